This design comes from an exercise in tuning for small area on the open sky130 flow, not from production work.
At most, simulation tests tie the RTL to the original design; equivalence was not proved.
Order is by start time. A run may have started before the one above it ended, and the first run may already hold edits.
Some runs may be left out. An edit can pass the tests and still lose a function that they never use.
For runs 1 and 3, only the layout was checked, not whether the RTL still works.
Power is estimated from default activity; no workload was simulated.

<file path="design/flow/config.mk">
export PLATFORM = sky130hd
export DESIGN_NAME = chess_top
export DESIGN_NICKNAME = chess_top
export VERILOG_FILES = /design/flow/design.v
export SDC_FILE = /design/flow/constraint.sdc
export NUM_CORES = 4
export LEC_CHECK = 0
export CAP_MARGIN = 20
export CORE_MARGIN = 2
export CORE_UTILIZATION = 40
export SLEW_MARGIN = 20
</file>
<file path="design/flow/constraint.sdc">
create_clock -name core_clock -period 5.5 [get_ports {CLK}]
set_input_delay 1.1000 -clock core_clock [delete_from_list [all_inputs] [get_ports {CLK}]]
set_output_delay 1.1000 -clock core_clock [all_outputs]
set_load 0.01 [all_outputs]
</file>
<file path="design/flow/design.v">
`timescale 1ns/1ps
module chess_top #(
    parameter logic [5:0] CURSOR_START = {3'd6, 3'd4}  
) (
    input  logic       CLK,
    input  logic       RESET,
    input  logic       cmd_req,
    input  logic [2:0] cmd,         
    input  logic [5:0] peek_sq,     
    output logic       cmd_ack,
    output logic [3:0] peek_piece,  
    output logic [5:0] cursor,      
    output logic [5:0] selected,    
    output logic       piece_held,
    output logic       side         
);
    localparam logic [255:0] INIT =
        256'h42365324111111110000000000000000000000000000000099999999cabedbac;
    logic [1:0]   st;
    logic [2:0]   op;      
    logic [2:0]   skind;   
    logic         fresh;   
    logic [255:0] board;
    wire busy = st[1];
    always_ff @(posedge CLK or posedge RESET) begin
        if (RESET) begin
            cmd_ack <= 1'b0;
            op      <= 3'd7;
        end else begin
            cmd_ack <= cmd_req && (cmd_ack || !busy);
            op      <= (!cmd_ack && cmd_req && !busy) ? cmd : 3'd7;
        end
    end
    always_ff @(posedge CLK or posedge RESET) begin
        if (RESET) begin
            cursor <= CURSOR_START;
        end else begin
            case (op)
                3'd0: if (cursor[2:0] != 3'd0) cursor[2:0] <= cursor[2:0] - 3'd1;
                3'd1: if (cursor[2:0] != 3'd7) cursor[2:0] <= cursor[2:0] + 3'd1;
                3'd2: if (cursor[5:3] != 3'd0) cursor[5:3] <= cursor[5:3] - 3'd1;
                3'd3: if (cursor[5:3] != 3'd7) cursor[5:3] <= cursor[5:3] + 3'd1;
                default: ;
            endcase
        end
    end
    wire [3:0] cur;
    wire       dst_empty = (cur[2:0] == 3'd0);
    wire       cur_own   = !dst_empty && (cur[3] == side);
    wire signed [3:0] h = $signed({1'b0, cursor[2:0]}) - $signed({1'b0, selected[2:0]});
    wire signed [3:0] v = $signed({1'b0, cursor[5:3]}) - $signed({1'b0, selected[5:3]});
    wire [2:0] ah = h[3] ? 3'(-h) : h[2:0];
    wire [2:0] av = v[3] ? 3'(-v) : v[2:0];
    wire signed [3:0] fwd = side ? 4'sd1 : -4'sd1;
    wire diag_ok = (ah == av) && (ah != 3'd0);
    wire line_ok = (h == 4'sd0) != (v == 4'sd0);
    wire [2:0] mid_kind = board[{side ? 3'd2 : 3'd5, cursor[2:0], 2'b00} +: 3];
    wire       home     = (selected[5:3] == (side ? 3'd1 : 3'd6));
    wire pawn_ok =
        (h == 4'sd0 && v == fwd && dst_empty)
        || (h == 4'sd0 && v == 4'sd2 * fwd && home && dst_empty && mid_kind == 3'd0)
        || (ah == 3'd1 && v == fwd && !dst_empty);
    logic legal;
    always_comb begin
        case (skind)
            3'd1:    legal = pawn_ok;
            3'd2:    legal = (ah == 3'd2 && av == 3'd1) || (ah == 3'd1 && av == 3'd2);
            3'd3:    legal = diag_ok;
            3'd4:    legal = line_ok;
            3'd5:    legal = diag_ok || line_ok;
            3'd6:    legal = (ah <= 3'd1) && (av <= 3'd1) && ((ah | av) != 3'd0);
            default: legal = 1'b0;
        endcase
    end
    wire select_hit = (op == 3'd4);
    wire pick       = select_hit && cur_own && !busy;
    always_ff @(posedge CLK or posedge RESET) begin
        if (RESET) begin
            st       <= 2'd0;
            side     <= 1'b0;
            selected <= '0;
        end else begin
            if (pick)
                selected <= cursor;
            case (st)
                2'd0: if (pick) st <= 2'd1;
                2'd1: if (select_hit && !cur_own && legal) st <= 2'd2;
                2'd2: st <= 2'd3;
                2'd3: begin
                    side <= !side;
                    st   <= 2'd0;
                end
            endcase
        end
    end
    always_ff @(posedge CLK) begin
        if (pick)
            skind <= cur[2:0];
    end
    assign piece_held = (st == 2'd1);
    always_ff @(posedge CLK or posedge RESET) begin
        if (RESET) fresh <= 1'b1;
        else       fresh <= 1'b0;
    end
    wire [5:0] wa = st[0] ? selected : cursor;
    wire [3:0] wd = st[0] ? 4'd0 : {side, skind};
    wire [3:0] wd0 = wd & {4{!fresh}};
    wire [3:0] wd1 = wd | {4{fresh}};
    always_ff @(posedge CLK) begin
        for (int i = 0; i < 64; i++) begin
            if (fresh || (busy && wa == 6'(i)))
                for (int b = 0; b < 4; b++)
                    board[4 * i + b] <= INIT[4 * i + b] ? wd1[b] : wd0[b];
        end
    end
    function automatic logic [3:0] rd(input logic [255:0] bd, input logic [5:0] a);
        rd = bd[{a, 2'b00} +: 4];
    endfunction
    assign cur = rd(board, cursor);
    assign peek_piece = fresh ? INIT[{peek_sq, 2'b00} +: 4] : rd(board, peek_sq);
endmodule
</file>
<file path="design/flow/run.sh">
#!/bin/bash
# synth_recipe.tcl (not shown) runs the flow's synth.tcl, then flattens the netlist and writes it again
# the make line also repeats each setting of config.mk as NAME=value (left out here)
make -C /OpenROAD-flow-scripts/flow DESIGN_CONFIG=/design/flow/config.mk WORK_HOME=/design/flow/orfs CLKGATE_MAP_FILE= SYNTH_SCRIPT=/design/flow/synth_recipe.tcl finish
</file>
==> results of run 1 <==
## critical path: cells and delay by family
family | cells | cell delay [ns]
multiplexers | 2 | 0.34
buffers and inverters | 3 | 1.48
AO/OA/AOI/OAI | 3 | 1.04
## area by class of cell
class                           instances  area, um2  area share
Inverter                               25       93.8     0.00572
Clock inverter                         25        272      0.0166
Sequential cell                       279       8290       0.506
Tap cell                              468        586      0.0357
Multi-Input combinational cell        594       5920       0.361
Clock buffer                           31        754      0.0460
Timing Repair Buffer                   50        480      0.0293
## power groups by stage
stage               Sequential [W]  Clock [W]  Combinational, W
floorplan                  0.00295          0           0.00189
global placement           0.00314          0           0.00258
detailed placement         0.00314          0           0.00260
CTS                        0.00310    0.00211           0.00261
global route               0.00315    0.00219           0.00282
finish                     0.00310    0.00208           0.00262
## metal layers
| layer | up-vias | global-route usage | part of all wire |
|---|---|---|---|
| li1 | 3986 | - | - |
| met1 | 4727 | 0.288 | 0.41 |
| met2 | 402 | 0.346 | 0.48 |
| met3 | 64 | 0.0437 | 0.082 |
| met4 | 0 | 0.0670 | 0.030 |
| met5 | - | 0 | 0 |
## stage by stage
step / instance area (um2) / instances / worst slack, ns
6_report: 16400 / 1472 / 0.430
5_1_grt: 16400 / 1472 / 0.161
4_1_cts: 16400 / 1472 / 0.415
3_5_place_dp: 15400 / 1416 / 0.428
3_3_place_gp: 15400 / 1416 / 0.450
2_1_floorplan: 14600 / 969 / 1.17
## logic make-up (layout without fill, tap and decap cells)
logic type	after synthesis	count (layout)	share of synthesized area
DFF	279	279	0.567
and+or+nand+nor	182	182	0.0601
adders and majority gates	22	22	0.0209
xor gates and xnor gates	8	8	0.00479
muxes	160	160	0.220
AOI/OAI and AO/OA	221	221	0.0987
other	1	1	0.000256
buffers and inverters	96	131	0.0291
## layout by cell type, fill, tap and decap left out, types with 8 or more instances in the layout
cell type | Yosys | routed
sky130_fd_sc_hd__nor3_1 | 12 | 11
sky130_fd_sc_hd__ha_1 | 18 | 18
sky130_fd_sc_hd__nor2b_1 | 9 | 9
sky130_fd_sc_hd__nand3_1 | 13 | 13
sky130_fd_sc_hd__buf_4 | 3 | 18
sky130_fd_sc_hd__mux2i_1 | 26 | 26
sky130_fd_sc_hd__nand2_1 | 63 | 63
sky130_fd_sc_hd__a21oi_1 | 21 | 21
sky130_fd_sc_hd__clkinv_1 | 4 | 11
sky130_fd_sc_hd__a22oi_1 | 8 | 8
sky130_fd_sc_hd__edfxtp_1 | 259 | 259
sky130_fd_sc_hd__o21ai_0 | 99 | 98
sky130_fd_sc_hd__clkbuf_16 | 0 | 30
sky130_fd_sc_hd__nor2_1 | 39 | 39
sky130_fd_sc_hd__a211oi_1 | 12 | 12
sky130_fd_sc_hd__mux4_2 | 124 | 124
sky130_fd_sc_hd__dfrtp_1 | 13 | 11
sky130_fd_sc_hd__inv_1 | 20 | 20
sky130_fd_sc_hd__clkdlybuf4s50_1 | 0 | 28
sky130_fd_sc_hd__nand2b_1 | 9 | 9
## registers in the layout, summed over array words and instances, names as in the netlist
| signal | cells |
|---|---|
| selected | 6 |
| fresh | 1 |
| skind | 3 |
| st | 2 |
| side | 1 |
| cursor | 6 |
| cmd_ack | 1 |
| board | 256 |
| op | 3 |
## how the worst min path moves through the flow
stage                     startpoint       to  slack (ns)  cells past startpoint
after global placement       cmd_ack  cmd_ack        0.51                      1
after detailed placement     cmd_ack  cmd_ack        0.53                      1
after global routing         cmd_ack  cmd_ack        0.57                      1
after CTS                    cmd_ack  cmd_ack        0.54                      1
final                        cmd_ack  cmd_ack        0.53                      1
after floorplan              cmd_ack  cmd_ack        0.55                      1
==> summary.md, run 1 <==
| Metric | Value |
|---|---|
| Result of the run | no timing/DRC/antenna violations |
| Setup tns final | 0 ns |
| Effective utilization at floorplan | 0.402 |
| Worst path arrival time | 3.97 ns |
| Vert. Die Dim | 195 um |
| Count of antenna-violating nets left after detailed routing | 0 |
| Cell with the most instances after synthesis | sky130_fd_sc_hd__edfxtp_1 |
| MaxCap Viol Count | 0 |
| Number of rows in the core area | 70 |
| Clk Latency, worst-skew pair | 0.57 ns |
| PostCTS Resize Cnt | 0 |
| Area added between synthesis and finish | 12.1% |
| Hold_buf cts | 0 |
| Number of endpoints failing setup at the final stage | 0 |
| Fillcell total | 3,162 |
| Post-layout util | 0.451 |
| Core region area | 36,300 um2 |
| Final worst-path cycle share | 0.922 |
| Power share of the sequential group | 0.398 |
| Post-detailed-route DRC marker count | 0 |
| Slew at the pin closest to its max-slew limit | between 0.9 and 1 ns |
| CP required | 4.40 ns |
| Fmax | 197 MHz |
| CP peak stage delay | 0.60 ns |
| Global-route wire length before repair | 60,300 um |
| RSZ-0062 raised after global routing | no |
| Proportion of total power due to net switching | 0.345 |
| Leading cell types by count after synthesis | sky130_fd_sc_hd__edfxtp_1, sky130_fd_sc_hd__mux4_2, sky130_fd_sc_hd__o21ai_0, sky130_fd_sc_hd__nand2_1, sky130_fd_sc_hd__nor2_1 |
| Total internal power | roughly 0.0051 W |
| Total count of max-transition violations in the final report | 0 |
| Clk buf depth | 3 |
| Net count reported at finish | 1,014 |
| Portion of the post-synthesis area used by sequential elements | 0.567 |
| Die footprint | 38,100 um2 |
| Slowest stage cell on the critical path | sky130_fd_sc_hd__clkdlybuf4s50_1 |
| GP Congestion | roughly 0.87 |
| Number of vias in the routed layout | about 9.2k |
| Worst reg-to-reg path cell count | 14 |
| Top-Level Pins | 31 |
| Inserted Diodes | 0 |
| Largest net degree at the start of global routing | between 50 and 60 |
| WL final | 40,200 um |
| Cell Pwr Density | 476 nW/um2 |
| Hold crit path type | reg2reg |
| Post-synthesis register bit count | 279 |
| Layout cell share with drive strength beyond 1 | 0.224 |
| Worst setup EP type | output pin |
| NetSw | approximately 0.0027 W |
| Count of flip-flops with a built-in enable after synthesis | 259 |
| Power Total | 0.00780 W |
| Peak supply drop | 0.212 mV |
| Average routed wire per standard cell | 27.3 um |
| Capturing instance or port of the critical path | peek_piece[1] |
| HPWL after detailed placement | 27,400 um |
| Number of global-route vias before repair | between 9k and 10k |
| Netlist cell types | 74 |
| Tightest hold margin | 0.531 ns |
| Cell count after synthesis | 969 |
| Type of the setup path with the least slack | in2out |
| Number of buffers added by the clock tree synthesis step | 30 |
| Initial DRT Pass Iterations | 5 |
| Post-CTS setup repair buffer count | 0 |
| DRC marker count from the first detailed-route iteration | 962 |
| Master cell of the clock root buffer | sky130_fd_sc_hd__clkbuf_16 |
| Clock power share | 0.266 |
| Total track usage | 0.212 |
| Combinational share of power | 0.336 |
| Max-slew headroom at the worst pin | 0.337 |
| Antenna violations before repair | 0 |
| Clock Sink Count | 279 |
| Cell seen most often among critical-path stages | sky130_fd_sc_hd__o21ai_0 |
| Area of the mapped netlist | about 15,000 um2 |
| Clk slew on worst S/H paths | 0.06 ns |
| Top area cells in the synthesized netlist | sky130_fd_sc_hd__edfxtp_1, sky130_fd_sc_hd__mux4_2, sky130_fd_sc_hd__o21ai_0, sky130_fd_sc_hd__dfrtp_1, sky130_fd_sc_hd__mux2i_1 |
| Cell-by-cell listing of the critical path | buf_2 > buf_12 > mux4_2 > mux2i_1 > o311ai_0 > o21ai_0 > o21ai_0 > clkdlybuf4s50_1 |
| Total congestion overflow after global routing | 0 |
| Synthesis warning total | 1 |
| Worst reg2reg endpoint | st[0] |
| H-Tree Level Count | 1 |
| Avg Inst Size Synth | 15.1 um2 |
| Tmin final | 5.07 ns |
| Critical Path Source | peek_sq[1] |
| Die W | about 200 um |
| Dominant synthesized flop cell | sky130_fd_sc_hd__edfxtp_1 |
| Setup Skew | 0.0187 ns |
| Share of the synthesized area in the top cell type | 0.532 |
| CP Max Fanout | 45 |
| Static power due to leakage | about 5.7 nW |
| Leading area contributor after synthesis | sky130_fd_sc_hd__edfxtp_1 |
| Startpoint type of the worst setup path | input port |
| Proportion of register bits with asynchronous set or reset after synthesis | 0.0717 |
| Port Buffer Count | 30 |
| Clock tree from TritonCTS | built |
| Internal reg-to-reg setup slack | 0.95 ns |
| Final hold violation count | 0 |
| Via density per instance | 6.24 |
| Launch point of the worst reg-to-reg path | cursor[4] |
==> run 2, diff against run 1 <==
==> design/flow/design.v (replaced) <==
`timescale 1ns/1ps
module dec3n (
    input  logic [2:0] a,
    output logic [7:0] yn
);
    for (genvar r = 0; r < 8; r++) begin : g
        assign yn[r] = !(a == 3'(r));
    end
endmodule
module dec3n_en (
    input  logic [2:0] a,
    input  logic       en,
    input  logic       force_all,
    output logic [7:0] yn
);
    for (genvar r = 0; r < 8; r++) begin : g
        assign yn[r] = !(force_all || (en && a == 3'(r)));
    end
endmodule
module nor2_cell (
    input  logic a,
    input  logic b,
    output logic y
);
    assign y = !(a || b);
endmodule
module aoi222_cell (
    input  logic a0, b0, a1, b1, a2, b2,
    output logic y
);
    assign y = !((a0 && b0) || (a1 && b1) || (a2 && b2));
endmodule
module onehot64 (
    input  logic [7:0]  rn,
    input  logic [7:0]  cn,
    output logic [63:0] oh
);
    for (genvar i = 0; i < 64; i++) begin : g
        nor2_cell u (.a(rn[i / 8]), .b(cn[i % 8]), .y(oh[i]));
    end
endmodule
module rd_bit (
    input  logic [63:0] oh,
    input  logic [63:0] d,
    output logic        y
);
    logic [21:0] t;
    for (genvar k = 0; k < 21; k++) begin : g
        aoi222_cell u (
            .a0(oh[3 * k]),     .b0(d[3 * k]),
            .a1(oh[3 * k + 1]), .b1(d[3 * k + 1]),
            .a2(oh[3 * k + 2]), .b2(d[3 * k + 2]),
            .y (t[k])
        );
    end
    assign t[21] = !(oh[63] && d[63]);
    assign y = !(&t);
endmodule
module board_read (
    input  logic [5:0]   a,
    input  logic [255:0] board,
    output logic [3:0]   q
);
    logic [7:0]  rn, cn;
    logic [63:0] oh;
    dec3n    u_row (.a(a[5:3]), .yn(rn));
    dec3n    u_col (.a(a[2:0]), .yn(cn));
    onehot64 u_oh  (.rn(rn), .cn(cn), .oh(oh));
    for (genvar b = 0; b < 4; b++) begin : g
        logic [63:0] d;
        for (genvar i = 0; i < 64; i++) begin : s
            assign d[i] = board[4 * i + b];
        end
        rd_bit u (.oh(oh), .d(d), .y(q[b]));
    end
endmodule
module board_wsel (
    input  logic [5:0]  a,
    input  logic        en,
    input  logic        force_all,
    output logic [63:0] we
);
    logic [7:0] rn, cn;
    dec3n_en u_row (.a(a[5:3]), .en(en),   .force_all(force_all), .yn(rn));
    dec3n_en u_col (.a(a[2:0]), .en(1'b1), .force_all(force_all), .yn(cn));
    onehot64 u_oh  (.rn(rn), .cn(cn), .oh(we));
endmodule
`timescale 1ns/1ps
module chess_top #(
    parameter logic [5:0] CURSOR_START = {3'd6, 3'd4}  
) (
    input  logic       CLK,
    input  logic       RESET,
    input  logic       cmd_req,
    input  logic [2:0] cmd,         
    input  logic [5:0] peek_sq,     
    output logic       cmd_ack,
    output logic [3:0] peek_piece,  
    output logic [5:0] cursor,      
    output logic [5:0] selected,    
    output logic       piece_held,
    output logic       side         
);
    localparam logic [255:0] INIT =
        256'h42365324111111110000000000000000000000000000000099999999cabedbac;
    logic [1:0]   st;
    logic [2:0]   op;      
    logic [2:0]   skind;   
    logic         fresh;   
    logic [255:0] board;
    wire busy = st[1];
    always_ff @(posedge CLK or posedge RESET) begin
        if (RESET) begin
            cmd_ack <= 1'b0;
            op      <= 3'd7;
        end else begin
            cmd_ack <= cmd_req && (cmd_ack || !busy);
            op      <= (!cmd_ack && cmd_req && !busy) ? cmd : 3'd7;
        end
    end
    function automatic logic [2:0] inc3(input logic [2:0] x);
        case (x)
            3'd0: inc3 = 3'd1; 3'd1: inc3 = 3'd2; 3'd2: inc3 = 3'd3; 3'd3: inc3 = 3'd4;
            3'd4: inc3 = 3'd5; 3'd5: inc3 = 3'd6; default: inc3 = 3'd7;
        endcase
    endfunction
    function automatic logic [2:0] dec3(input logic [2:0] x);
        case (x)
            3'd7: dec3 = 3'd6; 3'd6: dec3 = 3'd5; 3'd5: dec3 = 3'd4; 3'd4: dec3 = 3'd3;
            3'd3: dec3 = 3'd2; 3'd2: dec3 = 3'd1; default: dec3 = 3'd0;
        endcase
    endfunction
    always_ff @(posedge CLK or posedge RESET) begin
        if (RESET) begin
            cursor <= CURSOR_START;
        end else begin
            case (op)
                3'd0: cursor[2:0] <= dec3(cursor[2:0]);
                3'd1: cursor[2:0] <= inc3(cursor[2:0]);
                3'd2: cursor[5:3] <= dec3(cursor[5:3]);
                3'd3: cursor[5:3] <= inc3(cursor[5:3]);
                default: ;
            endcase
        end
    end
    wire [3:0] cur;
    board_read u_cur (.a(cursor), .board(board), .q(cur));
    wire       dst_empty = (cur[2:0] == 3'd0);
    wire       cur_own   = !dst_empty && (cur[3] == side);
    function automatic logic [2:0] absdiff(input logic [2:0] a, input logic [2:0] b);
        logic [2:0] r;
        r = '0;
        for (int i = 0; i < 8; i++)
            for (int j = 0; j < 8; j++)
                if (a == 3'(i) && b == 3'(j))
                    r = 3'(i > j ? i - j : j - i);
        absdiff = r;
    endfunction
    wire [2:0] sr = selected[5:3];
    wire [2:0] sc = selected[2:0];
    wire [2:0] cr = cursor[5:3];
    wire [2:0] cc = cursor[2:0];
    wire [2:0] ah = absdiff(cc, sc);
    wire [2:0] av = absdiff(cr, sr);
    wire h0 = (cc == sc);
    wire v0 = (cr == sr);
    wire diag_ok = (ah == av) && !h0;
    wire line_ok = h0 != v0;
    wire fwd1 = side ? (av == 3'd1 && cr > sr) : (av == 3'd1 && cr < sr);
    wire fwd2 = side ? (sr == 3'd1 && cr == 3'd3) : (sr == 3'd6 && cr == 3'd4);
    wire [2:0] mid_kind = board[{side ? 3'd2 : 3'd5, cc, 2'b00} +: 3];
    wire pawn_ok =
        (h0 && fwd1 && dst_empty)
        || (h0 && fwd2 && dst_empty && mid_kind == 3'd0)
        || (ah == 3'd1 && fwd1 && !dst_empty);
    logic legal;
    always_comb begin
        case (skind)
            3'd1:    legal = pawn_ok;
            3'd2:    legal = (ah == 3'd2 && av == 3'd1) || (ah == 3'd1 && av == 3'd2);
            3'd3:    legal = diag_ok;
            3'd4:    legal = line_ok;
            3'd5:    legal = diag_ok || line_ok;
            3'd6:    legal = (ah <= 3'd1) && (av <= 3'd1) && !(h0 && v0);
            default: legal = 1'b0;
        endcase
    end
    wire select_hit = (op == 3'd4);
    wire pick       = select_hit && cur_own && !busy;
    always_ff @(posedge CLK or posedge RESET) begin
        if (RESET) begin
            st       <= 2'd0;
            side     <= 1'b0;
            selected <= '0;
        end else begin
            if (pick)
                selected <= cursor;
            case (st)
                2'd0: if (pick) st <= 2'd1;
                2'd1: if (select_hit && !cur_own && legal) st <= 2'd2;
                2'd2: st <= 2'd3;
                2'd3: begin
                    side <= !side;
                    st   <= 2'd0;
                end
            endcase
        end
    end
    always_ff @(posedge CLK) begin
        if (pick)
            skind <= cur[2:0];
    end
    assign piece_held = (st == 2'd1);
    always_ff @(posedge CLK or posedge RESET) begin
        if (RESET) fresh <= 1'b1;
        else       fresh <= 1'b0;
    end
    wire [5:0]  wa = st[0] ? selected : cursor;
    wire [3:0]  wd = st[0] ? 4'd0 : {side, skind};
    wire [63:0] we;
    board_wsel u_wsel (.a(wa), .en(busy), .force_all(fresh), .we(we));
    wire [3:0] wd0 = wd & {4{!fresh}};
    wire [3:0] wd1 = wd | {4{fresh}};
    always_ff @(posedge CLK) begin
        for (int i = 0; i < 64; i++) begin
            if (we[i])
                for (int b = 0; b < 4; b++)
                    board[4 * i + b] <= INIT[4 * i + b] ? wd1[b] : wd0[b];
        end
    end
    wire [3:0] peek_q;
    board_read u_peek (.a(peek_sq), .board(board), .q(peek_q));
    assign peek_piece = fresh ? INIT[{peek_sq, 2'b00} +: 4] : peek_q;
endmodule
--- a/design/flow/config.mk
+++ b/design/flow/config.mk
@@ -6,6 +6,13 @@
 export NUM_CORES = 4
 export LEC_CHECK = 0
 export CAP_MARGIN = 20
+export CELL_PAD_IN_SITES_DETAIL_PLACEMENT = 1
+export CELL_PAD_IN_SITES_GLOBAL_PLACEMENT = 1
 export CORE_MARGIN = 2
 export CORE_UTILIZATION = 40
+export CTS_BUF_LIST = sky130_fd_sc_hd__clkbuf_16
+export CTS_CLUSTER_DIAMETER = 100
+export CTS_CLUSTER_SIZE = 20
 export SLEW_MARGIN = 20
+export SYNTH_HIERARCHICAL = 1
+export SYNTH_MINIMUM_KEEP_SIZE = 0
==> summary.md, run 2 <==
| Metric | Value |
|---|---|
| Proportion of register bits with asynchronous set or reset after synthesis | 0.0717 (unchanged) |
| Effective utilization at floorplan | 0.406 (+0.00391) |
| Clk Latency, worst-skew pair | 0.52 ns (-0.05 ns) |
| Power Total | 0.00631 W (-19%) |
| Worst reg-to-reg path cell count | 13 (-1) |
| Cell Pwr Density | 418 nW/um2 (-12%) |
| Clk slew on worst S/H paths | 0.09 ns (+0.03 ns) |
| Count of antenna-violating nets left after detailed routing | 0 (unchanged) |
| Slew at the pin closest to its max-slew limit | 1.10 ns (+0.109 ns) |
| DRC marker count from the first detailed-route iteration | 2,441 (+150%) |
| Setup Skew | 0.0181 ns (-0.000560 ns) |
| Net count reported at finish | 1,148 (+13%) |
| Antenna violations before repair | 0 (unchanged) |
| WL final | 51,700 um (+29%) |
| Total track usage | 0.298 (+0.0852) |
| Capturing instance or port of the critical path | peek_piece[1] |
| Worst path arrival time | 4.30 ns (+0.33 ns) |
| Worst reg2reg endpoint | st[1] |
| Avg Inst Size Synth | 12.7 um2 (-16%) |
| Die W | 186 um (-4.7%) |
| Initial DRT Pass Iterations | 10 (+5) |
| Share of the synthesized area in the top cell type | 0.587 (+0.0551) |
| Slowest stage cell on the critical path | sky130_fd_sc_hd__nor4_1 |
| Setup tns final | 0 ns (unchanged) |
| Static power due to leakage | 4.96 nW (-13%) |
| Core region area | 32,600 um2 (-10%) |
| Buffering stage count on the worst path with inverters included | 5 (+2) |
| Leading cell types by count after synthesis | sky130_fd_sc_hd__edfxtp_1, sky130_fd_sc_hd__nor2_1, sky130_fd_sc_hd__a222oi_1, sky130_fd_sc_hd__nand2_1, sky130_fd_sc_hd__nand4_1 |
| Cell with the most instances after synthesis | sky130_fd_sc_hd__edfxtp_1 |
| Top-Level Pins | 31 (unchanged) |
| Cell-by-cell listing of the critical path | clkdlybuf4s50_1 > buf_4 > nand3b_1 > buf_4 > nor2_1 > a222oi_1 > nand4_1 > nor4_1 > nand2_1 > inv_1 > o22ai_1 > clkdlybuf4s50_1 |
| H-Tree Level Count | 1 (unchanged) |
| Critical Path Source | peek_sq[5] |
| Most frequent standard cell in the layout excluding fill and tap cells | sky130_fd_sc_hd__edfxtp_1 |
| Commonest cells after routing, fill and taps aside | sky130_fd_sc_hd__edfxtp_1, sky130_fd_sc_hd__nor2_1, sky130_fd_sc_hd__a222oi_1, sky130_fd_sc_hd__buf_4, sky130_fd_sc_hd__nand2_1 |
| Leading area contributor after synthesis | sky130_fd_sc_hd__edfxtp_1 |
| Portion of the post-synthesis area used by sequential elements | 0.625 (+0.0587) |
| NetSw | 0.00225 W (-16%) |
| Proportion of total power due to net switching | 0.357 (+0.0117) |
| Internal reg-to-reg setup slack | 0.62 ns (-0.33 ns) |
| Largest regs | board x256, cursor x6, selected x6 |
| Max FFs per register | 256 (unchanged) |
| Clock Sink Count | 279 (unchanged) |
| Combinational share of power | 0.284 (-0.052) |
| Tmin final | 5.40 ns (+0.333 ns) |
| Worst setup EP type | output pin |
| Average routed wire per standard cell | 32.8 um (+20%) |
| Total congestion overflow after global routing | 0 (unchanged) |
| Power share of the sequential group | 0.487 (+0.089) |
| Largest register by flop count | board |
| Max-slew headroom at the worst pin | 0.264 (-0.0726) |
| Total internal power | 0.00406 W (-21%) |
| RSZ-0062 raised after global routing | no |
| Via density per instance | 7.08 (+14%) |
| Final worst-path cycle share | 0.982 (+0.0606) |
| Area of the mapped netlist | 13,300 um2 (-9.4%) |
| Number of vias in the routed layout | 11.2k (+22%) |
| Clock tree from TritonCTS | built |
| Synthesis warning total | 7 (+6) |
| CP Max Fanout | 11 (-76%) |
| MaxCap Viol Count | 0 (unchanged) |
| CP required | 4.40 ns (about the same) |
| Post-synthesis register bit count | 279 (unchanged) |
| Area added between synthesis and finish | 14.1% |
| Vert. Die Dim | 186 um (-4.7%) |
| WP depth | 12 (+4) |
| Hold_buf cts | 0 (unchanged) |
| Hold crit path type | reg2reg |
| Dominant synthesized flop cell | sky130_fd_sc_hd__edfxtp_1 |
| Fmax | 185 MHz (-6.2%) |
| Clk buf depth | 3 (unchanged) |
| Result of the run | no timing/DRC/antenna violations |
| Total count of max-transition violations in the final report | 0 (unchanged) |
| Number of endpoints failing setup at the final stage | 0 (unchanged) |
| Port Buffer Count | 30 (unchanged) |
| Clock power share | 0.229 (-0.037) |
| CP peak stage delay | 0.54 ns (-0.06 ns) |
| Final hold violation count | 0 (unchanged) |
| Startpoint type of the worst setup path | input port |
| Inserted Diodes | 0 (unchanged) |
| Layout cell share with drive strength beyond 1 | 0.0988 (-0.125) |
| Type of the setup path with the least slack | in2out |
| Die footprint | 34,600 um2 (-9.2%) |
| Number of rows in the core area | 66 (-5.7%) |
| Master cell of the clock root buffer | sky130_fd_sc_hd__clkbuf_16 |
| Cell count after synthesis | 1,043 (+7.6%) |
| GP Congestion | 0.991 (+14%) |
| Number of global-route vias before repair | 10.7k (+16%) |
| Post-detailed-route DRC marker count | 0 (unchanged) |
| Number of buffers added by the clock tree synthesis step | 18 (-40%) |
| Largest net degree at the start of global routing | 57 (unchanged) |
| HPWL after detailed placement | 37,100 um (+35%) |
| Peak supply drop | 0.243 mV (+14%) |
| Delay-heaviest family, CP | buffers and inverters |
| Top area cells in the synthesized netlist | sky130_fd_sc_hd__edfxtp_1, sky130_fd_sc_hd__a222oi_1, sky130_fd_sc_hd__nor2_1, sky130_fd_sc_hd__dfrtp_1, sky130_fd_sc_hd__nand4_1 |
| Count of flip-flops with a built-in enable after synthesis | 259 (unchanged) |
| Netlist cell types | 59 (-20%) |
| Global-route wire length before repair | 74,200 um (+23%) |
| Launch point of the worst reg-to-reg path | cursor[5] |
run 2: cell types whose count changed after synthesis, moves of 14 or more:
cell / delta
sky130_fd_sc_hd__clkbuf_1: -27
sky130_fd_sc_hd__mux4_2: -124
sky130_fd_sc_hd__nor2_1: +172
sky130_fd_sc_hd__nand4_1: +31
sky130_fd_sc_hd__o21ai_0: -79
sky130_fd_sc_hd__mux2i_1: -24
sky130_fd_sc_hd__nor4_1: +18
sky130_fd_sc_hd__a222oi_1: +168
sky130_fd_sc_hd__or3b_1: +14
sky130_fd_sc_hd__nand2_1: -20
sky130_fd_sc_hd__nand3b_1: +15
run 2: worst min-delay path by stage:
stage	start	end	slack, ns	cells after the start
final	cmd_ack	cmd_ack	0.53	1
after global routing	cmd_ack	cmd_ack	0.56	1
after CTS	cmd_ack	cmd_ack	0.53	1
after detailed placement	cmd_ack	cmd_ack	0.51	1
after global placement	cmd_ack	cmd_ack	0.48	1
after floorplan	cmd_ack	cmd_ack	0.54	1
run 2: per-module statistics from Yosys (local to each module, per instance), a selection:
module / times used / flops+latches
nor2_cell: 192 / 0
board_wsel: 1 / 0
rd_bit: 8 / 0
dec3n_en: 2 / 0
dec3n: 4 / 0
chess_top: 1 / 279
aoi222_cell: 168 / 0
run 2: cells by family after synthesis:
group / synth area share
AOI/OAI and AO/OA: 0.178
xor gates and xnor gates: 0.00859
adders and majority gates: 0.00944
buffers and inverters: 0.0131
DFF: 0.625
muxes: 0.00633
other: 0.000567
and+or+nand+nor: 0.158
run 2: cell type report:
cell class	instances	area (um2)
Inverter	18	67.6
Sequential cell	279	8290
Clock inverter	9	95.1
Multi-Input combinational cell	729	4930
Fill cell	3357	17500
Timing Repair Buffer	80	713
Tap cell	442	553
Clock buffer	19	475
run 2: through the flow:
stage	utilization	instances	setup slack (ns)	cell area (um2)	hold WS (ns)
6_report	0.463	1576	0.0966	15100	0.529
5_1_grt	0.463	1576	0.00627	15100	0.561
4_1_cts	0.462	1575	0.0386	15100	0.531
3_5_place_dp	0.443	1546	-0.359	14500	0.510
3_3_place_gp	0.443	1546	-0.382	14500	0.484
2_1_floorplan	-	1047	1.90	13300	0.535
run 2: layer usage:
layer  up-vias  GRT usage  routed length (um)
li1       4622          -                   -
met4         0     0.0850                1790
met3       136     0.0309                4630
met1      5685      0.440               22300
met5         -          0                   0
met2       713      0.464               23000
run 2: power by group through the flow:
stage / sequential (W) / clock (W) / combinational (W)
2_1_floorplan: 0.00296 / 0 / 0.00103
3_3_place_gp: 0.00311 / 0 / 0.00171
3_5_place_dp: 0.00311 / 0 / 0.00174
4_1_cts: 0.00306 / 0.00147 / 0.00176
5_1_grt: 0.00310 / 0.00153 / 0.00190
6_report: 0.00307 / 0.00145 / 0.00179
run 2: repair_timing:
action	in CTS	in global routing
resized for setup	6	7
setup endpoints to repair	3	3
setup buffers	1	2
pin swaps	6	5
==> run 3, diff against run 2 <==
--- a/design/flow/design.v
+++ b/design/flow/design.v
@@ -143,8 +143,15 @@
             endcase
         end
     end
+    wire       sel_pulse = (op == 3'd4);
+    wire [2:0] rd_row    = sel_pulse ? cursor[5:3] : (side ? 3'd2 : 3'd5);
     wire [3:0] cur;
-    board_read u_cur (.a(cursor), .board(board), .q(cur));
+    logic      mid_empty;
+    board_read u_cur (.a({rd_row, cursor[2:0]}), .board(board), .q(cur));
+    always_ff @(posedge CLK) begin
+        if (!sel_pulse)
+            mid_empty <= fresh || (cur[2:0] == 3'd0);
+    end
     wire       dst_empty = (cur[2:0] == 3'd0);
     wire       cur_own   = !dst_empty && (cur[3] == side);
     function automatic logic [2:0] absdiff(input logic [2:0] a, input logic [2:0] b);
@@ -168,10 +175,9 @@
     wire line_ok = h0 != v0;
     wire fwd1 = side ? (av == 3'd1 && cr > sr) : (av == 3'd1 && cr < sr);
     wire fwd2 = side ? (sr == 3'd1 && cr == 3'd3) : (sr == 3'd6 && cr == 3'd4);
-    wire [2:0] mid_kind = board[{side ? 3'd2 : 3'd5, cc, 2'b00} +: 3];
     wire pawn_ok =
         (h0 && fwd1 && dst_empty)
-        || (h0 && fwd2 && dst_empty && mid_kind == 3'd0)
+        || (h0 && fwd2 && dst_empty && mid_empty)
         || (ah == 3'd1 && fwd1 && !dst_empty);
     logic legal;
     always_comb begin
@@ -185,7 +191,7 @@
             default: legal = 1'b0;
         endcase
     end
-    wire select_hit = (op == 3'd4);
+    wire select_hit = sel_pulse;
     wire pick       = select_hit && cur_own && !busy;
     always_ff @(posedge CLK or posedge RESET) begin
         if (RESET) begin
==> design/flow/flow/run.sh (new file) <==
#!/bin/bash
# The standard layout (standard.sh), with two changes passed to ORFS through
# its environment: port buffers are buf_2 cells instead of the delay buffer
# buffer_ports picks on its own, and clock tree synthesis adds no dummy loads.
# Every tool's full output stays in ORFS's own log folder (orfs/logs); the
# make output goes to standard.log.
set -uo pipefail
export BUFFER_PORTS_ARGS="-buffer_cell sky130_fd_sc_hd__buf_2"
export CTS_ARGS="-sink_clustering_enable -repair_clock_nets -dont_use_dummy_load -buf_list sky130_fd_sc_hd__clkbuf_16 -sink_clustering_size 20 -sink_clustering_max_diameter 100"
bash standard.sh > standard.log 2>&1
==> design/flow/standard.sh (new file) <==
#!/bin/bash
# synth_recipe.tcl (not shown) runs the flow's synth.tcl, then flattens the netlist and writes it again
# the make line also repeats each setting of config.mk as NAME=value (left out here)
make -C /OpenROAD-flow-scripts/flow DESIGN_CONFIG=/design/flow/config.mk WORK_HOME=/design/flow/orfs CLKGATE_MAP_FILE= SYNTH_SCRIPT=/design/flow/synth_recipe.tcl "${@:-finish}"
removed: design/flow/run.sh
==> summary.md, run 3 <==
| Metric | Value |
|---|---|
| MaxCap Viol Count | 0 (unchanged) |
| Average routed wire per standard cell | 30.9 um (-5.7%) |
| Max FFs per register | 256 (unchanged) |
| Total count of max-transition violations in the final report | 0 (unchanged) |
| Leading cell types by count after synthesis | sky130_fd_sc_hd__edfxtp_1, sky130_fd_sc_hd__nor2_1, sky130_fd_sc_hd__a222oi_1, sky130_fd_sc_hd__nand2_1, sky130_fd_sc_hd__nand4_1 |
| Cell count after synthesis | 1,018 (-2.4%) |
| Total track usage | 0.271 (-0.0268) |
| Worst reg2reg endpoint | st[0] |
| Area of the mapped netlist | 13,100 um2 (-0.81%) |
| Die W | 185 um (-0.40%) |
| Clk Latency, worst-skew pair | 0.53 ns (about the same) |
| Cell depth of the worst hold path | 1 (unchanged) |
| Post-synthesis register bit count | 280 (+0.36%) |
| Result of the run | no timing/DRC/antenna violations |
| Share of the synthesized area in the top cell type | 0.594 (+0.00709) |
| Die footprint | 34,300 um2 (-0.79%) |
| Capture endpoint of the worst hold path | cmd_ack |
| Count of flip-flops with a built-in enable after synthesis | 260 (+0.39%) |
| Power Total | 0.00571 W (-9.5%) |
| Antenna violations before repair | 0 (unchanged) |
| GP Congestion | 0.908 (-8.3%) |
| Post-CTS setup repair buffer count | 0 (-1) |
| Clock power share | 0.215 (-0.014) |
| Dominant synthesized flop cell | sky130_fd_sc_hd__edfxtp_1 |
| Slew at the pin closest to its max-slew limit | 1.17 ns (+0.0674 ns) |
| Hold_buf cts | 0 (unchanged) |
| NetSw | 0.00196 W (-13%) |
| Worst reg-to-reg path cell count | 18 (+5) |
| Hold crit path type | reg2reg |
| Core region area | 32,500 um2 (-0.51%) |
| Fillcell total | 3,396 (+1.2%) |
| Global routing's busiest layer | met2 |
| Number of rows in the core area | 66 (unchanged) |
| M2 GR Usage | 0.419 (-0.0459) |
| CP required | 5.88 ns (+1.48 ns) |
| Global-route wire length before repair | 67,600 um (-9.0%) |
| HPWL after detailed placement | 33,400 um (-10%) |
| Finished Layout Cells | 1,516 (-3.8%) |
| Tmin final | 5.22 ns (-0.181 ns) |
| Startpoint type of the worst setup path | register |
| Effective utilization at floorplan | 0.405 (-0.00125) |
| Worst setup EP type | register |
| Avg Inst Size Synth | 12.9 um2 (+1.6%) |
| Number of vias in the routed layout | 10.4k (-7.2%) |
| Cell Pwr Density | 396 nW/um2 (-5.3%) |
| Layout cell share with drive strength beyond 1 | 0.0996 (+0.000862) |
| Largest regs | board x256, cursor x6, selected x6 |
| Peak supply drop | 0.223 mV (-8.2%) |
| Number of global-route vias before repair | 10.0k (-6.1%) |
| Final hold violation count | 0 (unchanged) |
| Setup tns final | 0 ns (unchanged) |
| Fmax | 191 MHz (+3.5%) |
| Setup Skew | 0.0368 ns (+0.0187 ns) |
| Max-slew headroom at the worst pin | 0.217 (-0.0474) |
| Worst path arrival time | 5.60 ns (+1.30 ns) |
| Netlist cell types | 67 (+14%) |
| Vert. Die Dim | 185 um (-0.40%) |
| Clk slew on worst S/H paths | 0.10 ns (about the same) |
| Most frequent standard cell in the layout excluding fill and tap cells | sky130_fd_sc_hd__edfxtp_1 |
| Commonest cells after routing, fill and taps aside | sky130_fd_sc_hd__edfxtp_1, sky130_fd_sc_hd__nor2_1, sky130_fd_sc_hd__a222oi_1, sky130_fd_sc_hd__nand2_1, sky130_fd_sc_hd__nand4_1 |
| Number of endpoints failing setup at the final stage | 0 (unchanged) |
| Master cell of the clock root buffer | sky130_fd_sc_hd__clkbuf_16 |
| Largest net degree at the start of global routing | 49 (-14%) |
| Top area cells in the synthesized netlist | sky130_fd_sc_hd__edfxtp_1, sky130_fd_sc_hd__a222oi_1, sky130_fd_sc_hd__nor2_1, sky130_fd_sc_hd__dfrtp_1, sky130_fd_sc_hd__nand4_1 |
| RSZ-0062 raised after global routing | no |
| Internal reg-to-reg setup slack | 0.28 ns (-0.34 ns) |
| Proportion of total power due to net switching | 0.343 (-0.0141) |
| Largest register by flop count | board |
| Final worst-path cycle share | 0.950 (-0.0329) |
| PostCTS Resize Cnt | 0 (-6) |
| WL final | 46,900 um (-9.3%) |
| DRC marker count from the first detailed-route iteration | 2,065 (-15%) |
| Via density per instance | 6.83 (-3.5%) |
| Number of buffers added by the clock tree synthesis step | 17 (-1) |
| Clock tree from TritonCTS | built |
| GR Layer Usage met1 | 0.388 (-0.0517) |
| Net count reported at finish | 1,098 (-4.4%) |
| Count of antenna-violating nets left after detailed routing | 0 (unchanged) |
| Total internal power | 0.00375 W (-7.5%) |
| Portion of the post-synthesis area used by sequential elements | 0.633 (+0.00740) |
| H-Tree Level Count | 1 (unchanged) |
| Type of the setup path with the least slack | reg2reg |
| Met3 Track Usage GR | 0.0433 (+0.0123) |
| Post-detailed-route DRC marker count | 0 (unchanged) |
| Port Buffer Count | 30 (unchanged) |
| Combinational share of power | 0.261 (-0.023) |
| Initial DRT Pass Iterations | 8 (-2) |
| Launch point of the worst hold path | cmd_ack |
| Power share of the sequential group | 0.524 (+0.037) |
| Synthesis warning total | 7 (unchanged) |
| Clk buf depth | 3 (unchanged) |
| Total congestion overflow after global routing | 0 (unchanged) |
| Cell with the most instances after synthesis | sky130_fd_sc_hd__edfxtp_1 |
| Clock Sink Count | 280 (+0.36%) |
| Top-Level Pins | 31 (unchanged) |
| Static power due to leakage | 4.71 nW (-5.0%) |
| Post-layout util | 0.445 (-0.0186) |
| Proportion of register bits with asynchronous set or reset after synthesis | 0.0714 (-0.000256) |
| Area added between synthesis and finish | 9.83% |
| Launch point of the worst reg-to-reg path | op[0] |
| Post-Place Cells | 1,499 (-3.0%) |
| CP Max Fanout | 10 (-1) |
| Leading area contributor after synthesis | sky130_fd_sc_hd__edfxtp_1 |
| Inserted Diodes | 0 (unchanged) |
| Tightest hold margin | 0.518 ns (-0.0109 ns) |
run 3: cell types whose count changed in the layout (fill, tap and decap cells not counted), sizes merged, moves of 4 or more:
cell,delta
inv,-8
dlymetal6s2s,-5
or2b,+4
mux2i,+4
nor4,-8
a211o,+4
nand3b,-4
xnor2,-4
clkdlybuf4s50,-25
nor4b,-10
a31oi,-4
o21ai,-5
run 3: worst max path at each step:
stage                    from    end  slack [ns]
global route            op[0]  st[0]        0.03
global placement    cursor[4]  st[0]        0.28
finish                  op[0]  st[0]        0.28
CTS                 cursor[4]  st[0]        0.16
detailed placement  cursor[4]  st[0]        0.19
floorplan               op[0]  st[1]        1.57
run 3: power groups by stage:
stage | sequential (W) | clock (W) | combinational, W
final | 0.00299 | 0.00123 | 0.00149
after global placement | 0.00303 | 0 | 0.00146
after detailed placement | 0.00303 | 0 | 0.00148
after global routing | 0.00302 | 0.00130 | 0.00161
after floorplan | 0.00293 | 0 | 0.000924
after CTS | 0.00298 | 0.00125 | 0.00148
run 3: modules after synthesis (local to each module, per instance), excerpt:
module,area [um2],cells inside
chess_top,9930,527
aoi222_cell,10.0,1
rd_bit,51.3,9
dec3n,60.1,8
board_wsel,3.75,1
nor2_cell,3.75,1
dec3n_en,78.8,13
run 3: per-stage QoR:
step / cell area, um2 / worst slack [ns]
global route: 14400 / 0.0321
CTS: 14400 / 0.165
finish: 14400 / 0.278
floorplan: 13200 / 1.57
global placement: 14000 / 0.283
detailed placement: 14000 / 0.192
run 3: layer usage:
layer,share of wire,vias to the layer above
met5,0,-
met4,0.037,0
met3,0.081,108
met2,0.44,555
met1,0.44,5236
li1,-,4453
run 3: worst max-delay path: stages, from the launching register on:
cell and delay [ns]:
sky130_fd_sc_hd__dfstp_2 0.66, sky130_fd_sc_hd__nor2_1 0.06, sky130_fd_sc_hd__nand2_1 0.21, sky130_fd_sc_hd__nand2_1 0.13, sky130_fd_sc_hd__o21ai_1 0.40, sky130_fd_sc_hd__nand3b_1 0.44
sky130_fd_sc_hd__nor2_1 0.15, sky130_fd_sc_hd__a222oi_1 0.52, sky130_fd_sc_hd__nand4_1 0.23, sky130_fd_sc_hd__nor4_1 0.58, sky130_fd_sc_hd__nand2_1 0.14, sky130_fd_sc_hd__or3_1 0.48
sky130_fd_sc_hd__nand2_1 0.11, sky130_fd_sc_hd__or3_1 0.28, sky130_fd_sc_hd__inv_2 0.17, sky130_fd_sc_hd__mux2i_1 0.21, sky130_fd_sc_hd__nor2_1 0.06, sky130_fd_sc_hd__a21oi_1 0.14
sky130_fd_sc_hd__o211ai_1 0.10
run 3: cells by family after synthesis:
kind of cell / Yosys count / synth area share
flip-flops: 280 / 0.633
XOR/XNOR: 10 / 0.00666
buffers and inverters: 33 / 0.0112
multiplexers: 11 / 0.00885
AND/OR/NAND/NOR: 409 / 0.153
adder cells (fa/ha/maj): 10 / 0.00952
other: 2 / 0.000571
AO/OA/AOI/OAI: 263 / 0.177
run 3: cell type report:
type | count | area [um2] | share of cell area
tap | 442 | 553 | 0.0383
sequential | 280 | 8320 | 0.576
clock buffer | 17 | 425 | 0.0295
inverter | 16 | 60.1 | 0.00416
multi-input combinational | 709 | 4770 | 0.330
timing repair buffer | 52 | 315 | 0.0218
==> run 4, diff against run 3 <==
--- a/design/flow/design.v
+++ b/design/flow/design.v
@@ -1,3 +1,59 @@
+`timescale 1ns/1ps
+module absdiff3 (input logic [2:0] x, input logic [2:0] y, output logic [2:0] a, output logic neg);
+    logic b1, p1, d1, b2, p2, d2, t1, t2;
+    g_xor2  u0 (.a(x[0]), .b(y[0]), .y(a[0]));
+    g_nor2b u1 (.a(x[0]), .bn(y[0]), .y(b1));
+    g_xor2  u2 (.a(x[1]), .b(y[1]), .y(p1));
+    g_xor2  u3 (.a(p1), .b(b1), .y(d1));
+    g_mux2  u4 (.s(p1), .a0(b1), .a1(y[1]), .y(b2));
+    g_xor2  u5 (.a(x[2]), .b(y[2]), .y(p2));
+    g_xor2  u6 (.a(p2), .b(b2), .y(d2));
+    g_mux2  u7 (.s(p2), .a0(b2), .a1(y[2]), .y(neg));
+    g_and2  u8 (.a(neg), .b(a[0]), .y(t1));
+    g_xor2  u9 (.a(d1), .b(t1), .y(a[1]));
+    g_o21a  u10 (.a1(a[0]), .a2(d1), .b(neg), .y(t2));
+    g_xor2  u11 (.a(d2), .b(t2), .y(a[2]));
+endmodule
+module legal_glue (input logic [2:0] ah, input logic [2:0] av, input logic vneg, input logic [2:0] sr,
+                   input logic side, input logic [2:0] skind, input logic dst_empty, input logic mid_empty, output logic legal);
+    wire hle1 = !(ah[2] | ah[1]);
+    wire vle1 = !(av[2] | av[1]);
+    wire h0 = hle1 & !ah[0];
+    wire h1 = hle1 & ah[0];
+    wire v0 = vle1 & !av[0];
+    wire v1 = vle1 & av[0];
+    wire h2 = !ah[2] & ah[1] & !ah[0];
+    wire v2 = !av[2] & av[1] & !av[0];
+    wire diag = (ah == av);
+    wire line = h0 | v0;
+    wire fwd  = side ^ vneg;
+    wire home = (sr == {!side, !side, side});
+    wire pawn = (h0 & dst_empty & fwd & (v1 | (v2 & home & mid_empty))) | (h1 & fwd & v1 & !dst_empty);
+    wire knight = (h2 & v1) | (h1 & v2);
+    wire king = hle1 & vle1;
+    wire [2:0] k = skind;
+    assign legal = (!k[2] & !k[1] & pawn) | (!k[2] & k[1] & !k[0] & knight)
+                 | (k[0] & (k[1] ^ k[2]) & diag) | (k[2] & !k[1] & line) | (k[2] & k[1] & king);
+endmodule
+module g_inv   (input logic a, output logic y); assign y = !a; endmodule
+module g_xor2  (input logic a, b, output logic y); assign y = a ^ b; endmodule
+module g_xnor2 (input logic a, b, output logic y); assign y = !(a ^ b); endmodule
+module g_nand2 (input logic a, b, output logic y); assign y = !(a & b); endmodule
+module g_nor2  (input logic a, b, output logic y); assign y = !(a | b); endmodule
+module g_and2  (input logic a, b, output logic y); assign y = a & b; endmodule
+module g_or2   (input logic a, b, output logic y); assign y = a | b; endmodule
+module g_nor2b (input logic a, bn, output logic y); assign y = !a & bn; endmodule
+module g_nand3 (input logic a, b, c, output logic y); assign y = !(a & b & c); endmodule
+module g_nor3  (input logic a, b, c, output logic y); assign y = !(a | b | c); endmodule
+module g_and3  (input logic a, b, c, output logic y); assign y = a & b & c; endmodule
+module g_and4  (input logic a, b, c, d, output logic y); assign y = a & b & c & d; endmodule
+module g_nand4 (input logic a, b, c, d, output logic y); assign y = !(a & b & c & d); endmodule
+module g_mux2  (input logic s, a0, a1, output logic y); assign y = s ? a1 : a0; endmodule
+module g_o21a  (input logic a1, a2, b, output logic y); assign y = (a1 | a2) & b; endmodule
+module g_a21oi (input logic a1, a2, b, output logic y); assign y = !((a1 & a2) | b); endmodule
+module g_o21ai (input logic a1, a2, b, output logic y); assign y = !((a1 | a2) & b); endmodule
+module g_a22oi (input logic a1, a2, b1, b2, output logic y); assign y = !((a1 & a2) | (b1 & b2)); endmodule
+module g_a222oi (input logic a1, a2, b1, b2, c1, c2, output logic y); assign y = !((a1 & a2) | (b1 & b2) | (c1 & c2)); endmodule
 `timescale 1ns/1ps
 module dec3n (
     input  logic [2:0] a,
@@ -7,14 +63,13 @@
         assign yn[r] = !(a == 3'(r));
     end
 endmodule
-module dec3n_en (
+module dec3n_f (
     input  logic [2:0] a,
-    input  logic       en,
     input  logic       force_all,
     output logic [7:0] yn
 );
     for (genvar r = 0; r < 8; r++) begin : g
-        assign yn[r] = !(force_all || (en && a == 3'(r)));
+        assign yn[r] = !(force_all || a == 3'(r));
     end
 endmodule
 module nor2_cell (
@@ -74,16 +129,24 @@
         rd_bit u (.oh(oh), .d(d), .y(q[b]));
     end
 endmodule
-module board_wsel (
-    input  logic [5:0]  a,
-    input  logic        en,
-    input  logic        force_all,
-    output logic [63:0] we
+module board_port (
+    input  logic [5:0]   a,
+    input  logic         force_all,
+    input  logic [255:0] board,
+    output logic [63:0]  we,
+    output logic [3:0]   q
 );
     logic [7:0] rn, cn;
-    dec3n_en u_row (.a(a[5:3]), .en(en),   .force_all(force_all), .yn(rn));
-    dec3n_en u_col (.a(a[2:0]), .en(1'b1), .force_all(force_all), .yn(cn));
+    dec3n_f  u_row (.a(a[5:3]), .force_all(force_all), .yn(rn));
+    dec3n_f  u_col (.a(a[2:0]), .force_all(force_all), .yn(cn));
     onehot64 u_oh  (.rn(rn), .cn(cn), .oh(we));
+    for (genvar b = 0; b < 4; b++) begin : g
+        logic [63:0] d;
+        for (genvar i = 0; i < 64; i++) begin : s
+            assign d[i] = board[4 * i + b];
+        end
+        rd_bit u (.oh(we), .d(d), .y(q[b]));
+    end
 endmodule
 `timescale 1ns/1ps
 module chess_top #(
@@ -144,55 +207,33 @@
         end
     end
     wire       sel_pulse = (op == 3'd4);
-    wire [2:0] rd_row    = sel_pulse ? cursor[5:3] : (side ? 3'd2 : 3'd5);
-    wire [3:0] cur;
-    logic      mid_empty;
-    board_read u_cur (.a({rd_row, cursor[2:0]}), .board(board), .q(cur));
+    wire       erase     = (st == 2'd3);
+    wire       write     = (st == 2'd2);
+    wire [2:0] pa_row    = erase ? selected[5:3]
+                         : (write || sel_pulse) ? cursor[5:3]
+                         : (side ? 3'd2 : 3'd5);
+    wire [2:0] pa_col    = erase ? selected[2:0] : cursor[2:0];
+    wire [63:0] we;
+    wire [3:0]  cur;
+    logic       mid_empty;
+    board_port u_port (.a({pa_row, pa_col}), .force_all(fresh), .board(board), .we(we), .q(cur));
     always_ff @(posedge CLK) begin
         if (!sel_pulse)
             mid_empty <= fresh || (cur[2:0] == 3'd0);
     end
     wire       dst_empty = (cur[2:0] == 3'd0);
     wire       cur_own   = !dst_empty && (cur[3] == side);
-    function automatic logic [2:0] absdiff(input logic [2:0] a, input logic [2:0] b);
-        logic [2:0] r;
-        r = '0;
-        for (int i = 0; i < 8; i++)
-            for (int j = 0; j < 8; j++)
-                if (a == 3'(i) && b == 3'(j))
-                    r = 3'(i > j ? i - j : j - i);
-        absdiff = r;
-    endfunction
-    wire [2:0] sr = selected[5:3];
-    wire [2:0] sc = selected[2:0];
-    wire [2:0] cr = cursor[5:3];
-    wire [2:0] cc = cursor[2:0];
-    wire [2:0] ah = absdiff(cc, sc);
-    wire [2:0] av = absdiff(cr, sr);
-    wire h0 = (cc == sc);
-    wire v0 = (cr == sr);
-    wire diag_ok = (ah == av) && !h0;
-    wire line_ok = h0 != v0;
-    wire fwd1 = side ? (av == 3'd1 && cr > sr) : (av == 3'd1 && cr < sr);
-    wire fwd2 = side ? (sr == 3'd1 && cr == 3'd3) : (sr == 3'd6 && cr == 3'd4);
-    wire pawn_ok =
-        (h0 && fwd1 && dst_empty)
-        || (h0 && fwd2 && dst_empty && mid_empty)
-        || (ah == 3'd1 && fwd1 && !dst_empty);
-    logic legal;
-    always_comb begin
-        case (skind)
-            3'd1:    legal = pawn_ok;
-            3'd2:    legal = (ah == 3'd2 && av == 3'd1) || (ah == 3'd1 && av == 3'd2);
-            3'd3:    legal = diag_ok;
-            3'd4:    legal = line_ok;
-            3'd5:    legal = diag_ok || line_ok;
-            3'd6:    legal = (ah <= 3'd1) && (av <= 3'd1) && !(h0 && v0);
-            default: legal = 1'b0;
-        endcase
-    end
+    wire [2:0] ah, av;
+    wire       hneg, vneg;
+    logic      legal;
+    absdiff3   u_h (.x(cursor[2:0]), .y(selected[2:0]), .a(ah), .neg(hneg));
+    absdiff3   u_v (.x(cursor[5:3]), .y(selected[5:3]), .a(av), .neg(vneg));
+    legal_glue u_g (
+        .ah(ah), .av(av), .vneg(vneg), .sr(selected[5:3]), .side(side), .skind(skind),
+        .dst_empty(dst_empty), .mid_empty(mid_empty), .legal(legal)
+    );
     wire select_hit = sel_pulse;
-    wire pick       = select_hit && cur_own && !busy;
+    wire pick       = select_hit && cur_own;  
     always_ff @(posedge CLK or posedge RESET) begin
         if (RESET) begin
             st       <= 2'd0;
@@ -221,10 +262,7 @@
         if (RESET) fresh <= 1'b1;
         else       fresh <= 1'b0;
     end
-    wire [5:0]  wa = st[0] ? selected : cursor;
-    wire [3:0]  wd = st[0] ? 4'd0 : {side, skind};
-    wire [63:0] we;
-    board_wsel u_wsel (.a(wa), .en(busy), .force_all(fresh), .we(we));
+    wire [3:0] wd = write ? {side, skind} : erase ? 4'd0 : cur;
     wire [3:0] wd0 = wd & {4{!fresh}};
     wire [3:0] wd1 = wd | {4{fresh}};
     always_ff @(posedge CLK) begin
==> summary.md, run 4 <==
| Metric | Value |
|---|---|
| Effective utilization at floorplan | 0.408 (+0.00251) |
| Final worst-path cycle share | 0.956 (+0.00633) |
| Total track usage | 0.252 (-0.0193) |
| Top-Level Pins | 31 (unchanged) |
| Total count of max-transition violations in the final report | 0 (unchanged) |
| Portion of the post-synthesis area used by sequential elements | 0.665 (+0.0327) |
| Post-detailed-route DRC marker count | 0 (unchanged) |
| Clk buf depth | 3 (unchanged) |
| Master cell of the clock root buffer | sky130_fd_sc_hd__clkbuf_16 |
| Die W | 181 um (-2.4%) |
| Antenna violations before repair | 0 (unchanged) |
| MaxCap Viol Count | 0 (unchanged) |
| Count of antenna-violating nets left after detailed routing | 0 (unchanged) |
| Clk Latency, worst-skew pair | 0.51 ns (-0.02 ns) |
| Proportion of total power due to net switching | 0.261 (-0.0813) |
| Die footprint | 32,700 um2 (-4.8%) |
| Number of rows in the core area | 64 (-3.0%) |
| Area added between synthesis and finish | 15.1% |
| Most frequent standard cell in the layout excluding fill and tap cells | sky130_fd_sc_hd__edfxtp_1 |
| Number of global-route vias before repair | 9,675 (-3.7%) |
| Worst reg-to-reg path cell count | 21 (+3) |
| Worst setup EP type | register |
| Cell Pwr Density | 302 nW/um2 (-24%) |
| Final hold violation count | 0 (unchanged) |
| Hold_buf cts | 0 (unchanged) |
| Average routed wire per standard cell | 29.7 um (-4.0%) |
| NetSw | 0.00114 W (-42%) |
| Clk slew on worst S/H paths | 0.08 ns (-0.02 ns) |
| Max-slew headroom at the worst pin | 0.275 (+0.0578) |
| Result of the run | no timing/DRC/antenna violations |
| Netlist cell types | 57 (-15%) |
| Area of the mapped netlist | 12,500 um2 (-4.9%) |
| Largest regs | board x256, cursor x6, selected x6 |
| WL final | 41,600 um (-11%) |
| CP required | 5.88 ns (about the same) |
| Total internal power | 0.00321 W (-14%) |
| Fmax | 190 MHz (-0.66%) |
| Type of the setup path with the least slack | reg2reg |
| Slew at the pin closest to its max-slew limit | 1.09 ns (-0.0856 ns) |
| Combinational share of power | 0.136 (-0.125) |
| Avg Inst Size Synth | 14.4 um2 (+12%) |
| Number of vias in the routed layout | 9,462 (-8.6%) |
| Inserted Diodes | 0 (unchanged) |
| Power share of the sequential group | 0.586 (+0.062) |
| Max FFs per register | 256 (unchanged) |
| Cell depth of the worst hold path | 1 (unchanged) |
| Startpoint type of the worst setup path | register |
| Number of endpoints failing setup at the final stage | 0 (unchanged) |
| Vert. Die Dim | 181 um (-2.4%) |
| Post-layout util | 0.469 (+0.0243) |
| GP Congestion | 0.933 (+2.8%) |
| Dominant synthesized flop cell | sky130_fd_sc_hd__edfxtp_1 |
| Internal reg-to-reg setup slack | 0.24 ns (-0.03 ns) |
| Worst path arrival time | 5.64 ns (+0.04 ns) |
| Number of buffers added by the clock tree synthesis step | 17 (unchanged) |
| Layout cell share with drive strength beyond 1 | 0.199 (+0.0998) |
| Leading area contributor after synthesis | sky130_fd_sc_hd__edfxtp_1 |
| Clock tree from TritonCTS | built |
| Initial DRT Pass Iterations | 9 (+1) |
| Tmin final | 5.26 ns (+0.0348 ns) |
| Worst reg2reg endpoint | st[0] |
| Setup Skew | 0.0345 ns (-0.00229 ns) |
| Cell count after synthesis | 868 (-15%) |
| Post-synthesis register bit count | 280 (unchanged) |
| Global-route wire length before repair | 62,500 um (-7.5%) |
| H-Tree Level Count | 1 (unchanged) |
| CP Max Fanout | 8 (-2) |
| Net count reported at finish | 1,027 (-6.5%) |
| Post-DP Area | 13,900 um2 (-0.86%) |
| Commonest cells after routing, fill and taps aside | sky130_fd_sc_hd__edfxtp_1, sky130_fd_sc_hd__a222oi_1, sky130_fd_sc_hd__nor2_1, sky130_fd_sc_hd__buf_4, sky130_fd_sc_hd__nand4_1 |
| Tightest hold margin | 0.524 ns (+0.00529 ns) |
| Largest net degree at the start of global routing | 38 (-22%) |
| Top area cells in the synthesized netlist | sky130_fd_sc_hd__edfxtp_1, sky130_fd_sc_hd__a222oi_1, sky130_fd_sc_hd__nor2_1, sky130_fd_sc_hd__dfrtp_1, sky130_fd_sc_hd__nand4_1 |
| Largest register by flop count | board |
| DRC marker count from the first detailed-route iteration | 1,529 (-26%) |
| HPWL after detailed placement | 29,600 um (-11%) |
| Capture endpoint of the worst hold path | cmd_ack |
| CP peak stage delay | 0.57 ns (-0.09 ns) |
| Proportion of register bits with asynchronous set or reset after synthesis | 0.0714 (unchanged) |
| Peak supply drop | 0.194 mV (-13%) |
| Leading cell types by count after synthesis | sky130_fd_sc_hd__edfxtp_1, sky130_fd_sc_hd__a222oi_1, sky130_fd_sc_hd__nor2_1, sky130_fd_sc_hd__nand4_1, sky130_fd_sc_hd__nand2_1 |
| Via density per instance | 6.76 (-0.95%) |
| Launch point of the worst hold path | cmd_ack |
| Core region area | 30,700 um2 (-5.5%) |
| Synthesis warning total | 7 (unchanged) |
| Total congestion overflow after global routing | 0 (unchanged) |
| Port Buffer Count | 30 (unchanged) |
| Count of flip-flops with a built-in enable after synthesis | 260 (unchanged) |
| Share of the synthesized area in the top cell type | 0.625 (+0.0307) |
| Post-route standard cell area excluding fillers | 14,400 um2 (-0.34%) |
| Cell with the most instances after synthesis | sky130_fd_sc_hd__edfxtp_1 |
| Cell-by-cell listing of the critical path | nor3b_4 > nor2_1 > and2_2 > o31ai_2 > inv_2 > a31oi_1 > buf_4 > nor2_1 > a222oi_1 > nand4_1 > nor4_4 > buf_4 > nand2_1 > nor3_4 > nand4b_1 > o41ai_2 > a41o_2 > nor2b_1 > o2111a_1 > nor3_2 > a211o_1 |
| Slowest stage cell on the critical path | sky130_fd_sc_hd__dfstp_2 |
| Clock power share | 0.278 (+0.063) |
| Static power due to leakage | 4.82 nW (+2.2%) |
| Launch point of the worst reg-to-reg path | op[2] |
| Clock Sink Count | 280 (unchanged) |
| Hold crit path type | reg2reg |
-- run 4: changes by cell type in the layout (fill, tap and decap cells not counted), sizes merged, moves of 6 or more --
| cell | change |
|---|---|
| buf | +74 |
| nor2 | -67 |
| xor2 | +16 |
| nand2 | -13 |
| mux2 | +11 |
| nand3 | -11 |
| a21oi | -10 |
| nor2b | -9 |
| nand3b | -8 |
| o21ai | -8 |
| a31oi | +6 |
| or3b | -6 |
-- run 4: routing by layer --
metal	wire, um	GRT usage	up-vias
met3	2600	0.0260	70
met1	17200	0.337	4874
met5	0	0	-
met2	20800	0.440	433
met4	998	0.0597	0
li1	-	-	4085
-- run 4: layout make-up --
type / instances / area, um2
clock buffers: 17 / 425
multi-input cells: 562 / 4190
well taps: 396 / 495
flip-flops and latches: 280 / 8320
fillers: 3080 / 16300
repair buffers: 126 / 896
inverters: 18 / 67.6
-- run 4: metrics by stage --
stage	setup TNS, ns	instances	total power (W)	worst slack (ns)
final	0	1399	0.00435	0.243
after global placement	0	1380	0.00314	0.0800
after detailed placement	-0.200	1381	0.00317	-0.102
after floorplan	0	868	0.00287	0.520
after global routing	-0.0337	1399	0.00450	-0.0212
after CTS	0	1398	0.00437	0.0510
-- run 4: power by group through the flow --
| stage | clock [W] | combinational (W) | sequential (W) |
|---|---|---|---|
| finish | 0.00121 | 0.000591 | 0.00255 |
| global route | 0.00131 | 0.000631 | 0.00256 |
| CTS | 0.00125 | 0.000579 | 0.00255 |
| detailed placement | 0 | 0.000577 | 0.00259 |
| global placement | 0 | 0.000550 | 0.00259 |
| floorplan | 0 | 0.000315 | 0.00256 |
-- run 4: critical path: cells and delay by family (launching register included) --
| kind | cells | cell delay, ns |
|---|---|---|
| simple gates | 11 | 2.12 |
| compound gates | 7 | 1.98 |
| flops | 1 | 0.57 |
| buf+inv | 3 | 0.49 |
-- run 4: per-module statistics from Yosys (local to each module, per instance), a selection --
module,cells inside,area [um2],flops+latches
g_nor2b,1,13.8,0
g_xor2,1,8.76,0
dec3n,8,60.1,0
g_mux2,1,15.0,0
nor2_cell,1,3.75,0
legal_glue,31,239,0
aoi222_cell,1,10.0,0
-- run 4: how the worst max path moves through the flow --
stage          startpoint     to  slack (ns)  depth (start not counted)
5_1_grt             op[2]  st[0]       -0.02                         21
2_1_floorplan       op[2]  st[1]        0.52                         19
3_5_place_dp        st[1]  st[0]       -0.10                         19
4_1_cts             op[2]  st[0]        0.05                         21
6_report            op[2]  st[0]        0.24                         21
3_3_place_gp        op[2]  st[1]        0.08                         21
-- run 4: cells by family after synthesis --
family	Yosys count	share of synthesized area
buf+inv	26	0.00861
compound gates	234	0.170
simple gates	277	0.112
mux	19	0.0183
other cells	1	0.000300
xor+xnor	21	0.0153
flops	280	0.665
fa+ha+maj	10	0.0100
-- run 4: timing repair --
action | CTS | global route
endpoints found under the hold margin | 0 | 0
pin swaps | 0 | 18
gates resized for setup | 4 | 12
setup buffers | 0 | 1
endpoints found under the setup margin | 2 | 18
==> run 5, diff against run 4 <==
--- a/design/flow/design.v
+++ b/design/flow/design.v
@@ -63,13 +63,14 @@
         assign yn[r] = !(a == 3'(r));
     end
 endmodule
-module dec3n_f (
+module dec3n_en (
     input  logic [2:0] a,
+    input  logic       en,
     input  logic       force_all,
     output logic [7:0] yn
 );
     for (genvar r = 0; r < 8; r++) begin : g
-        assign yn[r] = !(force_all || a == 3'(r));
+        assign yn[r] = !(force_all || (en && a == 3'(r)));
     end
 endmodule
 module nor2_cell (
@@ -129,24 +130,16 @@
         rd_bit u (.oh(oh), .d(d), .y(q[b]));
     end
 endmodule
-module board_port (
-    input  logic [5:0]   a,
-    input  logic         force_all,
-    input  logic [255:0] board,
-    output logic [63:0]  we,
-    output logic [3:0]   q
+module board_wsel (
+    input  logic [5:0]  a,
+    input  logic        en,
+    input  logic        force_all,
+    output logic [63:0] we
 );
     logic [7:0] rn, cn;
-    dec3n_f  u_row (.a(a[5:3]), .force_all(force_all), .yn(rn));
-    dec3n_f  u_col (.a(a[2:0]), .force_all(force_all), .yn(cn));
+    dec3n_en u_row (.a(a[5:3]), .en(en),   .force_all(force_all), .yn(rn));
+    dec3n_en u_col (.a(a[2:0]), .en(1'b1), .force_all(force_all), .yn(cn));
     onehot64 u_oh  (.rn(rn), .cn(cn), .oh(we));
-    for (genvar b = 0; b < 4; b++) begin : g
-        logic [63:0] d;
-        for (genvar i = 0; i < 64; i++) begin : s
-            assign d[i] = board[4 * i + b];
-        end
-        rd_bit u (.oh(we), .d(d), .y(q[b]));
-    end
 endmodule
 `timescale 1ns/1ps
 module chess_top #(
@@ -168,6 +161,7 @@
         256'h42365324111111110000000000000000000000000000000099999999cabedbac;
     logic [1:0]   st;
     logic [2:0]   op;      
+    logic         selp;    
     logic [2:0]   skind;   
     logic         fresh;   
     logic [255:0] board;
@@ -176,9 +170,11 @@
         if (RESET) begin
             cmd_ack <= 1'b0;
             op      <= 3'd7;
+            selp    <= 1'b0;
         end else begin
             cmd_ack <= cmd_req && (cmd_ack || !busy);
             op      <= (!cmd_ack && cmd_req && !busy) ? cmd : 3'd7;
+            selp    <= !cmd_ack && cmd_req && !busy && cmd == 3'd4;
         end
     end
     function automatic logic [2:0] inc3(input logic [2:0] x);
@@ -206,17 +202,11 @@
             endcase
         end
     end
-    wire       sel_pulse = (op == 3'd4);
-    wire       erase     = (st == 2'd3);
-    wire       write     = (st == 2'd2);
-    wire [2:0] pa_row    = erase ? selected[5:3]
-                         : (write || sel_pulse) ? cursor[5:3]
-                         : (side ? 3'd2 : 3'd5);
-    wire [2:0] pa_col    = erase ? selected[2:0] : cursor[2:0];
-    wire [63:0] we;
-    wire [3:0]  cur;
-    logic       mid_empty;
-    board_port u_port (.a({pa_row, pa_col}), .force_all(fresh), .board(board), .we(we), .q(cur));
+    wire       sel_pulse = selp;
+    wire [2:0] rd_row    = sel_pulse ? cursor[5:3] : (side ? 3'd2 : 3'd5);
+    wire [3:0] cur;
+    logic      mid_empty;
+    board_read u_cur (.a({rd_row, cursor[2:0]}), .board(board), .q(cur));
     always_ff @(posedge CLK) begin
         if (!sel_pulse)
             mid_empty <= fresh || (cur[2:0] == 3'd0);
@@ -262,7 +252,10 @@
         if (RESET) fresh <= 1'b1;
         else       fresh <= 1'b0;
     end
-    wire [3:0] wd = write ? {side, skind} : erase ? 4'd0 : cur;
+    wire [5:0]  wa = st[0] ? selected : cursor;
+    wire [3:0]  wd = st[0] ? 4'd0 : {side, skind};
+    wire [63:0] we;
+    board_wsel u_wsel (.a(wa), .en(busy), .force_all(fresh), .we(we));
     wire [3:0] wd0 = wd & {4{!fresh}};
     wire [3:0] wd1 = wd | {4{fresh}};
     always_ff @(posedge CLK) begin
==> summary.md, run 5 <==
| Metric | Value |
|---|---|
| Area of the mapped netlist | 12,800 um2 (+2.7%) |
| RSZ-0062 raised after global routing | no |
| Post-CTS setup repair buffer count | 0 (unchanged) |
| Number of global-route vias before repair | 9,862 (+1.9%) |
| Clk buf depth | 3 (unchanged) |
| Largest register by flop count | board |
| Cell seen most often among critical-path stages | sky130_fd_sc_hd__buf_2 |
| Number of buffers added by the clock tree synthesis step | 18 (+1) |
| Inserted Diodes | 0 (unchanged) |
| Count of flip-flops with a built-in enable after synthesis | 260 (unchanged) |
| Clk slew on worst S/H paths | 0.07 ns (about the same) |
| Max-slew headroom at the worst pin | 0.216 (-0.0586) |
| Global routing's busiest layer | met2 |
| Cell-by-cell listing of the critical path | buf_2 > nand3b_1 > nor2_1 > a222oi_1 > nand4_1 > nor4_1 > nand2_1 > mux2_2 > buf_2 |
| Post-DP Area | 13,700 um2 (-1.1%) |
| Core region area | 31,600 um2 (+2.9%) |
| Setup Skew | 0.0262 ns (-0.00829 ns) |
| PostCTS Resize Cnt | 0 (-4) |
| Leading area contributor after synthesis | sky130_fd_sc_hd__edfxtp_1 |
| Tightest hold margin | 0.509 ns (-0.0146 ns) |
| Number of vias in the routed layout | 9,971 (+5.4%) |
| Commonest cells after routing, fill and taps aside | sky130_fd_sc_hd__edfxtp_1, sky130_fd_sc_hd__nor2_1, sky130_fd_sc_hd__a222oi_1, sky130_fd_sc_hd__nand4_1, sky130_fd_sc_hd__nand2_1 |
| Avg Inst Size Synth | 13.4 um2 (-7.0%) |
| Largest regs | board x256, cursor x6, selected x6 |
| Net count reported at finish | 1,050 (+2.2%) |
| Hold_buf cts | 0 (unchanged) |
| Most frequent standard cell in the layout excluding fill and tap cells | sky130_fd_sc_hd__edfxtp_1 |
| Max FFs per register | 256 (unchanged) |
| Fmax | 195 MHz (+2.7%) |
| Final worst-path cycle share | 0.931 (-0.0250) |
| Proportion of register bits with asynchronous set or reset after synthesis | 0.0747 (+0.00330) |
| H-Tree Level Count | 1 (unchanged) |
| Slowest stage cell on the critical path | sky130_fd_sc_hd__nor4_1 |
| Total count of max-transition violations in the final report | 0 (unchanged) |
| Top-Level Pins | 31 (unchanged) |
| MaxCap Viol Count | 0 (unchanged) |
| Clk Latency, worst-skew pair | 0.52 ns (about the same) |
| Cell depth of the worst hold path | 1 (unchanged) |
| Global-route wire length before repair | 66,000 um (+5.7%) |
| Static power due to leakage | 4.76 nW (-1.2%) |
| GP Congestion | 0.957 (+2.5%) |
| Setup tns final | 0 ns (unchanged) |
| Portion of the post-synthesis area used by sequential elements | 0.650 (-0.0154) |
| Port Buffer Count | 30 (unchanged) |
| Share of the synthesized area in the top cell type | 0.608 (-0.0163) |
| Die footprint | 33,500 um2 (+2.6%) |
| Total congestion overflow after global routing | 0 (unchanged) |
| Leading cell types by count after synthesis | sky130_fd_sc_hd__edfxtp_1, sky130_fd_sc_hd__nor2_1, sky130_fd_sc_hd__a222oi_1, sky130_fd_sc_hd__nand4_1, sky130_fd_sc_hd__nand2_1 |
| Total track usage | 0.270 (+0.0189) |
| Die W | 183 um (+1.3%) |
| Post-route standard cell area excluding fillers | 14,200 um2 (-1.5%) |
| Clock Sink Count | 281 (+0.36%) |
| Cell Pwr Density | 409 nW/um2 (+35%) |
| GR Layer Usage met1 | 0.385 (+0.0483) |
| Antenna violations before repair | 1 (+1) |
| Count of antenna-violating nets left after detailed routing | 0 (unchanged) |
| Vert. Die Dim | 183 um (+1.3%) |
| Worst reg-to-reg path cell count | 16 (-24%) |
| Cell with the most instances after synthesis | sky130_fd_sc_hd__edfxtp_1 |
| Clock tree from TritonCTS | built |
| Post-synthesis register bit count | 281 (+0.36%) |
| Via density per instance | 6.98 (+3.2%) |
| Master cell of the clock root buffer | sky130_fd_sc_hd__clkbuf_16 |
| Number of rows in the core area | 65 (+1.6%) |
| Result of the run | no timing/DRC/antenna violations |
| Fillcell total | 3,273 (+6.3%) |
| Worst slack, placed | 0.451 ns (+0.553 ns) |
| Number of endpoints failing setup at the final stage | 0 (unchanged) |
| Peak supply drop | 0.205 mV (+6.0%) |
| Synthesis warning total | 7 (unchanged) |
| CP peak stage delay | 0.59 ns (+0.02 ns) |
| Top area cells in the synthesized netlist | sky130_fd_sc_hd__edfxtp_1, sky130_fd_sc_hd__a222oi_1, sky130_fd_sc_hd__nor2_1, sky130_fd_sc_hd__dfrtp_1, sky130_fd_sc_hd__nand4_1 |
| Met3 Track Usage GR | 0.0413 (+0.0153) |
| CP required | 4.40 ns (-1.48 ns) |
| Layout cell share with drive strength beyond 1 | 0.114 (-0.0854) |
| HPWL after detailed placement | 31,400 um (+6.3%) |
| Post-layout worst setup margin | 0.380 ns (+0.137 ns) |
| Netlist cell types | 52 (-8.8%) |
| Area added between synthesis and finish | 10.5% |
| Average routed wire per standard cell | 31.9 um (+7.4%) |
| Largest net degree at the start of global routing | 57 (+50%) |
| CP Max Fanout | 10 (+2) |
| Final hold violation count | 0 (unchanged) |
| Type of the setup path with the least slack | in2out |
| Cell count after synthesis | 958 (+10%) |
| WL final | 45,600 um (+9.6%) |
| Startpoint type of the worst setup path | input port |
| Dominant synthesized flop cell | sky130_fd_sc_hd__edfxtp_1 |
| Initial DRT Pass Iterations | 10 (+1) |
| DRC marker count from the first detailed-route iteration | 1,904 (+25%) |
| Worst setup EP type | output pin |
| Tmin final | 5.12 ns (-0.137 ns) |
| Slew at the pin closest to its max-slew limit | 1.17 ns (+0.0867 ns) |
| Worst path arrival time | 4.02 ns (-1.62 ns) |
| Hold crit path type | reg2reg |
| Effective utilization at floorplan | 0.407 (-0.000814) |
| Post-detailed-route DRC marker count | 0 (unchanged) |
| M2 GR Usage | 0.426 (-0.0147) |
==> run 5: changes by cell type in the layout (fill, tap and decap cells not counted), sizes merged, moves of 5 or more <==
cell / change
nand3: +6
buf: -71
o21ai: +5
nor2: +65
or3b: +6
nand3b: +6
nand2b: -5
a21oi: +10
conb: +5
a21o: +5
a31oi: -10
==> run 5: through the flow <==
stage / power (W) / cells / util
6_report: 0.00580 / 1428 / 0.449
5_1_grt: 0.00606 / 1428 / 0.449
4_1_cts: 0.00580 / 1428 / 0.449
3_5_place_dp: 0.00455 / 1410 / 0.435
3_3_place_gp: 0.00452 / 1410 / 0.434
2_1_floorplan: 0.00387 / 962 / -
==> run 5: final timing paths <==
kind | from | to | slack, ns
setup / recovery | peek_sq[2] | peek_piece[3] | 0.38
hold / removal | cmd_ack | cmd_ack | 0.51
setup reg to reg | selp | st[1] | 0.49
hold reg to reg | cmd_ack | cmd_ack | 0.51
max in group asynchronous | RESET | side | 4.20
min in group asynchronous | RESET | cursor[0] | 0.77
==> run 5: cell families (layout without fill, tap and decap cells) <==
| family | Yosys count | in the layout | share of synthesized area |
|---|---|---|---|
| muxes | 15 | 15 | 0.0143 |
| adders and majority gates | 10 | 10 | 0.00975 |
| buffers and inverters | 23 | 87 | 0.00682 |
| DFF | 281 | 281 | 0.650 |
| and+or+nand+nor | 369 | 369 | 0.139 |
| xor gates and xnor gates | 21 | 21 | 0.0143 |
| other | 2 | 6 | 0.000585 |
| AOI/OAI and AO/OA | 237 | 237 | 0.165 |
==> run 5: final cells by class <==
type                    instances  area (um2)  area share
inverters                      14        52.6     0.00371
clock buffers                  18         450      0.0318
flip-flops and latches        281        8340       0.588
multi-input cells             658        4490       0.317
repair buffers                 55         338      0.0238
well taps                     402         503      0.0355
==> run 5: report_power, final <==
group / switching [W] / internal, W
Combinational: 0.00107 / 0.000472
Clock: 0.000684 / 0.000584
Sequential: 0.000244 / 0.00275
Total: 0.00200 / 0.00380
==> run 5: per-layer routing <==
layer	wire length (um)	share of wire
met5	0	0
met1	19700	0.43
met3	3860	0.085
met2	20400	0.45
met4	1600	0.035
==> run 5: modules after synthesis (local to each module, per instance), excerpt <==
module | flops+latches | cells inside | cell area [um2]
aoi222_cell | 0 | 1 | 10.0
board_wsel | 0 | 1 | 3.75
chess_top | 281 | 412 | 9140
dec3n | 0 | 8 | 60.1
g_and2 | 0 | 1 | 6.26
g_nor2b | 0 | 1 | 13.8
g_xor2 | 0 | 1 | 8.76
legal_glue | 0 | 31 | 239
nor2_cell | 0 | 1 | 3.75
rd_bit | 0 | 9 | 51.3
==> run 5: critical path: cells and delay by family <==
kind	cells	cell delay, ns
and+or+nand+nor	5	1.75
muxes	1	0.30
buffers and inverters	2	0.33
AOI/OAI and AO/OA	1	0.54
==> run 6, diff against run 5 <==
--- a/design/flow/config.mk
+++ b/design/flow/config.mk
@@ -9,7 +9,7 @@
 export CELL_PAD_IN_SITES_DETAIL_PLACEMENT = 1
 export CELL_PAD_IN_SITES_GLOBAL_PLACEMENT = 1
 export CORE_MARGIN = 2
-export CORE_UTILIZATION = 40
+export CORE_UTILIZATION = 55
 export CTS_BUF_LIST = sky130_fd_sc_hd__clkbuf_16
 export CTS_CLUSTER_DIAMETER = 100
 export CTS_CLUSTER_SIZE = 20
==> summary.md, run 6 <==
| Metric | Value |
|---|---|
| Cell with the most instances after synthesis | sky130_fd_sc_hd__edfxtp_1 |
| Leading cell types by count after synthesis | sky130_fd_sc_hd__edfxtp_1, sky130_fd_sc_hd__nor2_1, sky130_fd_sc_hd__a222oi_1, sky130_fd_sc_hd__nand4_1, sky130_fd_sc_hd__nand2_1 |
| Finished Layout Cells | 1,332 (-6.7%) |
| Cell-by-cell listing of the critical path | buf_2 > or3b_1 > nor2_1 > a222oi_1 > nand4_1 > nor4_1 > nand2_1 > mux2_2 > buf_2 |
| H-Tree Level Count | 1 (unchanged) |
| DRC marker count from the first detailed-route iteration | 2,092 (+9.9%) |
| Number of vias in the routed layout | 10.4k (+4.1%) |
| Layout cell share with drive strength beyond 1 | 0.108 (-0.00609) |
| Inserted Diodes | 0 (unchanged) |
| Via density per instance | 7.80 (+12%) |
| Critical Path Source | peek_sq[2] |
| WL final | 46,000 um (+0.86%) |
| RSZ-0062 raised after global routing | no |
| Netlist cell types | 52 (unchanged) |
| CP Max Fanout | 10 (unchanged) |
| Count of flip-flops with a built-in enable after synthesis | 260 (unchanged) |
| Total track usage | 0.377 (+0.106) |
| Clk buf depth | 3 (unchanged) |
| Avg Inst Size Synth | 13.4 um2 (unchanged) |
| CP peak stage delay | 0.78 ns (+0.19 ns) |
| Max-slew headroom at the worst pin | 0.155 (-0.0615) |
| Number of rows in the core area | 55 (-15%) |
| Cell depth of the worst hold path | 1 (unchanged) |
| MaxCap Viol Count | 0 (unchanged) |
| Worst reg2reg endpoint | st[1] |
| Setup tns final | 0 ns (unchanged) |
| Clk Latency, worst-skew pair | 0.53 ns (about the same) |
| Area added between synthesis and finish | 9.23% |
| Core region area | 22,800 um2 (-28%) |
| Number of endpoints failing setup at the final stage | 0 (unchanged) |
| GP Congestion | 1.10 (+15%) |
| Largest net degree at the start of global routing | 55 (-3.5%) |
| Static power due to leakage | 4.73 nW (-0.68%) |
| Setup Skew | 0.0652 ns (+0.0390 ns) |
| Result of the run | no timing/DRC/antenna violations |
| Antenna violations before repair | 1 (unchanged) |
| Count of antenna-violating nets left after detailed routing | 0 (unchanged) |
| Most frequent standard cell in the layout excluding fill and tap cells | sky130_fd_sc_hd__edfxtp_1 |
| Global-route wire length before repair | 67,300 um (+1.9%) |
| Largest register by flop count | board |
| Tmin final | 5.38 ns (+0.262 ns) |
| Capture endpoint of the worst hold path | cmd_ack |
| Cell count after synthesis | 958 (unchanged) |
| Port Buffer Count | 30 (unchanged) |
| Slew at the pin closest to its max-slew limit | 1.26 ns (+0.0919 ns) |
| Cell Pwr Density | 412 nW/um2 (+0.65%) |
| Top area cells in the synthesized netlist | sky130_fd_sc_hd__edfxtp_1, sky130_fd_sc_hd__a222oi_1, sky130_fd_sc_hd__nor2_1, sky130_fd_sc_hd__dfrtp_1, sky130_fd_sc_hd__nand4_1 |
| Effective utilization at floorplan | 0.563 (+0.157) |
| Cell seen most often among critical-path stages | sky130_fd_sc_hd__buf_2 |
| Peak supply drop | 0.380 mV (+85%) |
| Largest regs | board x256, cursor x6, selected x6 |
| Worst setup EP type | output pin |
| Total count of max-transition violations in the final report | 0 (unchanged) |
| Commonest cells after routing, fill and taps aside | sky130_fd_sc_hd__edfxtp_1, sky130_fd_sc_hd__nor2_1, sky130_fd_sc_hd__a222oi_1, sky130_fd_sc_hd__nand4_1, sky130_fd_sc_hd__nand2_1 |
| Synthesis warning total | 7 (unchanged) |
| Net count reported at finish | 1,043 (-0.67%) |
| Clock tree from TritonCTS | built |
| Post-CTS setup repair buffer count | 0 (unchanged) |
| Share of the synthesized area in the top cell type | 0.608 (unchanged) |
| Final hold violation count | 0 (unchanged) |
| Master cell of the clock root buffer | sky130_fd_sc_hd__clkbuf_16 |
| Average routed wire per standard cell | 34.5 um (+8.1%) |
| CP required | 4.40 ns (about the same) |
| Worst path arrival time | 4.28 ns (+0.26 ns) |
| Worst reg-to-reg path cell count | 15 (-1) |
| Total congestion overflow after global routing | 0 (unchanged) |
| Slowest stage cell on the critical path | sky130_fd_sc_hd__nor4_1 |
| Die footprint | 24,600 um2 (-27%) |
| Die W | 157 um (-14%) |
| Post-synthesis register bit count | 281 (unchanged) |
| Startpoint type of the worst setup path | input port |
| Type of the setup path with the least slack | in2out |
| Internal reg-to-reg setup slack | 0.38 ns (-0.11 ns) |
| Number of buffers added by the clock tree synthesis step | 18 (unchanged) |
| Leading area contributor after synthesis | sky130_fd_sc_hd__edfxtp_1 |
| Clk slew on worst S/H paths | 0.07 ns (about the same) |
| Top-Level Pins | 31 (unchanged) |
| Proportion of register bits with asynchronous set or reset after synthesis | 0.0747 (unchanged) |
| Launch point of the worst reg-to-reg path | cursor[1] |
| Initial DRT Pass Iterations | 10 (unchanged) |
| Launch point of the worst hold path | cmd_ack |
| Hold crit path type | reg2reg |
| Dominant synthesized flop cell | sky130_fd_sc_hd__edfxtp_1 |
| Vert. Die Dim | 157 um (-14%) |
| Clock Sink Count | 281 (unchanged) |
| Area of the mapped netlist | 12,800 um2 (unchanged) |
| Max FFs per register | 256 (unchanged) |
| Post-detailed-route DRC marker count | 0 (unchanged) |
| Post-Place Cells | 1,314 (-6.8%) |
| HPWL after detailed placement | 32,000 um (+1.9%) |
| Fmax | 186 MHz (-4.9%) |
| Portion of the post-synthesis area used by sequential elements | 0.650 (unchanged) |
| Final worst-path cycle share | 0.979 (+0.0477) |
| Number of global-route vias before repair | 10.4k (+5.9%) |
[run 6: cell counts after synthesis]
Identical to the previous run, type by type.
[run 6: kinds of logic (layout without fill, tap and decap cells)]
family	after synthesis	after routing	synth area share
and+or+nand+nor	369	369	0.139
DFF	281	281	0.650
AOI/OAI and AO/OA	237	237	0.165
buffers and inverters	23	80	0.00682
xor gates and xnor gates	21	21	0.0143
muxes	15	15	0.0143
adders and majority gates	10	10	0.00975
other	2	6	0.000585
[run 6: final cells by class]
class / count / area [um2]
flip-flops and latches: 281 / 8340
fillers: 2198 / 8760
clock buffers: 18 / 450
repair buffers: 48 / 285
inverters: 14 / 52.6
well taps: 313 / 392
multi-input cells: 658 / 4500
[run 6: worst max-delay path, delay by kind of cell]
kind / cells / cell delay, ns
AND/OR/NAND/NOR: 5 / 2.07
AO/OA/AOI/OAI: 1 / 0.47
buffers and inverters: 2 / 0.30
multiplexers: 1 / 0.33
[run 6: how the worst max path moves through the flow]
stage          slack, ns  cells after the start       endpoint
2_1_floorplan       1.52                     15          st[1]
3_3_place_gp        0.49                     10  peek_piece[3]
3_5_place_dp        0.42                     16          st[1]
4_1_cts             0.41                     16          st[1]
5_1_grt             0.14                      9  peek_piece[3]
6_report            0.12                      9  peek_piece[3]
[run 6: metrics by stage]
stage / power [W] / area (um2) / hold WS (ns) / setup slack (ns) / util
6_report: 0.00578 / 14000 / 0.526 / 0.117 / 0.615
5_1_grt: 0.00596 / 14000 / 0.540 / 0.142 / 0.615
4_1_cts: 0.00572 / 14000 / 0.525 / 0.411 / 0.615
3_5_place_dp: 0.00452 / 13600 / 0.509 / 0.424 / 0.595
3_3_place_gp: 0.00442 / 13500 / 0.482 / 0.490 / 0.594
2_1_floorplan: 0.00387 / 12800 / 0.535 / 1.52 / -
[run 6: power by group]
group | internal [W] | switching (W) | leakage, nW | total [W]
clock network | 0.000582 | 0.000650 | 0.222 | 0.00123
logic | 0.000466 | 0.00108 | 1.76 | 0.00154
registers | 0.00275 | 0.000250 | 2.75 | 0.00300
total | 0.00380 | 0.00198 | 4.73 | 0.00578
[run 6: what timing repair did]
action,4_1_cts,5_1_grt
resized for setup,0,2
hold buffers,0,0
setup endpoints to repair,0,1
[run 6: per-module statistics from Yosys, one instance, submodules excluded, a selection]
| module | copies in the design | flip-flops and latches |
|---|---|---|
| chess_top | 1 | 281 |
| legal_glue | 1 | 0 |
| dec3n_en | 2 | 0 |
| dec3n | 4 | 0 |
| rd_bit | 8 | 0 |
| g_mux2 | 4 | 0 |
| g_nor2b | 2 | 0 |
| aoi222_cell | 168 | 0 |
| g_o21a | 2 | 0 |
| g_and2 | 2 | 0 |
| board_wsel | 1 | 0 |
| nor2_cell | 192 | 0 |
[run 6: routing by layer]
| metal | up-vias | share of wire | wire [um] | track usage |
|---|---|---|---|---|
| li1 | 4219 | - | - | - |
| met1 | 5088 | 0.36 | 16600 | 0.498 |
| met2 | 874 | 0.46 | 20900 | 0.597 |
| met3 | 201 | 0.12 | 5620 | 0.0775 |
| met4 | 2 | 0.062 | 2840 | 0.185 |
| met5 | - | 0.00039 | 18 | 0 |
==> run 7, diff against run 6 <==
--- a/design/flow/design.v
+++ b/design/flow/design.v
@@ -112,22 +112,48 @@
     assign t[21] = !(oh[63] && d[63]);
     assign y = !(&t);
 endmodule
+module dec3 (
+    input  logic [2:0] a,
+    output logic [7:0] y
+);
+    for (genvar r = 0; r < 8; r++) begin : g
+        assign y[r] = (a == 3'(r));
+    end
+endmodule
+module sel8_tail (
+    input  logic t0n, t1n, s6, d6, s7, d7,
+    output logic y
+);
+    assign y = !(t0n && t1n && !(s6 && d6) && !(s7 && d7));
+endmodule
+module sel8 (
+    input  logic [7:0] s,
+    input  logic [7:0] d,
+    output logic       y
+);
+    logic [1:0] t;
+    aoi222_cell u0 (.a0(s[0]), .b0(d[0]), .a1(s[1]), .b1(d[1]), .a2(s[2]), .b2(d[2]), .y(t[0]));
+    aoi222_cell u1 (.a0(s[3]), .b0(d[3]), .a1(s[4]), .b1(d[4]), .a2(s[5]), .b2(d[5]), .y(t[1]));
+    sel8_tail   u2 (.t0n(t[0]), .t1n(t[1]), .s6(s[6]), .d6(d[6]), .s7(s[7]), .d7(d[7]), .y(y));
+endmodule
 module board_read (
     input  logic [5:0]   a,
     input  logic [255:0] board,
     output logic [3:0]   q
 );
-    logic [7:0]  rn, cn;
-    logic [63:0] oh;
-    dec3n    u_row (.a(a[5:3]), .yn(rn));
-    dec3n    u_col (.a(a[2:0]), .yn(cn));
-    onehot64 u_oh  (.rn(rn), .cn(cn), .oh(oh));
+    logic [7:0] ro, co;
+    dec3 u_row (.a(a[5:3]), .y(ro));
+    dec3 u_col (.a(a[2:0]), .y(co));
     for (genvar b = 0; b < 4; b++) begin : g
-        logic [63:0] d;
-        for (genvar i = 0; i < 64; i++) begin : s
-            assign d[i] = board[4 * i + b];
-        end
-        rd_bit u (.oh(oh), .d(d), .y(q[b]));
+        logic [7:0] rv;
+        for (genvar r = 0; r < 8; r++) begin : rw
+            logic [7:0] d;
+            for (genvar c = 0; c < 8; c++) begin : s
+                assign d[c] = board[4 * (8 * r + c) + b];
+            end
+            sel8 u (.s(co), .d(d), .y(rv[r]));
+        end
+        sel8 u (.s(ro), .d(rv), .y(q[b]));
     end
 endmodule
 module board_wsel (
--- a/design/flow/config.mk
+++ b/design/flow/config.mk
@@ -9,7 +9,7 @@
 export CELL_PAD_IN_SITES_DETAIL_PLACEMENT = 1
 export CELL_PAD_IN_SITES_GLOBAL_PLACEMENT = 1
 export CORE_MARGIN = 2
-export CORE_UTILIZATION = 55
+export CORE_UTILIZATION = 40
 export CTS_BUF_LIST = sky130_fd_sc_hd__clkbuf_16
 export CTS_CLUSTER_DIAMETER = 100
 export CTS_CLUSTER_SIZE = 20
==> summary.md, run 7 <==
| Metric | Value |
|---|---|
| GP Congestion | 0.893 (-19%) |
| Post-layout util | 0.446 (-0.169) |
| Type of the setup path with the least slack | in2out |
| Global-route wire length before repair | 60,700 um (-9.7%) |
| Dominant synthesized flop cell | sky130_fd_sc_hd__edfxtp_1 |
| Antenna violations before repair | 2 (+1) |
| Cell with the most instances after synthesis | sky130_fd_sc_hd__edfxtp_1 |
| MaxCap Viol Count | 0 (unchanged) |
| Total congestion overflow after global routing | 0 (unchanged) |
| Master cell of the clock root buffer | sky130_fd_sc_hd__clkbuf_16 |
| CP peak stage delay | 0.66 ns (-0.12 ns) |
| Slew at the pin closest to its max-slew limit | 1.12 ns (-0.149 ns) |
| Share of synthesized cell area in full adder, half adder and majority cells | 0.00991 (+0.000162) |
| Post-Place Cells | 1,326 (+0.91%) |
| Cell count after synthesis | 878 (-8.4%) |
| Count of antenna-violating nets left after detailed routing | 0 (unchanged) |
| Netlist cell types | 50 (-3.8%) |
| CP required | 4.40 ns (about the same) |
| Hold crit path type | reg2reg |
| Clock tree from TritonCTS | built |
| Largest net degree at the start of global routing | 57 (+3.6%) |
| Fmax | 203 MHz (+9.1%) |
| Number of vias in the routed layout | 9,250 (-11%) |
| Avg Inst Size Synth | 14.4 um2 (+7.3%) |
| Post-synthesis simple-gate area fraction | 0.106 (-0.0334) |
| Worst path arrival time | 3.83 ns (-0.45 ns) |
| Share of the synthesized area in the top cell type | 0.618 (+0.0101) |
| Count of flip-flops with a built-in enable after synthesis | 260 (unchanged) |
| Main combinational cell family by area after synthesis | compound AO/OA/AOI/OAI gates |
| Vert. Die Dim | 182 um (+16%) |
| Max-slew headroom at the worst pin | 0.254 (+0.0995) |
| DRC marker count from the first detailed-route iteration | 1,685 (-19%) |
| Multiplexer fraction of the synthesized cell area | 0.0146 (+0.000239) |
| Leading area contributor after synthesis | sky130_fd_sc_hd__edfxtp_1 |
| Die W | 182 um (+16%) |
| Area of the mapped netlist | 12,600 um2 (-1.6%) |
| Proportion of register bits with asynchronous set or reset after synthesis | 0.0747 (unchanged) |
| Final hold violation count | 0 (unchanged) |
| H-Tree Level Count | 1 (unchanged) |
| Synthesis warning total | 7 (unchanged) |
| Clock Sink Count | 281 (unchanged) |
| HPWL after detailed placement | 27,600 um (-14%) |
| Post-CTS setup repair buffer count | 0 (unchanged) |
| Number of rows in the core area | 65 (+18%) |
| Number of buffers added by the clock tree synthesis step | 18 (unchanged) |
| CP Max Fanout | 32 (+22) |
| Largest regs | board x256, cursor x6, selected x6 |
| Portion of the post-synthesis area used by sequential elements | 0.661 (+0.0108) |
| Core region area | 31,300 um2 (+37%) |
| Startpoint type of the worst setup path | input port |
| Total track usage | 0.248 (-0.128) |
| Slowest stage cell on the critical path | sky130_fd_sc_hd__a222oi_1 |
| Power Total | 0.00592 W (+2.5%) |
| Static power due to leakage | 4.76 nW (+0.57%) |
| Die footprint | 33,000 um2 (+34%) |
| Post-detailed-route DRC marker count | 0 (unchanged) |
| Most frequent standard cell in the layout excluding fill and tap cells | sky130_fd_sc_hd__edfxtp_1 |
| Layout cell share with drive strength beyond 1 | 0.139 (+0.0311) |
| Top area cells in the synthesized netlist | sky130_fd_sc_hd__edfxtp_1, sky130_fd_sc_hd__a222oi_1, sky130_fd_sc_hd__a22oi_1, sky130_fd_sc_hd__nand3_1, sky130_fd_sc_hd__dfrtp_1 |
| Top-Level Pins | 31 (unchanged) |
| Port Buffer Count | 30 (unchanged) |
| Number of endpoints failing setup at the final stage | 0 (unchanged) |
| Clk slew on worst S/H paths | 0.08 ns (about the same) |
| Max FFs per register | 256 (unchanged) |
| Setup tns final | 0 ns (unchanged) |
| Leading cell types by count after synthesis | sky130_fd_sc_hd__edfxtp_1, sky130_fd_sc_hd__a222oi_1, sky130_fd_sc_hd__nor2_1, sky130_fd_sc_hd__nand3_1, sky130_fd_sc_hd__a22oi_1 |
| PostCTS Resize Cnt | 0 (unchanged) |
| Clk buf depth | 3 (unchanged) |
| Cell-by-cell listing of the critical path | buf_2 > and3b_2 > a222oi_1 > nand3_1 > a222oi_1 > nand3_1 > mux2_2 > buf_2 |
| Post-synthesis register bit count | 281 (unchanged) |
| Worst setup EP type | output pin |
| Final worst-path cycle share | 0.897 (-0.0818) |
| XOR/XNOR Fraction of Synth Area | 0.0146 (+0.000239) |
| Result of the run | no timing/DRC/antenna violations |
| Total count of max-transition violations in the final report | 0 (unchanged) |
| Area added between synthesis and finish | 10.7% |
| Initial DRT Pass Iterations | 9 (-1) |
| WL final | 41,300 um (-10%) |
| Effective utilization at floorplan | 0.403 (-0.160) |
| Peak supply drop | 0.200 mV (-47%) |
| Finished Layout Cells | 1,346 (+1.1%) |
| Setup Skew | 0.0565 ns (-0.00875 ns) |
| Largest register by flop count | board |
| Average routed wire per standard cell | 30.7 um (-11%) |
| RSZ-0062 raised after global routing | no |
| Cell Pwr Density | 424 nW/um2 (+2.9%) |
| Number of global-route vias before repair | 9,134 (-13%) |
| Clk Latency, worst-skew pair | 0.52 ns (about the same) |
| Hold_buf cts | 0 (unchanged) |
| Compound-gate portion of the synthesized area | 0.187 (+0.0218) |
| Commonest cells after routing, fill and taps aside | sky130_fd_sc_hd__edfxtp_1, sky130_fd_sc_hd__a222oi_1, sky130_fd_sc_hd__nor2_1, sky130_fd_sc_hd__nand3_1, sky130_fd_sc_hd__a22oi_1 |
| Net count reported at finish | 966 (-7.4%) |
| Tmin final | 4.93 ns (-0.450 ns) |
| Via density per instance | 6.87 (-12%) |
run 7: cell count changes after synthesis, sizes merged, moves of 8 or more:
cell,delta
nor2,-128
a211oi,-8
a22oi,+72
a222oi,-24
nand3,+60
nand2,-16
nor3b,+12
or3b,-12
nand3b,-12
nor4,-8
and3b,+12
nand4,-32
run 7: cells by family (layout without fill, tap and decap cells):
family	after synthesis	count (layout)
adders and majority gates	10	10
AOI/OAI and AO/OA	277	277
DFF	281	281
other	2	8
xor gates and xnor gates	21	21
buffers and inverters	23	83
and+or+nand+nor	249	249
muxes	15	15
run 7: report_power, final:
group / total, W / switching, W / internal, W
combinational: 0.00167 / 0.00110 / 0.000563
clock: 0.00126 / 0.000680 / 0.000584
sequential: 0.00299 / 0.000246 / 0.00274
total: 0.00592 / 0.00203 / 0.00389
run 7: final timing paths:
kind / from / end / slack (ns) / cells past startpoint
max in group asynchronous: RESET / cursor[0] / 4.16 / 2
min in group asynchronous: RESET / st[0] / 0.76 / 2
hold reg to reg: cmd_ack / op[2] / 0.51 / 2
setup / recovery: peek_sq[2] / peek_piece[3] / 0.57 / 8
hold / removal: cmd_ack / op[2] / 0.51 / 2
setup reg to reg: cursor[1] / st[1] / 0.67 / 13
run 7: critical path, delay by kind of cell:
kind | cells | cell delay [ns]
AO/OA/AOI/OAI | 2 | 1.21
AND/OR/NAND/NOR | 3 | 0.83
buffers and inverters | 2 | 0.35
multiplexers | 1 | 0.32
run 7: layer usage:
layer	part of all wire	routed length [um]	GRT usage	up-vias
li1	-	-	-	3998
met2	0.46	18900	0.395	448
met3	0.079	3250	0.0367	45
met5	0	0	0	-
met1	0.45	18400	0.363	4759
met4	0.018	729	0.0533	0
run 7: final cells by class:
class | instances | area, um2
Clock buffer | 18 | 450
Multi-Input combinational cell | 578 | 4300
Tap cell | 402 | 503
Fill cell | 3145 | 17300
Timing Repair Buffer | 51 | 320
Inverter | 14 | 52.6
Antenna cell | 2 | 5.00
Sequential cell | 281 | 8340
run 7: metrics by stage:
| step | setup slack (ns) | area, um2 | hold WS, ns |
|---|---|---|---|
| after floorplan | 0.618 | 12600 | 0.535 |
| after global placement | 0.676 | 13500 | 0.486 |
| after detailed placement | 0.681 | 13500 | 0.503 |
| after CTS | 0.679 | 14000 | 0.511 |
| after global routing | 0.424 | 14000 | 0.561 |
| final | 0.567 | 14000 | 0.507 |
run 7: Yosys stat by module, one instance, submodules excluded, a selection:
| module | area, um2 | times used |
|---|---|---|
| board_wsel | 3.75 | 1 |
| g_and2 | 6.26 | 2 |
| sel8_tail | 12.5 | 72 |
| g_o21a | 7.51 | 2 |
| dec3 | 65.1 | 4 |
| chess_top | 9140 | 1 |
==> run 8, diff against run 7 <==
==> design/flow/flow/run.sh (replaced) <==
#!/bin/bash
# The standard layout (standard.sh), with two changes passed to ORFS through
# its environment: port buffers are buf_2 cells instead of the delay buffer
# buffer_ports picks on its own, and clock tree synthesis adds no dummy
# loads and uses clkbuf_8 cells for clusters of at most 15 flip-flops.
# Every tool's full output stays in ORFS's own log folder (orfs/logs); the
# make output goes to standard.log.
set -uo pipefail
export BUFFER_PORTS_ARGS="-buffer_cell sky130_fd_sc_hd__buf_2"
export CTS_ARGS="-sink_clustering_enable -repair_clock_nets -dont_use_dummy_load -buf_list sky130_fd_sc_hd__clkbuf_8 -sink_clustering_size 15 -sink_clustering_max_diameter 60"
bash standard.sh > standard.log 2>&1
--- a/design/flow/config.mk
+++ b/design/flow/config.mk
@@ -10,9 +10,9 @@
 export CELL_PAD_IN_SITES_GLOBAL_PLACEMENT = 1
 export CORE_MARGIN = 2
 export CORE_UTILIZATION = 40
-export CTS_BUF_LIST = sky130_fd_sc_hd__clkbuf_16
-export CTS_CLUSTER_DIAMETER = 100
-export CTS_CLUSTER_SIZE = 20
+export CTS_BUF_LIST = sky130_fd_sc_hd__clkbuf_8
+export CTS_CLUSTER_DIAMETER = 60
+export CTS_CLUSTER_SIZE = 15
 export SLEW_MARGIN = 20
 export SYNTH_HIERARCHICAL = 1
 export SYNTH_MINIMUM_KEEP_SIZE = 0
==> summary.md, run 8 <==
| Metric | Value |
|---|---|
| Result of the run | no timing/DRC/antenna violations |
| HPWL after detailed placement | 27,600 um (unchanged) |
| NetSw | 0.00202 W (-0.71%) |
| Via density per instance | 6.88 (+0.12%) |
| H-Tree Level Count | 1 (unchanged) |
| CP required | 4.40 ns (about the same) |
| Clock tree from TritonCTS | built |
| Dominant synthesized flop cell | sky130_fd_sc_hd__edfxtp_1 |
| Max FFs per register | 256 (unchanged) |
| Slowest stage cell on the critical path | sky130_fd_sc_hd__a222oi_1 |
| Largest net degree at the start of global routing | 57 (unchanged) |
| Largest register by flop count | board |
| Clk slew on worst S/H paths | 0.07 ns (about the same) |
| Post-DP Area | 13,500 um2 (unchanged) |
| Portion of the post-synthesis area used by sequential elements | 0.661 (unchanged) |
| Final worst-path cycle share | 0.895 (-0.00139) |
| Max-slew headroom at the worst pin | 0.263 (+0.00921) |
| Layout cell share with drive strength beyond 1 | 0.147 (+0.00815) |
| Post-synthesis register bit count | 281 (unchanged) |
| Peak supply drop | 0.201 mV (+0.53%) |
| Effective utilization at floorplan | 0.403 (unchanged) |
| Post-route standard cell area excluding fillers | 13,900 um2 (-0.56%) |
| Number of endpoints failing setup at the final stage | 0 (unchanged) |
| RSZ-0062 raised after global routing | no |
| Startpoint type of the worst setup path | input port |
| Clock Sink Count | 281 (unchanged) |
| Cell Pwr Density | 415 nW/um2 (-2.2%) |
| Post-detailed-route DRC marker count | 0 (unchanged) |
| Number of global-route vias before repair | 9,177 (+0.47%) |
| Port Buffer Count | 30 (unchanged) |
| Power Total | 0.00576 W (-2.7%) |
| Fmax | 203 MHz (+0.16%) |
| Leading area contributor after synthesis | sky130_fd_sc_hd__edfxtp_1 |
| Top-Level Pins | 31 (unchanged) |
| Total count of max-transition violations in the final report | 0 (unchanged) |
| Clock power share | 0.192 (-0.021) |
| GP Congestion | 0.893 (unchanged) |
| CP peak stage delay | 0.62 ns (-0.04 ns) |
| WL final | 41,400 um (+0.22%) |
| Combinational share of power | 0.289 (+0.007) |
| Proportion of total power due to net switching | 0.350 (+0.00712) |
| Worst path arrival time | 3.83 ns (about the same) |
| Clk Latency, worst-skew pair | 0.60 ns (+0.08 ns) |
| Global-route wire length before repair | 60,900 um (+0.20%) |
| Setup Skew | 0.0658 ns (+0.00937 ns) |
| PostCTS Resize Cnt | 0 (unchanged) |
| Synthesis warning total | 7 (unchanged) |
| Static power due to leakage | 4.73 nW (-0.58%) |
| Tmin final | 4.93 ns (-0.00766 ns) |
| Vert. Die Dim | 182 um (unchanged) |
| Post-Place Cells | 1,326 (unchanged) |
| Count of flip-flops with a built-in enable after synthesis | 260 (unchanged) |
| Avg Inst Size Synth | 14.4 um2 (unchanged) |
| Average routed wire per standard cell | 30.5 um (-0.45%) |
| Type of the setup path with the least slack | in2out |
| Total congestion overflow after global routing | 0 (unchanged) |
| Worst setup EP type | output pin |
| Post-CTS setup repair buffer count | 0 (unchanged) |
| Master cell of the clock root buffer | sky130_fd_sc_hd__clkbuf_8 |
| Area added between synthesis and finish | 10.1% |
| Share of the synthesized area in the top cell type | 0.618 (unchanged) |
| Slew at the pin closest to its max-slew limit | 1.10 ns (-0.0138 ns) |
| Die footprint | 33,000 um2 (unchanged) |
| Die W | 182 um (unchanged) |
| Setup tns final | 0 ns (unchanged) |
| Number of buffers added by the clock tree synthesis step | 27 (+9) |
| Hold_buf cts | 0 (unchanged) |
| Top area cells in the synthesized netlist | sky130_fd_sc_hd__edfxtp_1, sky130_fd_sc_hd__a222oi_1, sky130_fd_sc_hd__a22oi_1, sky130_fd_sc_hd__nand3_1, sky130_fd_sc_hd__dfrtp_1 |
| Finished Layout Cells | 1,355 (+0.67%) |
| Net count reported at finish | 975 (+0.93%) |
| Core region area | 31,300 um2 (unchanged) |
| Netlist cell types | 50 (unchanged) |
| Leading cell types by count after synthesis | sky130_fd_sc_hd__edfxtp_1, sky130_fd_sc_hd__a222oi_1, sky130_fd_sc_hd__nor2_1, sky130_fd_sc_hd__nand3_1, sky130_fd_sc_hd__a22oi_1 |
| Cell-by-cell listing of the critical path | buf_2 > and3b_2 > a222oi_1 > nand3_1 > a222oi_1 > nand3_1 > mux2_2 > buf_2 |
| Commonest cells after routing, fill and taps aside | sky130_fd_sc_hd__edfxtp_1, sky130_fd_sc_hd__a222oi_1, sky130_fd_sc_hd__nor2_1, sky130_fd_sc_hd__nand3_1, sky130_fd_sc_hd__a22oi_1 |
| Cell with the most instances after synthesis | sky130_fd_sc_hd__edfxtp_1 |
| CP Max Fanout | 32 (unchanged) |
| Proportion of register bits with asynchronous set or reset after synthesis | 0.0747 (unchanged) |
| Largest regs | board x256, cursor x6, selected x6 |
| Final hold violation count | 0 (unchanged) |
| Number of vias in the routed layout | 9,323 (+0.79%) |
| DRC marker count from the first detailed-route iteration | 1,634 (-3.0%) |
| Number of rows in the core area | 65 (unchanged) |
| Clk buf depth | 3 (unchanged) |
| Tightest hold margin | 0.518 ns (+0.0112 ns) |
| Hold crit path type | reg2reg |
| Power share of the sequential group | 0.520 (+0.015) |
| Total track usage | 0.249 (+0.000812) |
| Total internal power | 0.00374 W (-3.8%) |
| Most frequent standard cell in the layout excluding fill and tap cells | sky130_fd_sc_hd__edfxtp_1 |
| Count of antenna-violating nets left after detailed routing | 0 (unchanged) |
| Area of the mapped netlist | 12,600 um2 (unchanged) |
| Initial DRT Pass Iterations | 10 (+1) |
| Cell count after synthesis | 878 (unchanged) |
| MaxCap Viol Count | 0 (unchanged) |
| Antenna violations before repair | 2 (unchanged) |
[run 8: cells by family after synthesis]
| logic type | after synthesis | synth area share |
|---|---|---|
| compound gates | 277 | 0.187 |
| xor+xnor | 21 | 0.0146 |
| fa+ha+maj | 10 | 0.00991 |
| buf+inv | 23 | 0.00694 |
| flops | 281 | 0.661 |
| mux | 15 | 0.0146 |
| other cells | 2 | 0.000595 |
| simple gates | 249 | 0.106 |
[run 8: worst max-delay path: cells and delay by family]
kind / cells / cell delay [ns]
AOI/OAI and AO/OA: 2 / 1.21
and+or+nand+nor: 3 / 0.82
buffers and inverters: 2 / 0.35
muxes: 1 / 0.32
[run 8: final cells by class]
cell class / instances / area (um2)
fill: 3158 / 17400
timing repair buffer: 51 / 320
inverter: 14 / 52.6
sequential: 281 / 8340
antenna: 2 / 5.00
tap: 402 / 503
clock buffer: 27 / 372
multi-input combinational: 578 / 4300
[run 8: power groups by stage]
stage | Combinational, W | Sequential (W) | Clock [W]
global placement | 0.00162 | 0.00303 | 0
finish | 0.00166 | 0.00299 | 0.00110
CTS | 0.00165 | 0.00299 | 0.00114
floorplan | 0.00104 | 0.00294 | 0
detailed placement | 0.00165 | 0.00304 | 0
global route | 0.00179 | 0.00303 | 0.00121
[run 8: stage by stage]
step | util | setup WS [ns]
after floorplan | - | 0.618
after detailed placement | 0.431 | 0.681
after global placement | 0.431 | 0.676
after CTS | 0.443 | 0.679
after global routing | 0.444 | 0.430
final | 0.444 | 0.575
[run 8: per-layer routing]
layer  track usage  vias to the layer above  share of wire
li1              -                     4006              -
met1         0.367                     4780           0.44
met2         0.395                      476           0.45
met3        0.0317                       61          0.080
met4        0.0592                        0          0.022
met5             0                        -              0
[run 8: path summary, 6_finish.rpt]
check                           start            end  slack [ns]  cells past startpoint
max in group asynchronous       RESET        cmd_ack        4.28                      2
min                           cmd_ack        cmd_ack        0.52                      1
min reg2reg                   cmd_ack        cmd_ack        0.52                      1
max reg2reg                 cursor[1]          st[1]        0.70                     13
min in group asynchronous       RESET    selected[1]        0.68                      2
max                        peek_sq[2]  peek_piece[3]        0.57                      8
[run 8: modules after synthesis, one instance, submodules excluded, excerpt]
module,cell area [um2],cells inside,flip-flops and latches
chess_top,9140,412,281
legal_glue,239,31,0
dec3n_en,78.8,13,0
dec3,65.1,8,0
g_mux2,15.0,1,0
g_nor2b,13.8,1,0
sel8_tail,12.5,2,0
aoi222_cell,10.0,1,0
g_xor2,8.76,1,0
g_o21a,7.51,1,0
g_and2,6.26,1,0
board_wsel,3.75,1,0
nor2_cell,3.75,1,0
==> run 9, diff against run 8 <==
==> design/flow/flow/run.sh (replaced) <==
#!/bin/bash
# The standard layout (standard.sh), with two changes passed to ORFS through
# its environment: port buffers are buf_1 cells instead of the delay buffer
# buffer_ports picks on its own, and clock tree synthesis adds no dummy
# loads and uses clkbuf_8 cells for clusters of at most 15 flip-flops.
# Every tool's full output stays in ORFS's own log folder (orfs/logs); the
# make output goes to standard.log.
set -uo pipefail
export BUFFER_PORTS_ARGS="-buffer_cell sky130_fd_sc_hd__buf_1"
export CTS_ARGS="-sink_clustering_enable -repair_clock_nets -dont_use_dummy_load -buf_list sky130_fd_sc_hd__clkbuf_8 -sink_clustering_size 15 -sink_clustering_max_diameter 60"
bash standard.sh > standard.log 2>&1
--- a/design/flow/config.mk
+++ b/design/flow/config.mk
@@ -9,7 +9,7 @@
 export CELL_PAD_IN_SITES_DETAIL_PLACEMENT = 1
 export CELL_PAD_IN_SITES_GLOBAL_PLACEMENT = 1
 export CORE_MARGIN = 2
-export CORE_UTILIZATION = 40
+export CORE_UTILIZATION = 50
 export CTS_BUF_LIST = sky130_fd_sc_hd__clkbuf_8
 export CTS_CLUSTER_DIAMETER = 60
 export CTS_CLUSTER_SIZE = 15
==> summary.md, run 9 <==
| Metric | Value |
|---|---|
| Total track usage | 0.311 (+0.0616) |
| DRC marker count from the first detailed-route iteration | 1,969 (+21%) |
| Master cell of the clock root buffer | sky130_fd_sc_hd__clkbuf_8 |
| WL met1 | 16,600 um (-9.8%) |
| Slowest stage cell on the critical path | sky130_fd_sc_hd__dfrtp_1 |
| Worst reg-to-reg path cell count | 12 (-1) |
| CP required | 5.92 ns (+1.52 ns) |
| Post-route standard cell area excluding fillers | 13,700 um2 (-1.5%) |
| Highest Signal Layer | met4 |
| Clk slew on worst S/H paths | 0.09 ns (+0.02 ns) |
| Clock Sink Count | 281 (unchanged) |
| Post-detailed-route DRC marker count | 0 (unchanged) |
| Synthesis warning total | 7 (unchanged) |
| Count of antenna-violating nets left after detailed routing | 0 (unchanged) |
| Total congestion overflow after global routing | 0 (unchanged) |
| Clk buf depth | 3 (unchanged) |
| Post-synthesis register bit count | 281 (unchanged) |
| Cell-by-cell listing of the critical path | and3b_2 > a222oi_1 > nand3_1 > a222oi_1 > nand3_1 > nor3_1 > nand4b_1 > o41ai_1 > a41o_2 > nand4b_1 > o221a_1 > mux2_4 |
| Largest net degree at the start of global routing | 57 (unchanged) |
| Count of flip-flops with a built-in enable after synthesis | 260 (unchanged) |
| Setup Skew | 0.0817 ns (+0.0158 ns) |
| Hold crit path type | reg2reg |
| Startpoint type of the worst setup path | register |
| Die footprint | 26,500 um2 (-20%) |
| H-Tree Level Count | 1 (unchanged) |
| Share of the synthesized area in the top cell type | 0.618 (unchanged) |
| Port Buffer Count | 30 (unchanged) |
| Avg Inst Size Synth | 14.4 um2 (unchanged) |
| HPWL after detailed placement | 26,700 um (-3.0%) |
| Largest register by flop count | board |
| PostCTS Resize Cnt | 0 (unchanged) |
| Via density per instance | 7.46 (+8.5%) |
| Area of the mapped netlist | 12,600 um2 (unchanged) |
| Number of buffers added by the clock tree synthesis step | 27 (unchanged) |
| Max FFs per register | 256 (unchanged) |
| Largest regs | board x256, cursor x6, selected x6 |
| Launch point of the worst reg-to-reg path | cursor[0] |
| Net count reported at finish | 967 (-0.82%) |
| Worst path arrival time | 5.45 ns (+1.62 ns) |
| Number of endpoints failing setup at the final stage | 0 (unchanged) |
| Static power due to leakage | 4.58 nW (-3.1%) |
| Final hold violation count | 0 (unchanged) |
| Top area cells in the synthesized netlist | sky130_fd_sc_hd__edfxtp_1, sky130_fd_sc_hd__a222oi_1, sky130_fd_sc_hd__a22oi_1, sky130_fd_sc_hd__nand3_1, sky130_fd_sc_hd__dfrtp_1 |
| Type of the setup path with the least slack | reg2reg |
| Average routed wire per standard cell | 32.4 um (+6.3%) |
| Dominant synthesized flop cell | sky130_fd_sc_hd__edfxtp_1 |
| Clk Latency, worst-skew pair | 0.61 ns (about the same) |
| Internal reg-to-reg setup slack | 0.47 ns (-0.23 ns) |
| Hold_buf cts | 0 (unchanged) |
| Final worst-path cycle share | 0.915 (+0.0193) |
| Fmax | 199 MHz (-2.1%) |
| Cell count after synthesis | 878 (unchanged) |
| Clock tree from TritonCTS | built |
| Commonest cells after routing, fill and taps aside | sky130_fd_sc_hd__edfxtp_1, sky130_fd_sc_hd__a222oi_1, sky130_fd_sc_hd__nor2_1, sky130_fd_sc_hd__nand3_1, sky130_fd_sc_hd__a22oi_1 |
| Proportion of register bits with asynchronous set or reset after synthesis | 0.0747 (unchanged) |
| Antenna violations before repair | 0 (-2) |
| Delay-heaviest family, CP | compound AO/OA/AOI/OAI gates |
| Power Total | 0.00575 W (-0.13%) |
| Inserted Diodes | 0 (-2) |
| Cell with the most instances after synthesis | sky130_fd_sc_hd__edfxtp_1 |
| Result of the run | no timing/DRC/antenna violations |
| Cell Pwr Density | 420 nW/um2 (+1.4%) |
| Number of global-route vias before repair | 9,561 (+4.2%) |
| Number of rows in the core area | 58 (-11%) |
| GP Congestion | 0.940 (+5.3%) |
| Die W | 163 um (-10%) |
| RSZ-0062 raised after global routing | no |
| Leading area contributor after synthesis | sky130_fd_sc_hd__edfxtp_1 |
| Initial DRT Pass Iterations | 9 (-1) |
| WP depth | 12 (+4) |
| Tightest hold margin | 0.527 ns (+0.00885 ns) |
| Met3 layer wire length in the routed design | 3920 um (+18%) |
| Critical Path Source | cursor[0] |
| Area added between synthesis and finish | 8.45% |
| Leading cell types by count after synthesis | sky130_fd_sc_hd__edfxtp_1, sky130_fd_sc_hd__a222oi_1, sky130_fd_sc_hd__nor2_1, sky130_fd_sc_hd__nand3_1, sky130_fd_sc_hd__a22oi_1 |
| WL final | 41,300 um (-0.17%) |
| Global-route wire length before repair | 60,800 um (-0.11%) |
| Peak supply drop | 0.303 mV (+51%) |
| Vert. Die Dim | 163 um (-10%) |
| Most frequent standard cell in the layout excluding fill and tap cells | sky130_fd_sc_hd__edfxtp_1 |
| Worst reg2reg endpoint | st[1] |
| Portion of the post-synthesis area used by sequential elements | 0.661 (unchanged) |
| Capturing instance or port of the critical path | st[1] |
| Core region area | 25,000 um2 (-20%) |
| Met2 Wirelength | 19,800 um (+5.6%) |
| Setup tns final | 0 ns (unchanged) |
| Number of vias in the routed layout | 9,500 (+1.9%) |
| MaxCap Viol Count | 0 (unchanged) |
| Slew at the pin closest to its max-slew limit | 1.11 ns (+0.0132 ns) |
| Post-DP Area | 13,300 um2 (-1.5%) |
| Post-CTS setup repair buffer count | 0 (unchanged) |
| Total count of max-transition violations in the final report | 0 (unchanged) |
| Max-slew headroom at the worst pin | 0.255 (-0.00885) |
| Netlist cell types | 50 (unchanged) |
| Worst setup EP type | register |
| Buffering stage count on the worst path with inverters included | 0 (-2) |
| Effective utilization at floorplan | 0.506 (+0.103) |
| Top-Level Pins | 31 (unchanged) |
| CP peak stage delay | 0.65 ns (+0.03 ns) |
| CP Max Fanout | 32 (unchanged) |
| Tmin final | 5.03 ns (+0.106 ns) |
| Layout cell share with drive strength beyond 1 | 0.109 (-0.0380) |
==> run 9: cell families after synthesis <==
family,share of synthesized area
other,0.000595
xor gates and xnor gates,0.0146
AOI/OAI and AO/OA,0.187
muxes,0.0146
buffers and inverters,0.00694
DFF,0.661
and+or+nand+nor,0.106
adders and majority gates,0.00991
==> run 9: final cells by class <==
class / instances / area (um2)
flip-flops and latches: 281 / 8340
clock buffers: 27 / 372
inverters: 14 / 52.6
fillers: 2422 / 11300
well taps: 330 / 413
repair buffers: 43 / 210
multi-input cells: 578 / 4300
==> run 9: power by group <==
part	leakage [nW]	internal, W	switching (W)
combinational	1.64	0.000525	0.00113
sequential	2.75	0.00275	0.000255
clock	0.194	0.000435	0.000664
==> run 9: per-stage QoR <==
step           utilization  setup slack, ns  instances
4_1_cts              0.548            0.547       1273
2_1_floorplan            -            0.618        882
3_5_place_dp         0.533            0.581       1246
5_1_grt              0.548            0.305       1273
6_report             0.548            0.469       1273
3_3_place_gp         0.533            0.745       1246
==> run 9: per-layer routing <==
metal / up-vias / track usage
met2: 625 / 0.511
li1: 3985 / -
met4: 0 / 0.0881
met3: 76 / 0.0512
met1: 4814 / 0.431
met5: - / 0
==> run 9: modules after synthesis (local to each module, per instance), a selection <==
module	area [um2]	copies in the design	cells	flip-flops and latches
nor2_cell	3.75	64	1	0
g_xor2	8.76	14	1	0
aoi222_cell	10.0	144	1	0
g_o21a	7.51	2	1	0
legal_glue	239	1	31	0
dec3n_en	78.8	2	13	0
board_wsel	3.75	1	1	0
sel8_tail	12.5	72	2	0
g_and2	6.26	2	1	0
chess_top	9140	1	412	281
==> run 9: how the worst min path moves through the flow <==
stage / depth (start not counted) / endpoint / from
3_3_place_gp: 1 / cmd_ack / cmd_ack
2_1_floorplan: 1 / cmd_ack / cmd_ack
6_report: 1 / cmd_ack / cmd_ack
5_1_grt: 1 / cmd_ack / cmd_ack
3_5_place_dp: 1 / cmd_ack / cmd_ack
4_1_cts: 1 / cmd_ack / cmd_ack
==> run 10, diff against run 9 <==
--- a/design/flow/config.mk
+++ b/design/flow/config.mk
@@ -9,7 +9,7 @@
 export CELL_PAD_IN_SITES_DETAIL_PLACEMENT = 1
 export CELL_PAD_IN_SITES_GLOBAL_PLACEMENT = 1
 export CORE_MARGIN = 2
-export CORE_UTILIZATION = 50
+export CORE_UTILIZATION = 60
 export CTS_BUF_LIST = sky130_fd_sc_hd__clkbuf_8
 export CTS_CLUSTER_DIAMETER = 60
 export CTS_CLUSTER_SIZE = 15
==> summary.md, run 10 <==
| Metric | Value |
|---|---|
| Result of the run | no timing/DRC/antenna violations |
| Core region area | 20,800 um2 (-17%) |
| Most frequent standard cell in the layout excluding fill and tap cells | sky130_fd_sc_hd__edfxtp_1 |
| Leading area contributor after synthesis | sky130_fd_sc_hd__edfxtp_1 |
| Effective utilization at floorplan | 0.606 (+0.101) |
| Clk Latency, worst-skew pair | 0.57 ns (-0.04 ns) |
| Post-synthesis register bit count | 281 (unchanged) |
| Clk slew on worst S/H paths | 0.10 ns (about the same) |
| RSZ-0062 raised after global routing | no |
| Number of rows in the core area | 53 (-8.6%) |
| Largest regs | board x256, cursor x6, selected x6 |
| Number of global-route vias before repair | 9,842 (+2.9%) |
| Largest register by flop count | board |
| Net count reported at finish | 964 (-0.31%) |
| Setup Skew | 0.0259 ns (-0.0557 ns) |
| Max FFs per register | 256 (unchanged) |
| Setup tns final | 0 ns (unchanged) |
| Fmax | 188 MHz (-5.5%) |
| Post-synthesis simple-gate area fraction | 0.106 (unchanged) |
| PostCTS Resize Cnt | 0 (unchanged) |
| Via density per instance | 8.11 (+8.7%) |
| Static power due to leakage | 4.56 nW (-0.39%) |
| Post-Place Cells | 1,192 (-4.3%) |
| WL final | 42,800 um (+3.7%) |
| MaxCap Viol Count | 0 (unchanged) |
| CP required | 5.96 ns (+0.04 ns) |
| Dominant synthesized flop cell | sky130_fd_sc_hd__edfxtp_1 |
| H-Tree Level Count | 1 (unchanged) |
| Peak supply drop | 0.272 mV (-10%) |
| CP Max Fanout | 32 (unchanged) |
| Portion of the post-synthesis area used by sequential elements | 0.661 (unchanged) |
| Multiplexer fraction of the synthesized cell area | 0.0146 (unchanged) |
| Proportion of register bits with asynchronous set or reset after synthesis | 0.0747 (unchanged) |
| Cell count after synthesis | 878 (unchanged) |
| Slowest stage cell on the critical path | sky130_fd_sc_hd__dfrtp_1 |
| Post-CTS setup repair buffer count | 0 (unchanged) |
| Area added between synthesis and finish | 7.64% |
| Final hold violation count | 0 (unchanged) |
| Slew at the pin closest to its max-slew limit | 1.22 ns (+0.102 ns) |
| Max-slew headroom at the worst pin | 0.187 (-0.0680) |
| Hold_buf cts | 0 (unchanged) |
| Synthesis warning total | 7 (unchanged) |
| Number of buffers added by the clock tree synthesis step | 23 (-15%) |
| Top-Level Pins | 31 (unchanged) |
| Share of the synthesized area in the top cell type | 0.618 (unchanged) |
| Vert. Die Dim | 149 um (-8.5%) |
| Clock power share | 0.180 (-0.011) |
| Post-detailed-route DRC marker count | 0 (unchanged) |
| Finished Layout Cells | 1,215 (-4.6%) |
| GP Congestion | 1.03 (+9.4%) |
| Worst setup EP type | register |
| Average routed wire per standard cell | 35.2 um (+8.6%) |
| Compound-gate portion of the synthesized area | 0.187 (unchanged) |
| Main combinational cell family by area after synthesis | compound AO/OA/AOI/OAI gates |
| Final worst-path cycle share | 0.968 (+0.0530) |
| Cell Pwr Density | 424 nW/um2 (+0.91%) |
| Count of antenna-violating nets left after detailed routing | 0 (unchanged) |
| Combinational share of power | 0.294 (+0.007) |
| DRC marker count from the first detailed-route iteration | 1,988 (+0.96%) |
| Total track usage | 0.387 (+0.0764) |
| Cell with the most instances after synthesis | sky130_fd_sc_hd__edfxtp_1 |
| Number of vias in the routed layout | 9,856 (+3.7%) |
| Clock tree from TritonCTS | built |
| XOR/XNOR Fraction of Synth Area | 0.0146 (unchanged) |
| Top area cells in the synthesized netlist | sky130_fd_sc_hd__edfxtp_1, sky130_fd_sc_hd__a222oi_1, sky130_fd_sc_hd__a22oi_1, sky130_fd_sc_hd__nand3_1, sky130_fd_sc_hd__dfrtp_1 |
| Master cell of the clock root buffer | sky130_fd_sc_hd__clkbuf_8 |
| Tmin final | 5.32 ns (+0.292 ns) |
| Total count of max-transition violations in the final report | 0 (unchanged) |
| HPWL after detailed placement | 28,200 um (+5.3%) |
| Antenna violations before repair | 0 (unchanged) |
| Number of endpoints failing setup at the final stage | 0 (unchanged) |
| Share of synthesized cell area in full adder, half adder and majority cells | 0.00991 (unchanged) |
| Die W | 149 um (-8.5%) |
| Hold crit path type | reg2reg |
| CP peak stage delay | 0.68 ns (+0.03 ns) |
| Initial DRT Pass Iterations | 11 (+2) |
| Proportion of total power due to net switching | 0.366 (+0.0103) |
| Cell-by-cell listing of the critical path | and3b_2 > a222oi_1 > nand3_1 > a222oi_1 > nand3_1 > nor3_1 > nand4b_1 > o41ai_1 > a41o_2 > nand4b_1 > o221a_1 > mux2_4 |
| Leading cell types by count after synthesis | sky130_fd_sc_hd__edfxtp_1, sky130_fd_sc_hd__a222oi_1, sky130_fd_sc_hd__nor2_1, sky130_fd_sc_hd__nand3_1, sky130_fd_sc_hd__a22oi_1 |
| Clk buf depth | 3 (unchanged) |
| NetSw | 0.00211 W (+3.1%) |
| Netlist cell types | 50 (unchanged) |
| Layout cell share with drive strength beyond 1 | 0.105 (-0.00391) |
| Port Buffer Count | 30 (unchanged) |
| Total congestion overflow after global routing | 0 (unchanged) |
| Count of flip-flops with a built-in enable after synthesis | 260 (unchanged) |
| Type of the setup path with the least slack | reg2reg |
| Largest net degree at the start of global routing | 57 (unchanged) |
| Avg Inst Size Synth | 14.4 um2 (unchanged) |
| Global-route wire length before repair | 63,300 um (+4.1%) |
| Power share of the sequential group | 0.526 (+0.004) |
| Total internal power | 0.00365 W (-1.4%) |
| Commonest cells after routing, fill and taps aside | sky130_fd_sc_hd__edfxtp_1, sky130_fd_sc_hd__a222oi_1, sky130_fd_sc_hd__nor2_1, sky130_fd_sc_hd__nand3_1, sky130_fd_sc_hd__a22oi_1 |
| Startpoint type of the worst setup path | register |
| Inserted Diodes | 0 (unchanged) |
| Tightest hold margin | 0.522 ns (-0.00482 ns) |
| Die footprint | 22,200 um2 (-16%) |
| Area of the mapped netlist | 12,600 um2 (unchanged) |
| Worst path arrival time | 5.79 ns (+0.34 ns) |
| Clock Sink Count | 281 (unchanged) |
==> run 10: worst max-delay path: cells and delay by family, from the launching register on <==
family	cells	cell delay, ns
simple gates	6	2.08
compound gates	5	2.10
flops	1	0.68
mux	1	0.30
==> run 10: modules after synthesis (local to each module, per instance), a selection <==
| module | flops+latches | times used | cell area [um2] | cells |
|---|---|---|---|---|
| g_and2 | 0 | 2 | 6.26 | 1 |
| g_nor2b | 0 | 2 | 13.8 | 1 |
| chess_top | 281 | 1 | 9140 | 412 |
| g_mux2 | 0 | 4 | 15.0 | 1 |
| aoi222_cell | 0 | 144 | 10.0 | 1 |
| nor2_cell | 0 | 64 | 3.75 | 1 |
| dec3n_en | 0 | 2 | 78.8 | 13 |
| dec3 | 0 | 4 | 65.1 | 8 |
| board_wsel | 0 | 1 | 3.75 | 1 |
| sel8_tail | 0 | 72 | 12.5 | 2 |
| g_o21a | 0 | 2 | 7.51 | 1 |
| legal_glue | 0 | 1 | 239 | 31 |
| g_xor2 | 0 | 14 | 8.76 | 1 |
==> run 10: power by group through the flow <==
stage | Sequential (W) | Combinational, W | Clock (W)
2_1_floorplan | 0.00294 | 0.00104 | 0
3_3_place_gp | 0.00304 | 0.00151 | 0
3_5_place_dp | 0.00306 | 0.00163 | 0
4_1_cts | 0.00302 | 0.00163 | 0.00103
5_1_grt | 0.00306 | 0.00177 | 0.00110
6_report | 0.00303 | 0.00169 | 0.00104
==> run 10: final timing paths <==
check,start,end,slack [ns],depth (start not counted)
min reg2reg,cmd_ack,cmd_ack,0.52,1
max reg2reg,cursor[0],st[1],0.18,12
max,cursor[0],st[1],0.18,12
max in group asynchronous,RESET,selected[1],4.30,2
min in group asynchronous,RESET,cursor[0],0.67,2
min,cmd_ack,cmd_ack,0.52,1
==> run 10: layout make-up <==
cell class,instances,area (um2)
sequential,281,8340
fill,1962,7230
multi-input combinational,578,4320
tap,275,344
clock buffer,23,317
timing repair buffer,44,218
inverter,14,52.6
==> run 10: metrics by stage <==
| stage | total power, W | util | instance area [um2] | setup WS [ns] |
|---|---|---|---|---|
| after floorplan | 0.00397 | - | 12600 | 0.618 |
| after global placement | 0.00454 | 0.636 | 13200 | 0.642 |
| after detailed placement | 0.00469 | 0.636 | 13200 | 0.359 |
| after CTS | 0.00568 | 0.651 | 13600 | 0.326 |
| after global routing | 0.00592 | 0.653 | 13600 | 0.0491 |
| final | 0.00576 | 0.653 | 13600 | 0.177 |
==> run 10: logic make-up (layout without fill, tap and decap cells) <==
logic type               after synthesis  after routing
flip-flops                           281            281
AO/OA/AOI/OAI                        277            277
AND/OR/NAND/NOR                      249            249
buffers and inverters                 23             81
XOR/XNOR                              21             21
multiplexers                          15             15
adder cells (fa/ha/maj)               10             10
other                                  2              6
==> run 10: metal layers <==
metal,GRT usage,routed length [um],vias up
met5,0,0,-
met4,0.188,2580,0
met3,0.0590,5100,191
met2,0.626,20100,814
met1,0.519,15000,4871
li1,-,-,3980

## static timing again, ports no longer ideal
How much do the figures lean on ideal ports? The routed layouts below were timed once more, with nothing changed but the port constraints. Step 1: set_driving_cell puts a clkbuf_16 on CLK and a buf_2 on each other input, an assumption about the parent block. Step 2 adds t to the input delays and takes it off the output delays; t is the mean of the earliest and latest rising clock arrival at the registers after step 1. Input paths then give back, and output paths get back, about the clock's delay inside the block. Three values: ideal, step 1, step 2; two values: the first two.
| run | t (ns) | setup slack, ns | clock arrival spread, ns | worst data-port slew with drivers (ns) |
|---|---|---|---|---|
| run 1 | 0.611 | 0.430 / 0.397 / 0.397 | 0.019 / 0.019 | 0.04 |
| run 2 | 0.567 | 0.097 / 0.056 / 0.056 | 0.019 / 0.019 | 0.04 |
| run 3 | 0.557 | 0.278 / 0.278 / 0.278 | 0.041 / 0.042 | 0.04 |
| run 4 | 0.546 | 0.243 / 0.243 / 0.243 | 0.035 / 0.035 | 0.04 |
| run 5 | 0.556 | 0.380 / 0.349 / 0.349 | 0.026 / 0.026 | 0.03 |
| run 6 | 0.550 | 0.117 / 0.097 / 0.097 | 0.065 / 0.065 | 0.04 |
| run 7 | 0.537 | 0.567 / 0.456 / 0.456 | 0.057 / 0.057 | 0.11 |
| run 8 | 0.611 | 0.575 / 0.473 / 0.473 | 0.067 / 0.067 | 0.11 |
| run 9 | 0.609 | 0.469 / 0.469 / 0.469 | 0.082 / 0.081 | 0.03 |
| run 10 | 0.603 | 0.177 / 0.177 / 0.177 | 0.031 / 0.032 | 0.05 |
After both steps every run listed still meets setup and hold. For run 7, which loses most, drivers alone change the setup slack by -0.111 ns; drivers and shift together by -0.111 ns.
